Background: an optimization exercise with open tools, aiming at small area. Do not read the settings as production practice.
Only simulation tests tie the RTL to the original design; equivalence was not proved.
The runs stand in the order in which they began. Some may have run side by side, so a run need not build on the results above it, and the first need not be the original design.
The series may have gaps, and a smaller design here may also do less where the tests do not look.
Power and IR drop assume default switching activity.

===== flow/design.v =====
module spu_wb_stage #(
  parameter int unsigned DEPTH  = 7,
  parameter int unsigned ADDR_W = 7,
  parameter int unsigned DATA_W = 128
) (
  input  logic              clk,
  input  logic              rst,
  input  logic              flush,
  input  logic              ex_v_e,
  input  logic [ADDR_W-1:0] ex_addr_e,
  input  logic [DATA_W-1:0] ex_data_e,
  input  logic [2:0]        ex_lat_e,
  input  logic              ex_v_o,
  input  logic [ADDR_W-1:0] ex_addr_o,
  input  logic [DATA_W-1:0] ex_data_o,
  input  logic [2:0]        ex_lat_o,
  output logic              rt_we_e,
  output logic [ADDR_W-1:0] rt_addr_e,
  output logic [DATA_W-1:0] rt_data_e,
  output logic              rt_we_o,
  output logic [ADDR_W-1:0] rt_addr_o,
  output logic [DATA_W-1:0] rt_data_o,
  input  logic [ADDR_W-1:0] q0_addr,
  input  logic [ADDR_W-1:0] q1_addr,
  output logic              q0_pend,
  output logic              q1_pend,
  output logic              q0_fwd_v,
  output logic              q1_fwd_v,
  output logic [DATA_W-1:0] q0_fwd_data,
  output logic [DATA_W-1:0] q1_fwd_data,
  output logic              err_lat,
  output logic              err_col,
  output logic              waw_drop
);
  localparam int unsigned NS = DEPTH - 1;
  logic [1:0]                    in_v;
  logic [1:0][ADDR_W-1:0]        in_addr;
  logic [1:0][DATA_W-1:0]        in_data;
  logic [1:0][2:0]               in_lat;
  logic [1:0][31:0]              lat_w;
  logic [1:0][NS:1]              st_v_q, st_v_d;
  logic [1:0][NS:1][ADDR_W-1:0]  st_a_q, st_a_d;
  logic [1:0][NS:1][DATA_W-1:0]  st_d_q, st_d_d;
  logic [1:0]                    r_v_q, r_v_d;
  logic [1:0][ADDR_W-1:0]        r_a_q, r_a_d;
  logic [1:0][DATA_W-1:0]        r_d_q, r_d_d;
  logic                          err_lat_q, err_lat_d;
  logic                          err_col_q, err_col_d;
  logic                          waw_q, waw_d;
  logic [1:0][ADDR_W-1:0]        q_addr;
  logic [1:0]                    q_pend;
  always_comb begin
    in_v    = {ex_v_o, ex_v_e};
    in_addr = {ex_addr_o, ex_addr_e};
    in_data = {ex_data_o, ex_data_e};
    in_lat  = {ex_lat_o, ex_lat_e};
    q_addr  = {q1_addr, q0_addr};
  end
  always_comb begin
    st_v_d    = '0;
    st_a_d    = '0;
    st_d_d    = '0;
    r_v_d     = '0;
    r_a_d     = '0;
    r_d_d     = '0;
    lat_w     = '0;
    err_lat_d = 1'b0;
    err_col_d = 1'b0;
    waw_d     = 1'b0;
    for (int unsigned p = 0; p < 2; p++) begin
      r_v_d[p] = st_v_q[p][1];
      r_a_d[p] = st_a_q[p][1];
      r_d_d[p] = st_d_q[p][1];
      for (int unsigned k = 1; k < NS; k++) begin
        st_v_d[p][k] = st_v_q[p][k+1];
        st_a_d[p][k] = st_a_q[p][k+1];
        st_d_d[p][k] = st_d_q[p][k+1];
      end
      lat_w[p] = 32'(in_lat[p]);
      if (in_v[p]) begin
        if (lat_w[p] == 0 || lat_w[p] > DEPTH) begin
          err_lat_d = 1'b1;
        end else if (lat_w[p] == 1) begin
          if (r_v_d[p]) begin
            err_col_d = 1'b1;
          end else begin
            r_v_d[p] = 1'b1;
            r_a_d[p] = in_addr[p];
            r_d_d[p] = in_data[p];
          end
        end else begin
          for (int unsigned k = 1; k <= NS; k++) begin
            if (lat_w[p] == k + 1) begin
              if (st_v_d[p][k]) begin
                err_col_d = 1'b1;
              end else begin
                st_v_d[p][k] = 1'b1;
                st_a_d[p][k] = in_addr[p];
                st_d_d[p][k] = in_data[p];
              end
            end
          end
        end
      end
    end
    if (flush) begin
      st_v_d    = '0;
      r_v_d     = '0;
      err_lat_d = 1'b0;
      err_col_d = 1'b0;
    end
    if (r_v_d[0] && r_v_d[1] && (r_a_d[0] == r_a_d[1])) begin
      r_v_d[0] = 1'b0;
      waw_d    = 1'b1;
    end
  end
  always_ff @(posedge clk) begin
    if (!rst) begin
      st_v_q    <= '0;
      st_a_q    <= '0;
      st_d_q    <= '0;
      r_v_q     <= '0;
      r_a_q     <= '0;
      r_d_q     <= '0;
      err_lat_q <= 1'b0;
      err_col_q <= 1'b0;
      waw_q     <= 1'b0;
    end else begin
      st_v_q    <= st_v_d;
      st_a_q    <= st_a_d;
      st_d_q    <= st_d_d;
      r_v_q     <= r_v_d;
      r_a_q     <= r_a_d;
      r_d_q     <= r_d_d;
      err_lat_q <= err_lat_d;
      err_col_q <= err_col_d;
      waw_q     <= waw_d;
    end
  end
  always_comb begin
    q_pend = '0;
    for (int unsigned q = 0; q < 2; q++) begin
      for (int unsigned p = 0; p < 2; p++) begin
        for (int unsigned k = 1; k <= NS; k++) begin
          if (st_v_q[p][k] && (st_a_q[p][k] == q_addr[q])) begin
            q_pend[q] = 1'b1;
          end
        end
      end
    end
  end
  logic [1:0][DATA_W-1:0] fwd_data;
  always_comb begin
    fwd_data = '0;
    for (int unsigned q = 0; q < 2; q++) begin
      for (int unsigned k = 1; k <= NS; k++) begin
        for (int unsigned p = 0; p < 2; p++) begin
          if (st_v_q[p][k] && (st_a_q[p][k] == q_addr[q])) begin
            fwd_data[q] = st_d_q[p][k];
          end
        end
      end
    end
  end
  assign q0_fwd_v    = q_pend[0];
  assign q1_fwd_v    = q_pend[1];
  assign q0_fwd_data = fwd_data[0];
  assign q1_fwd_data = fwd_data[1];
  assign q0_pend   = q_pend[0];
  assign q1_pend   = q_pend[1];
  assign rt_we_e   = r_v_q[0];
  assign rt_addr_e = r_a_q[0];
  assign rt_data_e = r_d_q[0];
  assign rt_we_o   = r_v_q[1];
  assign rt_addr_o = r_a_q[1];
  assign rt_data_o = r_d_q[1];
  assign err_lat   = err_lat_q;
  assign err_col   = err_col_q;
  assign waw_drop  = waw_q;
endmodule

===== flow/run.sh =====
#!/bin/bash
# synth_recipe.tcl (not shown) runs the flow's synth.tcl, then flattens the netlist and writes it again
# the make line also repeats each setting of config.mk as NAME=value (left out here)
make -C /OpenROAD-flow-scripts/flow DESIGN_CONFIG=/design/flow/config.mk WORK_HOME=/design/flow/orfs CLKGATE_MAP_FILE= SYNTH_SCRIPT=/design/flow/synth_recipe.tcl finish

===== flow/config.mk =====
export PLATFORM = sky130hd
export DESIGN_NAME = spu_wb_stage
export DESIGN_NICKNAME = spu_wb_stage
export VERILOG_FILES = /design/flow/design.v
export SDC_FILE = /design/flow/constraint.sdc
export NUM_CORES = 4
export LEC_CHECK = 0
export CAP_MARGIN = 20
export CORE_MARGIN = 2
export CORE_UTILIZATION = 40
export SETUP_SLACK_MARGIN = 0.5
export SLEW_MARGIN = 20

===== flow/constraint.sdc =====
create_clock -name core_clock -period 8.0 [get_ports {clk}]
set_input_delay 1.6000 -clock core_clock [delete_from_list [all_inputs] [get_ports {clk}]]
set_output_delay 1.6000 -clock core_clock [all_outputs]
set_load 0.01 [all_outputs]

==> flow_metrics.py, run 1 <==
metrics = {
    "setup_path": {
        "crit_type": "in -> out",
        "required_ns": 6.40,
        "critPathCaptureType": "output port",
        "arrival_ns": 5.98,
        "r2r-start": "st_v_q[3]",
        "rr_worst_depth": 5,
        "cpMostUsedCell": "buf_4",
        "crit_fanout": 32,
        "cpPeakStageDelay_ns": 0.86,
        "worstPathCellList": "clkdlybuf4s50_1, buf_4, xor2_1, nor4bb_1, nand2_4, buf_4, buf_4, o22ai_1, a211o_1, nand3_1, clkdlybuf4s50_1",
        "reg2reg_to": "st_d_q[336]",
        "cp_slowest_cell": "clkdlybuf4s50_1",
        "cp-start-kind": "input pin",
        "ff2ff_setup_slack_ns": 4.68,
    },
    "drt": {
        "finalWirelength_mm": 530,
        "drtPass1Iterations": 10,
        "route.detailed.drc": 0,
        "vias_per_cell": 6.81,
        "num_vias": 106304,
        "drtIter0Drc": 21003,
        "antenna_left": 0,
        "wire_per_inst_um": 34.0,
    },
    "floorplan": {
        "die_h_um": 482,
        "core_um2": 227000,
        "die_width_um": 482,
        "rows": 175,
        "start_util_pct": 40.2,
        "die_area_um2": 233000,
        "io_pins": 830,
    },
    "min_path": {
        "holdPathStages": 2,
        "hold_path.class": "reg -> reg",
        "worstHoldStart": "st_d_q[1250]",
        "hold-path-endpoint": "st_d_q[1122]",
    },
    "global_route": {
        "first_global_vias": 99938,
        "antenna_found_initial": 45,
        "grt_use_total_pct": 43.2,
        "grt_overflow": 0,
        "grt_pass1_wl_mm": 732,
        "grt_max_degree": 218,
    },
    "clock_network": {
        "clk_path_buf_depth": 3,
        "holdBufCountCts": 0,
        "cts_tree": "done",
        "cts_root_buf": "clkbuf_16",
        "cts_buffers": 211,
        "clk-insertion-delay-late_ns": 0.92,
        "cts_resized": 3,
        "htree_levels": 4,
        "cts_setup_buffers": 0,
        "clkSinkCount": 1907,
        "cts.clk_slew.worst_paths_ns": 0.06,
    },
    "layout": {
        "areaGrowthSynthToFinish_pct": 20.9,
        "final_cell_mix": "nand2_1 (3659), dfxtp_1 (1907), a21oi_1 (1860)",
        "fin_nets": 12713,
        "drive_above_1_share_pct": 8.42,
        "instances_no_fill": 15609,
        "final_common_cell": "nand2_1",
    },
    "sta": {
        "fin_setup_tns_ns": 0,
        "fin_crit_sh_pct": 94.8,
        "finalHoldViolations": 0,
        "slew_viol_final": 0,
        "rsz0062_at_grt": "no",
        "worstMarginPinSlew_ns": 1.32,
        "fmax_ghz": 0.132,
        "relSlewSlack_pct": 12.2,
        "finClkSkew_ns": 0.0575,
        "setup_viol": 0,
        "min_period_ns": 7.58,
    },
    "yosys": {
        "synth_seq_area_share_pct": 41.7,
        "netlist_area_um2": 91500,
        "syn_nets": 12438,
        "ys_ff_latch": 1907,
        "syn_inst": 12143,
        "yosysWarnings": 1,
        "synth_area_per_cell_um2": 7.53,
        "yosysUniqueCellTypes": 74,
        "synth_ff_type": "dfxtp_1",
        "synth-edff-count": 0,
        "synthArstFlopShare_pct": 0,
    },
    "run_status": {
        "outcome": "complete, no violations",
    },
    "power_and_ir_drop": {
        "leakage_nw": 38.0,
        "power.density_nw_per_um2": 193,
        "max-vdd-ir-drop_uv": 204,
    },
    "placement": {
        "dp_cells": 15214,
        "port_buffers": 829,
        "place_congestion": 0.966,
        "post-dp-hpwl_mm": 302,
    },
    "run": {
        "drv_cap": 0,
    },
}
worst max path at each step:
stage | startpoint | end | slack [ns]
global placement | q1_addr[2] | q1_fwd_data[24] | 0.28
detailed placement | q1_addr[0] | q1_fwd_data[24] | 0.26
floorplan | q1_addr[6] | q1_pend | 2.87
CTS | q1_addr[6] | q1_fwd_data[53] | 0.59
finish | q0_addr[1] | q0_fwd_data[25] | 0.42
global route | q0_addr[0] | q0_fwd_data[25] | 0.51
metrics by stage:
| step | util [%] | hold slack, ns | area (um^2) | setup slack, ns | power (mW) |
|---|---|---|---|---|---|
| floorplan | - | 0.436 | 91500 | 2.87 | 10.5 |
| global placement | 45.5 | 0.452 | 104000 | 0.279 | 11.2 |
| detailed placement | 45.5 | 0.454 | 104000 | 0.258 | 11.3 |
| CTS | 48.6 | 0.444 | 111000 | 0.588 | 21.2 |
| global route | 48.6 | 0.467 | 111000 | 0.505 | 21.7 |
| finish | 48.6 | 0.439 | 111000 | 0.419 | 21.3 |
critical path, delay by kind of cell:
family / cells / cell delay, ns
xor+xnor: 1 / 0.19
compound gates: 2 / 0.48
simple gates: 3 / 0.64
buf+inv: 5 / 3.04
power by group:
part           leakage, nW  switching (mW)  internal, mW
Combinational         19.1           0.921         0.385
Sequential            15.4           0.160          9.67
Clock                 3.51            4.43          5.74
Total                 38.0            5.51          15.8
layer usage:
layer / GRT usage, % / wire, um / part of all wire (%) / up-vias
met1: 52.7 / 184000 / 35 / 49413
met3: 15.1 / 82900 / 16 / 3052
li1: - / - / - / 43114
met4: 31.4 / 45800 / 8.6 / 50
met2: 62.9 / 217000 / 41 / 10675
met5: 0 / 357 / 0.067 / -
synthesized netlist by cell type (13+ instances only):
master / count / area share [%]
xnor2_1: 111 / 1.1
a311oi_1: 144 / 1.4
xor2_1: 59 / 0.56
dfxtp_1: 1907 / 42
o22ai_1: 254 / 1.7
nor4_1: 18 / 0.12
mux2i_1: 125 / 1.4
a2bb2oi_1: 14 / 0.13
buf_2: 144 / 0.79
clkbuf_1: 892 / 3.7
or4_1: 59 / 0.48
nand4_1: 40 / 0.27
nand2_1: 3667 / 15
a211oi_1: 232 / 1.9
o311ai_0: 52 / 0.50
o221ai_2: 44 / 0.72
a221o_1: 121 / 1.3
and3_1: 36 / 0.25
buf_6: 17 / 0.21
o311ai_1: 16 / 0.15
a31oi_1: 13 / 0.089
o221ai_1: 67 / 0.64
nor3_1: 80 / 0.44
a21oi_1: 1862 / 10
buf_1: 71 / 0.29
o211ai_1: 165 / 1.4
or2_2: 19 / 0.13
mux2_2: 18 / 0.22
buf_4: 30 / 0.25
a22oi_1: 20 / 0.16
a211o_1: 19 / 0.18
o22a_1: 18 / 0.17
and2_1: 276 / 1.9
o311a_1: 58 / 0.63
o211ai_2: 80 / 1.1
a211oi_2: 80 / 1.1
a221oi_1: 146 / 1.4
or3_1: 13 / 0.089
o21ai_0: 232 / 1.3
nor2_1: 440 / 1.8
nand3_1: 383 / 2.1
cell type report:
cell class	count	area (um^2)
clock buffer	297	6060
timing repair buffer	1227	12800
antenna	17	42.5
tap	3009	3760
sequential	1907	38200
multi-input combinational	9062	48700
inverter	9	41.3
fill	21774	117000
clock inverter	81	1020
state kept, by name, summed over array words and instances (netlist names):
register   flops
err_col_q      1
err_lat_q      1
r_a_q         14
r_d_q        256
r_v_q          2
st_a_q        84
st_d_q      1536
st_v_q        12
waw_q          1
kinds of logic after synthesis:
kind of cell           synth area share, %
AO/OA/AOI/OAI                         26.5
buffers and inverters                 5.47
AND/OR/NAND/NOR                       23.0
multiplexers                          1.59
XOR/XNOR                              1.72
flip-flops                            41.7
==> inputs of run 2 (changes only) <==
==> flow/design.v (replaced) <==
module spu_wb_stage #(
  parameter int unsigned DEPTH  = 7,
  parameter int unsigned ADDR_W = 7,
  parameter int unsigned DATA_W = 128
) (
  input  logic              clk,
  input  logic              rst,
  input  logic              flush,
  input  logic              ex_v_e,
  input  logic [ADDR_W-1:0] ex_addr_e,
  input  logic [DATA_W-1:0] ex_data_e,
  input  logic [2:0]        ex_lat_e,
  input  logic              ex_v_o,
  input  logic [ADDR_W-1:0] ex_addr_o,
  input  logic [DATA_W-1:0] ex_data_o,
  input  logic [2:0]        ex_lat_o,
  output logic              rt_we_e,
  output logic [ADDR_W-1:0] rt_addr_e,
  output logic [DATA_W-1:0] rt_data_e,
  output logic              rt_we_o,
  output logic [ADDR_W-1:0] rt_addr_o,
  output logic [DATA_W-1:0] rt_data_o,
  input  logic [ADDR_W-1:0] q0_addr,
  input  logic [ADDR_W-1:0] q1_addr,
  output logic              q0_pend,
  output logic              q1_pend,
  output logic              q0_fwd_v,
  output logic              q1_fwd_v,
  output logic [DATA_W-1:0] q0_fwd_data,
  output logic [DATA_W-1:0] q1_fwd_data,
  output logic              err_lat,
  output logic              err_col,
  output logic              waw_drop
);
  localparam int unsigned NS = DEPTH - 1;
  logic [1:0]                    in_v;
  logic [1:0][ADDR_W-1:0]        in_addr;
  logic [1:0][DATA_W-1:0]        in_data;
  logic [1:0][2:0]               in_lat;
  logic [1:0][ADDR_W-1:0]        q_addr;
  logic [1:0][NS:0]              v_q, v_d;
  logic [1:0][NS:0][ADDR_W-1:0]  a_q, a_d;
  logic [1:0][NS:0][DATA_W-1:0]  s_q, s_d;    
  logic [1:0][NS:0][DATA_W-1:0]  dv;          
  logic [1:0][NS:0]              sv;          
  logic [1:0][NS:0]              hit;         
  logic [1:0][NS:0]              ins;         
  logic                          err_lat_q, err_col_q, waw_q;
  logic                          err_lat_d, err_col_d, waw_d;
  assign in_v    = {ex_v_o, ex_v_e};
  assign in_addr = {ex_addr_o, ex_addr_e};
  assign in_data = {ex_data_o, ex_data_e};
  assign in_lat  = {ex_lat_o, ex_lat_e};
  assign q_addr  = {q1_addr, q0_addr};
  always_comb begin
    for (int p = 0; p < 2; p++) begin
      for (int k = 0; k <= NS; k++) begin
        dv[p][k] = (k % 2 == 1) ? ~s_q[p][k] : s_q[p][k];
        sv[p][k] = (k < NS) ? v_q[p][k+1] : 1'b0;
        hit[p][k] = (in_lat[p] == 3'(k + 1));
        ins[p][k] = hit[p][k] & ~sv[p][k];
      end
    end
  end
  always_comb begin
    for (int p = 0; p < 2; p++) begin
      for (int k = 0; k <= NS; k++) begin
        logic [DATA_W-1:0] nd;
        if (k == NS) begin
          a_d[p][k] = in_addr[p];
          nd        = in_data[p];
        end else begin
          a_d[p][k] = ins[p][k] ? in_addr[p] : a_q[p][k+1];
          nd        = ins[p][k] ? in_data[p] : dv[p][k+1];
        end
        s_d[p][k] = (k % 2 == 1) ? ~nd : nd;
      end
    end
  end
  always_comb begin
    logic lat0, col;
    lat0 = 1'b0;
    col  = 1'b0;
    for (int p = 0; p < 2; p++) begin
      lat0 = lat0 | (in_v[p] & (in_lat[p] == 3'd0));
      col  = col  | (in_v[p] & |(hit[p] & sv[p]));
      for (int k = 0; k <= NS; k++)
        v_d[p][k] = ~flush & (sv[p][k] | (in_v[p] & hit[p][k]));
    end
    waw_d     = v_d[0][0] & v_d[1][0] & (a_d[0][0] == a_d[1][0]);
    v_d[0][0] = v_d[0][0] & ~waw_d;
    err_lat_d = ~flush & lat0;
    err_col_d = ~flush & col;
  end
  always_ff @(posedge clk) begin
    if (!rst) begin
      v_q       <= '0;
      err_lat_q <= 1'b0;
      err_col_q <= 1'b0;
      waw_q     <= 1'b0;
    end else begin
      v_q       <= v_d;
      err_lat_q <= err_lat_d;
      err_col_q <= err_col_d;
      waw_q     <= waw_d;
    end
  end
  always_ff @(posedge clk) begin
    a_q <= a_d;
    s_q <= s_d;
  end
  logic [1:0]             q_pend;
  logic [1:0][DATA_W-1:0] fwd_data;
  always_comb begin
    for (int q = 0; q < 2; q++) begin
      logic              found;
      logic [DATA_W-1:0] acc;
      found = 1'b0;
      acc   = '0;
      for (int k = NS; k >= 1; k--) begin
        for (int p = 1; p >= 0; p--) begin
          logic m;
          m = v_q[p][k] & (a_q[p][k] == q_addr[q]);
          acc = acc | ({DATA_W{m & ~found}} & dv[p][k]);
          found = found | m;
        end
      end
      q_pend[q]   = found;
      fwd_data[q] = acc;
    end
  end
  assign q0_pend     = q_pend[0];
  assign q1_pend     = q_pend[1];
  assign q0_fwd_v    = q_pend[0];
  assign q1_fwd_v    = q_pend[1];
  assign q0_fwd_data = fwd_data[0];
  assign q1_fwd_data = fwd_data[1];
  assign rt_we_e   = v_q[0][0];
  assign rt_addr_e = a_q[0][0];
  assign rt_data_e = s_q[0][0];
  assign rt_we_o   = v_q[1][0];
  assign rt_addr_o = a_q[1][0];
  assign rt_data_o = s_q[1][0];
  assign err_lat   = err_lat_q;
  assign err_col   = err_col_q;
  assign waw_drop  = waw_q;
endmodule
--- a/flow/config.mk
+++ b/flow/config.mk
@@ -7,6 +7,6 @@
 export LEC_CHECK = 0
 export CAP_MARGIN = 20
 export CORE_MARGIN = 2
-export CORE_UTILIZATION = 40
+export CORE_UTILIZATION = 60
 export SETUP_SLACK_MARGIN = 0.5
 export SLEW_MARGIN = 20
==> flow_metrics.py, run 2 <==
metrics = {
    "run_status": {
        "outcome": "complete, no violations",
    },
    "sta": {
        "rsz0062_at_grt": "no",
        "worstMarginPinSlew_ns": 1.17,
        "slew_viol_final": 0,
        "finClkSkew_ns": 0.0234,
        "setup_viol": 0,
        "finalHoldViolations": 0,
        "fin_setup_tns_ns": 0,
        "fin_crit_sh_pct": 93.7,
        "relSlewSlack_pct": 21.7,
        "min_period_ns": 7.49,
        "fmax_ghz": 0.133,
    },
    "layout": {
        "fillers": 10202,
        "multi_input_area_um2": 37600,
        "drive_above_1_share_pct": 7.84,
        "fin_nets": 9215,
        "final_common_cell": "dfxtp_1",
        "final_cell_mix": "dfxtp_1 (1907), o21ai_0 (1162), nand2_1 (995)",
        "design_area_um2": 95500,
        "reg_top3": "s_q: 1792 flops, a_q: 98 flops, v_q: 14 flops",
        "largest_reg_flops": 1792,
        "register_area_um2": 38200,
        "top_register": "s_q",
        "areaGrowthSynthToFinish_pct": 18.4,
    },
    "setup_path": {
        "required_ns": 6.40,
        "arrival_ns": 5.89,
        "worstPathCellList": "clkdlybuf4s50_1, buf_4, xor2_1, nor4_1, and4_4, buf_4, a22o_1, a211oi_1, nand3_1, clkdlybuf4s50_1",
        "critPathTopFamily": "buffers and inverters",
        "critPathCaptureType": "output port",
        "cp_slowest_cell": "buf_4",
        "cpPeakStageDelay_ns": 0.76,
        "startpoint": "q1_addr[1]",
        "r2r-start": "v_q[1]",
        "cp_num_buf_inv": 4,
        "crit_fanout": 46,
        "cp-start-kind": "input pin",
        "crit_type": "in -> out",
    },
    "placement": {
        "place_area_um2": 88900,
        "port_buffers": 829,
        "place_congestion": 0.967,
        "post-dp-hpwl_mm": 203,
    },
    "yosys": {
        "synth_top_area_share_pct": 47.3,
        "synth_area_leaders": "dfxtp_1 (47%), mux2i_1 (9.9%), o21ai_0 (7.2%), nand2_1 (4.6%), o221ai_1 (3.2%)",
        "synth_area_per_cell_um2": 9.27,
        "synthArstFlopShare_pct": 0,
        "syn_inst": 8704,
        "synth_seq_area_share_pct": 47.3,
        "synth_top_area_cell": "dfxtp_1",
        "synth_ff_type": "dfxtp_1",
        "netlist_area_um2": 80700,
        "yosysUniqueCellTypes": 63,
        "syn_nets": 8999,
        "ys_ff_latch": 1907,
        "synth-edff-count": 0,
        "netlist_top_cells_count": "dfxtp_1 (1907), o21ai_0 (1163), nand2_1 (996)",
        "yosysWarnings": 1,
        "synth_most_common_cell": "dfxtp_1",
    },
    "floorplan": {
        "rows": 134,
        "core_um2": 133000,
        "die_width_um": 371,
        "die_h_um": 371,
        "io_pins": 830,
        "die_area_um2": 137000,
        "start_util_pct": 60.5,
    },
    "clock_network": {
        "clk-insertion-delay-late_ns": 0.84,
        "clkSinkCount": 1907,
        "cts_tree": "done",
        "cts_root_buf": "clkbuf_16",
        "clk_path_buf_depth": 3,
        "cts_buffers": 190,
        "cts.clk_slew.worst_paths_ns": 0.06,
        "htree_levels": 4,
    },
    "power_and_ir_drop": {
        "max-vdd-ir-drop_uv": 219,
        "leakage_nw": 35.8,
        "power.density_nw_per_um2": 238,
    },
    "run": {
        "drv_cap": 0,
    },
    "drt": {
        "antenna_left": 0,
        "met1Wirelength_mm": 122,
        "num_vias": 75926,
        "wl_met3_mm": 47.8,
        "drtIter0Drc": 11374,
        "top_layer_used": "met5",
        "dr_wl_met2_mm": 144,
        "vias_per_cell": 6.98,
        "wire_per_inst_um": 31.5,
        "finalWirelength_mm": 343,
        "route.detailed.drc": 0,
        "drtPass1Iterations": 14,
    },
    "global_route": {
        "antenna_found_initial": 40,
        "grt_overflow": 0,
        "first_global_vias": 72097,
        "grt_pass1_wl_mm": 484,
        "grt_use_total_pct": 47.5,
        "grt_max_degree": 182,
    },
    "min_path": {
        "worstHoldStart": "s_q[1490]",
        "hold_path.class": "reg -> reg",
    },
}
[run 2: cell count changes after synthesis, sizes merged, moves of 202 or more]
cell,before,now
and2,277,4
clkbuf,892,570
a2bb2oi,14,216
nand3,384,102
o21ai,234,1176
nand2,3668,996
a211oi,313,74
a21oi,1862,268
mux2i,125,801
[run 2: worst register-to-register path, cell delays in order (launching register included)]
cell and delay (ns):
dfxtp_1 0.41, nor3_4 0.70, buf_4 0.64, buf_4 0.75, o21ai_0 0.44
[run 2: kinds of logic after synthesis]
family	after synthesis	synth area share, %
buffers and inverters	1052	6.39
AO/OA/AOI/OAI	2832	23.7
XOR/XNOR	175	1.90
flip-flops	1907	47.3
AND/OR/NAND/NOR	1852	9.59
multiplexers	886	11.1
[run 2: path summary, 6_finish.rpt]
kind                           to  slack [ns]  cells past startpoint
setup / recovery  q1_fwd_data[40]        0.51                     10
hold / removal          s_q[1362]        0.45                      1
setup reg to reg           s_q[7]        4.82                      4
hold reg to reg         s_q[1362]        0.45                      1
[run 2: power by group]
part | switching [mW] | internal, mW | total [mW]
logic | 1.03 | 0.975 | 2.01
clock network | 3.93 | 5.47 | 9.40
registers | 0.835 | 10.5 | 11.4
total | 5.80 | 17.0 | 22.8
[run 2: layout make-up]
class,count,area share (%)
repair buffers,1046,11.4
flip-flops and latches,1907,40.0
clock buffers,283,6.00
diodes,22,0.0576
multi-input cells,5745,39.3
well taps,1768,2.32
clock inverters,71,0.845
inverters,30,0.118
[run 2: what timing repair did]
item,CTS,global route
setup endpoints to repair,0,6
resized for setup,0,3
hold buffers,0,0
setup buffers,0,5
[run 2: per-stage QoR]
step                power [mW]  instances  utilization, %  setup slack [ns]  hold slack (ns)
global placement          13.4      10490            66.6             0.668            0.436
detailed placement        13.4      10490            66.6             0.637            0.441
CTS                       22.6      10844            71.5             0.614            0.448
finish                    22.8      10872            71.6             0.505            0.449
global route              23.3      10868            71.6             0.517            0.463
floorplan                 12.4       8704               -              2.64            0.421
[run 2: routing by layer]
layer  vias to the layer above  track usage [%]
met4                        32             35.4
met5                         -           0.0350
li1                      31981                -
met3                      1659             14.9
met2                      6488             69.9
met1                     35766             58.4
==> inputs of run 3 (changes only) <==
--- a/flow/design.v
+++ b/flow/design.v
@@ -55,7 +55,7 @@
   always_comb begin
     for (int p = 0; p < 2; p++) begin
       for (int k = 0; k <= NS; k++) begin
-        dv[p][k] = (k % 2 == 1) ? ~s_q[p][k] : s_q[p][k];
+        dv[p][k] = s_q[p][k];
         sv[p][k] = (k < NS) ? v_q[p][k+1] : 1'b0;
         hit[p][k] = (in_lat[p] == 3'(k + 1));
         ins[p][k] = hit[p][k] & ~sv[p][k];
@@ -71,9 +71,9 @@
           nd        = in_data[p];
         end else begin
           a_d[p][k] = ins[p][k] ? in_addr[p] : a_q[p][k+1];
-          nd        = ins[p][k] ? in_data[p] : dv[p][k+1];
+          nd        = ({DATA_W{ins[p][k]}} & in_data[p]) | ({DATA_W{sv[p][k]}} & dv[p][k+1]);
         end
-        s_d[p][k] = (k % 2 == 1) ? ~nd : nd;
+        s_d[p][k] = nd;
       end
     end
   end
@@ -111,23 +111,33 @@
   end
   logic [1:0]             q_pend;
   logic [1:0][DATA_W-1:0] fwd_data;
+  logic [1:0][NS:1][1:0]  fsel;    
   always_comb begin
     for (int q = 0; q < 2; q++) begin
-      logic              found;
-      logic [DATA_W-1:0] acc;
+      logic found;
       found = 1'b0;
-      acc   = '0;
       for (int k = NS; k >= 1; k--) begin
         for (int p = 1; p >= 0; p--) begin
           logic m;
           m = v_q[p][k] & (a_q[p][k] == q_addr[q]);
-          acc = acc | ({DATA_W{m & ~found}} & dv[p][k]);
+          fsel[q][k][p] = m & ~found;
           found = found | m;
         end
       end
-      q_pend[q]   = found;
-      fwd_data[q] = acc;
+      q_pend[q] = found;
     end
+  end
+  logic [NS:1][1:0][DATA_W-1:0] fdin;
+  always_comb
+    for (int k = 1; k <= NS; k++)
+      for (int p = 0; p < 2; p++)
+        fdin[k][p] = s_q[p][k];
+  for (genvar q = 0; q < 2; q++) begin : g_fwd
+    spu_wb_fwd_mux #(.N(2 * NS), .W(DATA_W)) u_mux (
+      .sel (fsel[q]),
+      .din (fdin),
+      .dout(fwd_data[q])
+    );
   end
   assign q0_pend     = q_pend[0];
   assign q1_pend     = q_pend[1];
@@ -145,3 +155,36 @@
   assign err_col   = err_col_q;
   assign waw_drop  = waw_q;
 endmodule
+module spu_wb_fwd_mux #(
+  parameter int unsigned N = 12,
+  parameter int unsigned W = 128
+) (
+  input  logic [N-1:0]        sel,
+  input  logic [N-1:0][W-1:0] din,
+  output logic [W-1:0]        dout
+);
+  for (genvar b = 0; b < W; b++) begin : g_bit
+    logic [N/3-1:0] t;
+    for (genvar g = 0; g < N / 3; g++) begin : g_grp
+      spu_wb_aoi222 u_aoi (
+        .a1(sel[3*g]),   .a2(din[3*g][b]),
+        .b1(sel[3*g+1]), .b2(din[3*g+1][b]),
+        .c1(sel[3*g+2]), .c2(din[3*g+2][b]),
+        .y (t[g])
+      );
+    end
+    spu_wb_nand4 u_nand (.a(t[0]), .b(t[1]), .c(t[2]), .d(t[3]), .y(dout[b]));
+  end
+endmodule
+module spu_wb_aoi222 (
+  input  logic a1, a2, b1, b2, c1, c2,
+  output logic y
+);
+  assign y = ~((a1 & a2) | (b1 & b2) | (c1 & c2));
+endmodule
+module spu_wb_nand4 (
+  input  logic a, b, c, d,
+  output logic y
+);
+  assign y = ~(a & b & c & d);
+endmodule
==> flow/flow/run.sh (new file) <==
#!/bin/bash
set -euo pipefail
export BUFFER_PORTS_ARGS="-buffer_cell sky130_fd_sc_hd__buf_1"
export CTS_ARGS="-sink_clustering_enable -repair_clock_nets -dont_use_dummy_load"
bash standard.sh finish > standard_flow.log 2>&1
==> flow/standard.sh (new file) <==
#!/bin/bash
# synth_recipe.tcl (not shown) runs the flow's synth.tcl, then flattens the netlist and writes it again
# the make line also repeats each setting of config.mk as NAME=value (left out here)
make -C /OpenROAD-flow-scripts/flow DESIGN_CONFIG=/design/flow/config.mk WORK_HOME=/design/flow/orfs CLKGATE_MAP_FILE= SYNTH_SCRIPT=/design/flow/synth_recipe.tcl "${@:-finish}"
--- a/flow/config.mk
+++ b/flow/config.mk
@@ -10,3 +10,5 @@
 export CORE_UTILIZATION = 60
 export SETUP_SLACK_MARGIN = 0.5
 export SLEW_MARGIN = 20
+export SYNTH_HIERARCHICAL = 1
+export SYNTH_MINIMUM_KEEP_SIZE = 0
removed: flow/run.sh
==> flow_metrics.py, run 3 <==
metrics = {
    "sta": {
        "rsz0062_at_grt": "no",
        "setup_viol": 0,
        "fin_crit_sh_pct": 89.1,
        "timing.hold.ws_ns": 0.468,
        "finClkSkew_ns": 0.0699,
        "worstMarginPinSlew_ns": 1.29,
        "min_period_ns": 7.13,
        "relSlewSlack_pct": 13.7,
        "finalHoldViolations": 0,
        "slew_viol_final": 0,
        "fmax_ghz": 0.140,
    },
    "min_path": {
        "hold_path.class": "reg -> reg",
        "hold-path-endpoint": "s_q[1531]",
        "worstHoldStart": "s_q[1659]",
        "holdPathStages": 1,
    },
    "drt": {
        "wl_met3_mm": 59.2,
        "route.detailed.drc": 0,
        "dr_wl_met2_mm": 136,
        "drtIter0Drc": 16560,
        "wire_per_inst_um": 42.3,
        "num_vias": 68479,
        "top_layer_used": "met5",
        "drtPass1Iterations": 22,
        "antenna_left": 0,
        "finalWirelength_mm": 333,
        "vias_per_cell": 8.69,
        "met1Wirelength_mm": 108,
    },
    "yosys": {
        "syn_nets": 6120,
        "synth_ff_type": "dfxtp_1",
        "syn_inst": 5825,
        "synth_area_per_cell_um2": 12.1,
        "synthArstFlopShare_pct": 0,
        "netlist_top_cells_count": "dfxtp_1 (1907), a22o_1 (1536), a222oi_1 (1024)",
        "ys_ff_latch": 1907,
        "synth_area_leaders": "dfxtp_1 (54%), a22o_1 (19%), a222oi_1 (15%), buf_4 (2.9%), nand4_1 (2.6%)",
        "yosysWarnings": 7,
        "synth_seq_area_share_pct": 54.0,
        "yosysUniqueCellTypes": 39,
        "synth_top_area_cell": "dfxtp_1",
        "netlist_area_um2": 70700,
        "synth_most_common_cell": "dfxtp_1",
        "synth-edff-count": 0,
        "synth_top_area_share_pct": 54.0,
    },
    "placement": {
        "dp_cells": 7651,
        "place_area_um2": 73900,
        "post-dp-hpwl_mm": 169,
        "port_buffers": 829,
        "place_congestion": 0.961,
    },
    "clock_network": {
        "cts_setup_buffers": 0,
        "holdBufCountCts": 0,
        "clkSinkCount": 1907,
        "clk_path_buf_depth": 3,
        "cts_buffers": 188,
        "htree_levels": 4,
        "cts_tree": "done",
        "cts_resized": 0,
        "cts_root_buf": "clkbuf_16",
        "cts.clk_slew.worst_paths_ns": 0.05,
        "clk-insertion-delay-late_ns": 0.82,
    },
    "layout": {
        "areaGrowthSynthToFinish_pct": 11.4,
        "top_register": "s_q",
        "reg_top3": "s_q: 1792 flops, a_q: 98 flops, v_q: 14 flops",
        "fin_nets": 6612,
        "largest_reg_flops": 1792,
        "instances_no_fill": 7883,
        "drive_above_1_share_pct": 7.03,
        "final_common_cell": "dfxtp_1",
        "final_cell_mix": "dfxtp_1 (1895), a22o_1 (1536), a222oi_1 (1024)",
        "design_area_um2": 78700,
    },
    "floorplan": {
        "die_width_um": 347,
        "io_pins": 830,
        "start_util_pct": 60.7,
        "core_um2": 117000,
        "rows": 125,
        "die_h_um": 347,
        "die_area_um2": 121000,
    },
    "setup_path": {
        "r2r-start": "v_q[1]",
        "critPathCaptureType": "output port",
        "required_ns": 6.40,
        "ff2ff_setup_slack_ns": 4.21,
        "cp-start-kind": "input pin",
        "crit_type": "in -> out",
        "arrival_ns": 5.53,
        "reg2reg_to": "waw_q",
        "crit_fanout": 45,
        "rr_worst_depth": 7,
    },
    "global_route": {
        "first_global_vias": 65954,
        "antenna_found_initial": 69,
        "grt_pass1_wl_mm": 463,
        "grt_use_total_pct": 52.1,
        "grt_overflow": 0,
        "grt_max_degree": 136,
    },
    "run": {
        "drv_cap": 0,
    },
    "run_status": {
        "outcome": "complete, no violations",
    },
    "power_and_ir_drop": {
        "max-vdd-ir-drop_uv": 238,
        "power.density_nw_per_um2": 238,
        "leakage_nw": 28.4,
    },
}
## run 3: cell families after synthesis
kind of cell / synth area share, %
xor gates and xnor gates: 2.17
DFF: 54.0
AOI/OAI and AO/OA: 33.7
buffers and inverters: 5.18
and+or+nand+nor: 3.50
muxes: 1.39
## run 3: routing by layer
| layer | up-vias | track usage [%] |
|---|---|---|
| met4 | 58 | 39.4 |
| met2 | 7481 | 75.0 |
| met3 | 2199 | 21.9 |
| met1 | 32726 | 61.7 |
| met5 | - | 1.04 |
| li1 | 26015 | - |
## run 3: power by group
part / switching [mW] / internal (mW) / leakage [nW]
Sequential: 0.308 / 9.85 / 15.6
Combinational: 0.637 / 0.337 / 10.5
Clock: 3.49 / 4.10 / 2.32
## run 3: cell type report
class	count	area [um^2]
Sequential cell	1907	38200
Fill cell	9116	37800
Multi-Input combinational cell	3258	29100
Clock buffer	188	4700
Timing Repair Buffer	955	4630
Tap cell	1524	1910
Antenna cell	44	110
Inverter	7	26.3
## run 3: stage by stage
stage / setup TNS, ns / power, mW / util, % / worst slack (ns)
4_1_cts: 0 / 18.6 / 67.5 / 1.20
3_5_place_dp: 0 / 11.3 / 63.4 / 1.20
5_1_grt: 0 / 19.1 / 67.5 / 0.757
2_1_floorplan: -1549.52 / 10.8 / - / -6.08
6_report: 0 / 18.7 / 67.6 / 0.871
3_3_place_gp: 0 / 11.2 / 63.4 / 1.28
## run 3: worst max-delay path, cell delays in order
cell and delay (ns):
buf_1 0.58, buf_4 0.27, xnor2_1 0.13, nand4_1 0.22
nor2_1 0.36, a211o_1 0.42, nor4_4 0.10, buf_12 0.28
buf_4 0.34, a222oi_1 0.34, nand4_1 0.54, buf_1 0.29
## run 3: Yosys stat by module (local to each module, per instance), excerpt
module         flops+latches  times used  cells  cell area, um^2
spu_wb_aoi222              0        1024      1             10.0
spu_wb_stage            1907           1   4545            58800
spu_wb_nand4               0         256      1             6.26
## run 3: worst max path at each step
stage,depth (start not counted),start,to,slack [ns]
detailed placement,11,q0_addr[1],q0_fwd_data[68],1.20
finish,12,q0_addr[2],q0_fwd_data[6],0.87
CTS,11,q0_addr[1],q0_fwd_data[68],1.20
global placement,11,q0_addr[1],q0_fwd_data[84],1.28
floorplan,6,q1_addr[6],q1_fwd_data[0],-6.08
global route,12,q0_addr[1],q0_fwd_data[6],0.76
==> inputs of run 4 (changes only) <==
==> flow/flow/run.sh (replaced) <==
#!/bin/bash
set -euo pipefail
export BUFFER_PORTS_ARGS="-buffer_cell sky130_fd_sc_hd__buf_1"
export CTS_ARGS="-sink_clustering_enable -repair_clock_nets -dont_use_dummy_load -buf_list sky130_fd_sc_hd__clkbuf_8 -sink_clustering_size 16 -sink_clustering_max_diameter 50"
bash standard.sh finish > standard_flow.log 2>&1
--- a/flow/config.mk
+++ b/flow/config.mk
@@ -7,7 +7,7 @@
 export LEC_CHECK = 0
 export CAP_MARGIN = 20
 export CORE_MARGIN = 2
-export CORE_UTILIZATION = 60
+export CORE_UTILIZATION = 70
 export SETUP_SLACK_MARGIN = 0.5
 export SLEW_MARGIN = 20
 export SYNTH_HIERARCHICAL = 1
==> flow_metrics.py, run 4 <==
metrics = {
    "run_status": {
        "outcome": "complete, no violations",
    },
    "layout": {
        "register_area_um2": 38200,
        "fillers": 7001,
        "multi_input_area_um2": 29100,
        "design_area_um2": 75900,
        "reg_top3": "s_q: 1792 flops, a_q: 98 flops, v_q: 14 flops",
        "instances_no_fill": 7649,
        "top_register": "s_q",
        "drive_above_1_share_pct": 6.63,
        "largest_reg_flops": 1792,
        "areaGrowthSynthToFinish_pct": 7.44,
        "final_common_cell": "dfxtp_1",
        "final_cell_mix": "dfxtp_1 (1895), a22o_1 (1536), a222oi_1 (1024)",
        "fin_nets": 6585,
    },
    "floorplan": {
        "die_area_um2": 104000,
        "die_width_um": 322,
        "start_util_pct": 70.6,
        "die_h_um": 322,
        "io_pins": 830,
        "rows": 116,
        "core_um2": 100000,
    },
    "sta": {
        "relSlewSlack_pct": 9.55,
        "fmax_ghz": 0.138,
        "finalHoldViolations": 0,
        "fin_setup_tns_ns": 0,
        "worstMarginPinSlew_ns": 1.36,
        "min_period_ns": 7.23,
        "slew_viol_final": 0,
        "setup_viol": 0,
        "rsz0062_at_grt": "no",
        "fin_crit_sh_pct": 90.4,
        "finClkSkew_ns": 0.0913,
    },
    "yosys": {
        "synth_top_area_cell": "dfxtp_1",
        "syn_inst": 5825,
        "muxShareOfSynthArea_pct": 1.39,
        "synthArstFlopShare_pct": 0,
        "synth_fa_ha_area_share_pct": 0,
        "synthXorXnorAreaFrac_pct": 2.17,
        "syn_nets": 6120,
        "synth-simple-area-share_pct": 3.50,
        "synth_area_leaders": "dfxtp_1 (54%), a22o_1 (19%), a222oi_1 (15%), buf_4 (2.9%), nand4_1 (2.6%)",
        "netlist_top_cells_count": "dfxtp_1 (1907), a22o_1 (1536), a222oi_1 (1024)",
        "synth_area_per_cell_um2": 12.1,
        "yosysWarnings": 7,
        "synth_compound_area_share_pct": 33.7,
        "ys_ff_latch": 1907,
        "synth_comb_area_leader": "compound AO/OA/AOI/OAI gates",
        "netlist_area_um2": 70700,
        "synth-edff-count": 0,
        "synth_top_area_share_pct": 54.0,
        "yosysUniqueCellTypes": 39,
        "synth_seq_area_share_pct": 54.0,
        "synth_ff_type": "dfxtp_1",
        "synth_most_common_cell": "dfxtp_1",
    },
    "clock_network": {
        "cts.clk_slew.worst_paths_ns": 0.10,
        "cts_tree": "done",
        "cts_setup_buffers": 0,
        "cts_buffers": 152,
        "clkSinkCount": 1907,
        "cts_resized": 0,
        "cts_root_buf": "clkbuf_8",
        "holdBufCountCts": 0,
        "clk-insertion-delay-late_ns": 0.92,
        "htree_levels": 4,
        "clk_path_buf_depth": 3,
    },
    "drt": {
        "vias_per_cell": 9.09,
        "finalWirelength_mm": 317,
        "wire_per_inst_um": 41.4,
        "drtIter0Drc": 20123,
        "route.detailed.drc": 0,
        "drtPass1Iterations": 19,
        "num_vias": 69546,
        "antenna_left": 0,
    },
    "global_route": {
        "antenna_found_initial": 79,
        "grt_max_degree": 136,
        "grt_overflow": 0,
        "grt_use_total_pct": 57.8,
        "first_global_vias": 66166,
        "grt_pass1_wl_mm": 442,
    },
    "setup_path": {
        "arrival_ns": 5.63,
        "critPathCaptureType": "output port",
        "cpPeakStageDelay_ns": 0.89,
        "ff2ff_setup_slack_ns": 4.64,
        "critPathTopFamily": "simple AND/OR/NAND/NOR gates",
        "cp_num_buf_inv": 3,
        "cp_slowest_cell": "nor4b_4",
        "crit_fanout": 20,
        "reg2reg_to": "s_q[97]",
        "worstPathCellList": "buf_1, xnor2_1, nand4_1, nor2_1, or4_4, nor4b_4, buf_4, a222oi_1, nand4_1, buf_1",
        "r2r-start": "v_q[1]",
        "cp-start-kind": "input pin",
        "required_ns": 6.40,
        "crit_type": "in -> out",
        "rr_worst_depth": 4,
    },
    "power_and_ir_drop": {
        "leakage_nw": 27.3,
        "power.density_nw_per_um2": 209,
        "max-vdd-ir-drop_uv": 176,
    },
    "placement": {
        "dp_cells": 7432,
        "place_area_um2": 73600,
        "post-dp-hpwl_mm": 165,
        "port_buffers": 829,
        "place_congestion": 1.00,
    },
    "min_path": {
        "hold_path.class": "reg -> reg",
        "worstHoldStart": "s_q[1026]",
        "hold-path-endpoint": "s_q[898]",
        "holdPathStages": 1,
    },
    "run": {
        "drv_cap": 0,
    },
}
[run 4: layout make-up]
type	count	share of cell area, %
clock buffer	152	2.75
timing repair buffer	964	6.19
inverter	7	0.0346
multi-input combinational	3258	38.3
antenna	63	0.208
sequential	1907	50.3
tap	1298	2.14
[run 4: per-stage QoR]
step | setup slack, ns | util, % | hold slack [ns] | total power [mW]
final | 0.768 | 75.8 | 0.467 | 15.9
after global routing | 0.789 | 75.8 | 0.479 | 16.2
after CTS | 1.15 | 75.6 | 0.462 | 15.7
after detailed placement | 1.18 | 73.5 | 0.489 | 11.2
after global placement | 1.17 | 73.5 | 0.479 | 11.2
after floorplan | -6.08 | - | 0.475 | 10.8
[run 4: kinds of logic (layout without fill, tap and decap cells)]
| group | Yosys count | count (layout) |
|---|---|---|
| AND/OR/NAND/NOR | 411 | 411 |
| XOR/XNOR | 175 | 175 |
| AO/OA/AOI/OAI | 2584 | 2584 |
| flip-flops | 1907 | 1907 |
| other | 0 | 63 |
| multiplexers | 88 | 88 |
| buffers and inverters | 660 | 1123 |
[run 4: how the worst max path moves through the flow]
stage               startpoint              end  slack [ns]  cells past startpoint
floorplan           q1_addr[6]   q1_fwd_data[0]       -6.08                      6
global placement    q0_addr[3]  q0_fwd_data[71]        1.17                     10
detailed placement  q1_addr[0]  q1_fwd_data[72]        1.18                     10
CTS                 q1_addr[0]  q1_fwd_data[72]        1.15                     10
global route        q1_addr[2]  q1_fwd_data[62]        0.79                     10
finish              q1_addr[4]  q1_fwd_data[62]        0.77                     10
[run 4: per-layer routing]
layer  track usage (%)  up-vias  wire length [um]  share of wire [%]
met5             0.378        -               282              0.089
met4              47.6       44             31900                 10
met3              28.6     2571             62500                 20
met2              77.7     8523            124000                 39
met1              68.9    32427             98200                 31
li1                  -    25981                 -                  -
[run 4: modules after synthesis (local to each module, per instance), a selection]
module	cell area, um^2	times used	flip-flops and latches	cells inside
spu_wb_stage	58800	1	1907	4545
spu_wb_aoi222	10.0	1024	0	1
spu_wb_nand4	6.26	256	0	1
[run 4: where the power goes]
part	switching (mW)	internal (mW)	total, mW
sequential	0.317	9.83	10.2
clock	3.06	1.70	4.76
combinational	0.636	0.337	0.974
==> inputs of run 5 (changes only) <==
==> flow/design.v (replaced) <==
module spu_wb_stage #(
  parameter int unsigned DEPTH  = 7,
  parameter int unsigned ADDR_W = 7,
  parameter int unsigned DATA_W = 128
) (
  input  logic              clk,
  input  logic              rst,
  input  logic              flush,
  input  logic              ex_v_e,
  input  logic [ADDR_W-1:0] ex_addr_e,
  input  logic [DATA_W-1:0] ex_data_e,
  input  logic [2:0]        ex_lat_e,
  input  logic              ex_v_o,
  input  logic [ADDR_W-1:0] ex_addr_o,
  input  logic [DATA_W-1:0] ex_data_o,
  input  logic [2:0]        ex_lat_o,
  output logic              rt_we_e,
  output logic [ADDR_W-1:0] rt_addr_e,
  output logic [DATA_W-1:0] rt_data_e,
  output logic              rt_we_o,
  output logic [ADDR_W-1:0] rt_addr_o,
  output logic [DATA_W-1:0] rt_data_o,
  input  logic [ADDR_W-1:0] q0_addr,
  input  logic [ADDR_W-1:0] q1_addr,
  output logic              q0_pend,
  output logic              q1_pend,
  output logic              q0_fwd_v,
  output logic              q1_fwd_v,
  output logic [DATA_W-1:0] q0_fwd_data,
  output logic [DATA_W-1:0] q1_fwd_data,
  output logic              err_lat,
  output logic              err_col,
  output logic              waw_drop
);
  localparam int unsigned NS = DEPTH - 1;
  logic [1:0]                    in_v;
  logic [1:0][2:0]               in_lat;
  logic [1:0][ADDR_W-1:0]        q_addr;
  logic [1:0][NS:0]              v_q, v_d;
  localparam int unsigned PW = ADDR_W + DATA_W;
  logic [1:0][NS:0][PW-1:0]      s_q, s_d;
  logic [1:0][NS:0][ADDR_W-1:0]  a_q, a_d;
  logic [1:0][PW-1:0]            in_pl;
  logic [1:0][NS:0]              sv;          
  logic [1:0][NS:0]              hit;         
  logic [1:0][NS:0]              ins;         
  logic [1:0][NS:0]              nsv, nins;
  logic                          err_lat_q, err_col_q, waw_q;
  logic                          err_lat_d, err_col_d, waw_d;
  assign in_v    = {ex_v_o, ex_v_e};
  assign in_lat  = {ex_lat_o, ex_lat_e};
  assign q_addr  = {q1_addr, q0_addr};
  assign in_pl   = {ex_addr_o, ex_data_o, ex_addr_e, ex_data_e};
  always_comb
    for (int p = 0; p < 2; p++)
      for (int k = 0; k <= NS; k++) begin
        a_q[p][k] = s_q[p][k][PW-1:DATA_W] ^ {ADDR_W{k % 2 == 1}};
        a_d[p][k] = s_d[p][k][PW-1:DATA_W] ^ {ADDR_W{k % 2 == 1}};
      end
  always_comb begin
    for (int p = 0; p < 2; p++) begin
      for (int k = 0; k <= NS; k++) begin
        sv[p][k]   = (k < NS) ? v_q[p][k+1] : 1'b0;
        hit[p][k]  = (in_lat[p] == 3'(k + 1));
        ins[p][k]  = hit[p][k] & ~sv[p][k];
        nsv[p][k]  = ~sv[p][k];
        nins[p][k] = ~ins[p][k];
      end
    end
  end
  for (genvar p = 0; p < 2; p++) begin : g_pipe
    logic [PW-1:0] nx;
    assign s_d[p][NS] = in_pl[p];
    for (genvar b = 0; b < PW; b++) begin : g_inv
      spu_wb_inv u_inv (.a(in_pl[p][b]), .y(nx[b]));
    end
    for (genvar k = 0; k < NS; k++) begin : g_slot
      for (genvar b = 0; b < PW; b++) begin : g_bit
        spu_wb_oai22 u_sel (
          .a1(nsv[p][k]), .a2(s_q[p][k+1][b]),
          .b1((k % 2 == 1) ? in_pl[p][b] : nx[b]), .b2(nins[p][k]),
          .y (s_d[p][k][b])
        );
      end
    end
  end
  always_comb begin
    logic lat0, col;
    lat0 = 1'b0;
    col  = 1'b0;
    for (int p = 0; p < 2; p++) begin
      lat0 = lat0 | (in_v[p] & (in_lat[p] == 3'd0));
      col  = col  | (in_v[p] & |(hit[p] & sv[p]));
      for (int k = 0; k <= NS; k++)
        v_d[p][k] = ~flush & (sv[p][k] | (in_v[p] & hit[p][k]));
    end
    waw_d     = v_d[0][0] & v_d[1][0] & (a_d[0][0] == a_d[1][0]);
    v_d[0][0] = v_d[0][0] & ~waw_d;
    err_lat_d = ~flush & lat0;
    err_col_d = ~flush & col;
  end
  always_ff @(posedge clk) begin
    if (!rst) begin
      v_q       <= '0;
      err_lat_q <= 1'b0;
      err_col_q <= 1'b0;
      waw_q     <= 1'b0;
    end else begin
      v_q       <= v_d;
      err_lat_q <= err_lat_d;
      err_col_q <= err_col_d;
      waw_q     <= waw_d;
    end
  end
  always_ff @(posedge clk) begin
    s_q <= s_d;
  end
  logic [1:0]             q_pend;
  logic [1:0][NS:1][1:0]  fsel, nfsel;
  logic [1:0][DATA_W-1:0] fwd_data;
  always_comb begin
    for (int q = 0; q < 2; q++) begin
      logic found;
      found = 1'b0;
      for (int k = NS; k >= 1; k--) begin
        for (int p = 1; p >= 0; p--) begin
          logic m;
          m = v_q[p][k] & (a_q[p][k] == q_addr[q]);
          fsel[q][k][p]  = m & ~found;
          nfsel[q][k][p] = ~fsel[q][k][p];
          found = found | m;
        end
      end
      q_pend[q] = found;
    end
  end
  for (genvar q = 0; q < 2; q++) begin : g_fwd
    for (genvar b = 0; b < DATA_W; b++) begin : g_bit
      logic l1, l2, h1, h2, h3;
      spu_wb_aoi222 u_t0 (
        .a1(fsel[q][2][0]), .a2(s_q[0][2][b]),
        .b1(fsel[q][4][0]), .b2(s_q[0][4][b]),
        .c1(fsel[q][6][0]), .c2(s_q[0][6][b]),
        .y (l1)
      );
      spu_wb_aoi222 u_t1 (
        .a1(fsel[q][2][1]), .a2(s_q[1][2][b]),
        .b1(fsel[q][4][1]), .b2(s_q[1][4][b]),
        .c1(fsel[q][6][1]), .c2(s_q[1][6][b]),
        .y (l2)
      );
      spu_wb_oai22 u_i1 (
        .a1(nfsel[q][1][0]), .a2(s_q[0][1][b]),
        .b1(nfsel[q][1][1]), .b2(s_q[1][1][b]),
        .y (h1)
      );
      spu_wb_oai22 u_i3 (
        .a1(nfsel[q][3][0]), .a2(s_q[0][3][b]),
        .b1(nfsel[q][3][1]), .b2(s_q[1][3][b]),
        .y (h2)
      );
      spu_wb_oai22 u_i5 (
        .a1(nfsel[q][5][0]), .a2(s_q[0][5][b]),
        .b1(nfsel[q][5][1]), .b2(s_q[1][5][b]),
        .y (h3)
      );
      spu_wb_merge5 u_out (.l1(l1), .l2(l2), .h1(h1), .h2(h2), .h3(h3), .y(fwd_data[q][b]));
    end
  end
  assign q0_pend     = q_pend[0];
  assign q1_pend     = q_pend[1];
  assign q0_fwd_v    = q_pend[0];
  assign q1_fwd_v    = q_pend[1];
  assign q0_fwd_data = fwd_data[0];
  assign q1_fwd_data = fwd_data[1];
  assign rt_we_e   = v_q[0][0];
  assign rt_addr_e = s_q[0][0][PW-1:DATA_W];
  assign rt_data_e = s_q[0][0][DATA_W-1:0];
  assign rt_we_o   = v_q[1][0];
  assign rt_addr_o = s_q[1][0][PW-1:DATA_W];
  assign rt_data_o = s_q[1][0][DATA_W-1:0];
  assign err_lat   = err_lat_q;
  assign err_col   = err_col_q;
  assign waw_drop  = waw_q;
endmodule
module spu_wb_inv (
  input  logic a,
  output logic y
);
  assign y = ~a;
endmodule
module spu_wb_oai22 (
  input  logic a1, a2, b1, b2,
  output logic y
);
  assign y = ~((a1 | a2) & (b1 | b2));
endmodule
module spu_wb_aoi222 (
  input  logic a1, a2, b1, b2, c1, c2,
  output logic y
);
  assign y = ~((a1 & a2) | (b1 & b2) | (c1 & c2));
endmodule
module spu_wb_merge5 (
  input  logic l1, l2, h1, h2, h3,
  output logic y
);
  assign y = ~(l1 & l2 & ~(h1 | h2 | h3));
endmodule
==> flow_metrics.py, run 5 <==
metrics = {
    "power_and_ir_drop": {
        "pwr-share-clk_pct": 29.6,
        "max-vdd-ir-drop_uv": 220,
        "swShare_pct": 25.4,
        "pwr-share-comb_pct": 6.1,
        "internal_power_mw": 11.8,
        "seqPwrFrac_pct": 64.2,
        "leakage_nw": 29.7,
        "power.density_nw_per_um2": 215,
        "netSwitchingPower_mw": 4.03,
    },
    "floorplan": {
        "die_area_um2": 98300,
        "die_width_um": 314,
        "die_h_um": 314,
        "rows": 113,
        "io_pins": 830,
        "core_um2": 95000,
        "start_util_pct": 70.6,
    },
    "setup_path": {
        "startpoint": "q0_addr[4]",
        "rr_worst_depth": 8,
        "crit_fanout": 42,
        "cp-start-kind": "input pin",
        "r2r-start": "v_q[1]",
        "arrival_ns": 5.76,
        "required_ns": 6.40,
        "cpPeakStageDelay_ns": 1.02,
        "ff2ff_setup_slack_ns": 4.02,
        "worstPathCellList": "buf_1, xnor2_1, nand4_1, nor2_4, nor4_4, and4_4, buf_4, a222oi_1, nand2_1, or4_1, buf_1",
        "reg2reg_to": "waw_q",
        "cpMostUsedCell": "buf_1",
        "cp_slowest_cell": "and4_4",
        "critPathCaptureType": "output port",
        "crit_type": "in -> out",
    },
    "yosys": {
        "yosysWarnings": 7,
        "yosysUniqueCellTypes": 45,
        "netlist_top_cells_count": "o22ai_1 (2388), dfxtp_1 (1907), a222oi_1 (512)",
        "synth_top_area_share_pct": 56.9,
        "syn_nets": 6552,
        "synth_top_area_cell": "dfxtp_1",
        "synth-edff-count": 0,
        "syn_inst": 6257,
        "synth_area_leaders": "dfxtp_1 (57%), o22ai_1 (22%), a222oi_1 (7.6%), buf_4 (3.0%), or4_1 (2.9%)",
        "synthArstFlopShare_pct": 0,
        "synth_most_common_cell": "o22ai_1",
        "netlist_area_um2": 67100,
        "synth_seq_area_share_pct": 56.9,
        "synth_ff_type": "dfxtp_1",
        "ys_ff_latch": 1907,
        "synth_area_per_cell_um2": 10.7,
    },
    "run_status": {
        "outcome": "complete, no violations",
    },
    "sta": {
        "slew_viol_final": 0,
        "fin_setup_tns_ns": 0,
        "finClkSkew_ns": 0.0683,
        "rsz0062_at_grt": "no",
        "fin_crit_sh_pct": 92.0,
        "worstMarginPinSlew_ns": 1.38,
        "relSlewSlack_pct": 7.97,
        "min_period_ns": 7.36,
        "finalHoldViolations": 0,
        "setup_viol": 0,
        "fmax_ghz": 0.136,
    },
    "drt": {
        "drtPass1Iterations": 23,
        "num_vias": 74415,
        "finalWirelength_mm": 329,
        "drtIter0Drc": 20352,
        "vias_per_cell": 8.82,
        "antenna_left": 0,
        "route.detailed.drc": 0,
        "wire_per_inst_um": 39.0,
    },
    "global_route": {
        "grt_pass1_wl_mm": 462,
        "grt_use_total_pct": 63.4,
        "antenna_found_initial": 82,
        "grt_overflow": 0,
        "first_global_vias": 70394,
        "grt_max_degree": 132,
    },
    "clock_network": {
        "cts_setup_buffers": 0,
        "cts_resized": 0,
        "htree_levels": 4,
        "cts.clk_slew.worst_paths_ns": 0.11,
        "cts_tree": "done",
        "cts_root_buf": "clkbuf_8",
        "clk-insertion-delay-late_ns": 0.90,
        "clk_path_buf_depth": 3,
        "holdBufCountCts": 0,
        "clkSinkCount": 1907,
        "cts_buffers": 149,
    },
    "layout": {
        "final_cell_mix": "o22ai_1 (2388), dfxtp_1 (1907), buf_1 (829)",
        "areaGrowthSynthToFinish_pct": 10.2,
        "fin_nets": 7400,
        "fillers": 6620,
        "largest_reg_flops": 1890,
        "reg_top3": "s_q: 1890 flops, v_q: 14 flops",
        "final_common_cell": "o22ai_1",
        "top_register": "s_q",
        "instances_no_fill": 8441,
        "drive_above_1_share_pct": 5.07,
    },
    "placement": {
        "post-dp-hpwl_mm": 182,
        "port_buffers": 829,
        "place_congestion": 1.02,
        "dp_cells": 8218,
    },
    "min_path": {
        "hold_path.class": "reg -> reg",
        "hold-path-endpoint": "s_q[1305]",
        "holdPathStages": 1,
        "worstHoldStart": "s_q[1440]",
    },
    "run": {
        "drv_cap": 0,
    },
}
==> run 5: cell types whose count changed after synthesis, moves of 255 or more <==
| cell | previous run | this run |
|---|---|---|
| o22ai_1 | 0 | 2388 |
| a22o_1 | 1536 | 0 |
| a222oi_1 | 1024 | 512 |
| clkbuf_1 | 320 | 4 |
| inv_1 | 7 | 283 |
| nand2_1 | 11 | 271 |
| or4_1 | 1 | 256 |
==> run 5: metrics by stage <==
stage	hold WS, ns	power [mW]	area (um^2)	setup WS, ns	utilization, %
after floorplan	0.450	10.9	67100	-2.73	-
after global placement	0.460	11.2	71500	0.776	75.3
after detailed placement	0.467	11.3	71600	1.02	75.4
after CTS	0.439	15.6	73700	0.999	77.6
after global routing	0.451	16.1	73800	0.706	77.7
final	0.447	15.9	73900	0.637	77.8
==> run 5: how the worst max path moves through the flow <==
stage	to	slack, ns	cells past startpoint
floorplan	q0_fwd_data[0]	-2.73	7
global route	q0_fwd_data[2]	0.71	11
CTS	q1_fwd_data[117]	1.0	11
finish	q0_fwd_data[2]	0.64	11
global placement	q1_fwd_data[93]	0.78	10
detailed placement	q1_fwd_data[117]	1.02	11
==> run 5: kinds of logic (layout without fill, tap and decap cells) <==
logic type / count (synthesis) / after routing / synth area share [%]
AOI/OAI and AO/OA: 2923 / 2923 / 30.1
other: 0 / 73 / 0
muxes: 2 / 2 / 0.0317
xor gates and xnor gates: 175 / 175 / 2.28
buffers and inverters: 573 / 1419 / 4.88
and+or+nand+nor: 677 / 677 / 5.77
DFF: 1907 / 1907 / 56.9
==> run 5: critical path, delay by kind of cell <==
family | cells | cell delay, ns
xor gates and xnor gates | 1 | 0.16
buffers and inverters | 3 | 1.70
AOI/OAI and AO/OA | 1 | 0.20
and+or+nand+nor | 6 | 2.06
==> run 5: metal layers <==
layer	wire length (um)	vias to the layer above	share of wire (%)	GRT usage (%)
met5	640	-	0.19	2.80
met1	97600	33536	30	73.9
met3	71400	3506	22	37.5
met2	120000	9512	36	81.3
li1	-	27811	-	-
met4	39700	50	12	54.1
==> run 5: Yosys stat by module (local to each module, per instance) <==
module / cells inside / copies in the design / area (um^2)
spu_wb_oai22: 1 / 2388 / 6.26
spu_wb_stage: 2575 / 1 / 43100
spu_wb_aoi222: 1 / 512 / 10.0
spu_wb_merge5: 2 / 256 / 11.3
spu_wb_inv: 1 / 270 / 3.75
==> run 5: cell type report <==
class	count	area (um^2)	share of cell area (%)
Sequential cell	1907	38200	51.7
Multi-Input combinational cell	3777	25900	35.0
Antenna cell	73	183	0.247
Inverter	283	1120	1.52
Clock buffer	149	2050	2.78
Tap cell	1265	1580	2.14
Timing Repair Buffer	987	4920	6.66
==> run 5: power groups by stage <==
| stage | clock [mW] | sequential, mW | combinational [mW] |
|---|---|---|---|
| after floorplan | 0 | 10.3 | 0.572 |
| after global placement | 0 | 10.4 | 0.868 |
| after detailed placement | 0 | 10.4 | 0.890 |
| after global routing | 4.94 | 10.2 | 0.974 |
| final | 4.71 | 10.2 | 0.973 |
| after CTS | 4.57 | 10.2 | 0.893 |
==> inputs of run 6 (changes only) <==
==> flow/flow/run.sh (replaced) <==
#!/bin/bash
set -euo pipefail
export BUFFER_PORTS_ARGS="-buffer_cell sky130_fd_sc_hd__buf_1"
export CTS_ARGS="-sink_clustering_enable -repair_clock_nets -dont_use_dummy_load -buf_list sky130_fd_sc_hd__clkbuf_8 -sink_clustering_size 16 -sink_clustering_max_diameter 50"
export RECOVER_POWER=100
bash standard.sh finish > standard_flow.log 2>&1
--- a/flow/config.mk
+++ b/flow/config.mk
@@ -7,7 +7,7 @@
 export LEC_CHECK = 0
 export CAP_MARGIN = 20
 export CORE_MARGIN = 2
-export CORE_UTILIZATION = 70
+export CORE_UTILIZATION = 62
 export SETUP_SLACK_MARGIN = 0.5
 export SLEW_MARGIN = 20
 export SYNTH_HIERARCHICAL = 1
==> flow_metrics.py, run 6 <==
metrics = {
    "sta": {
        "rsz0062_at_grt": "no",
        "finClkSkew_ns": 0.0849,
        "worstMarginPinSlew_ns": 5.93,
        "finalHoldViolations": 0,
        "layout_setup_ws_ns": -0.153,
        "fin_crit_sh_pct": 102,
        "timing.hold.ws_ns": 0.439,
        "min_period_ns": 8.15,
        "setup_viol": 2,
        "slew_viol_final": 1697,
        "fmax_ghz": 0.123,
        "relSlewSlack_pct": -295,
    },
    "power_and_ir_drop": {
        "leakage_nw": 29.6,
        "netSwitchingPower_mw": 4.02,
        "pwr-share-clk_pct": 29.8,
        "swShare_pct": 25.3,
        "pwr-share-comb_pct": 6.1,
        "seqPwrFrac_pct": 64.1,
        "power.density_nw_per_um2": 216,
        "max-vdd-ir-drop_uv": 223,
        "internal_power_mw": 11.9,
    },
    "layout": {
        "final_common_cell": "o22ai_1",
        "areaGrowthSynthToFinish_pct": 9.90,
        "drive_above_1_share_pct": 4.60,
        "largest_reg_flops": 1890,
        "top_register": "s_q",
        "fin_nets": 7401,
        "reg_top3": "s_q: 1890 flops, v_q: 14 flops",
        "final_cell_mix": "o22ai_1 (2388), dfxtp_1 (1907), buf_1 (700)",
        "design_area_um2": 73700,
    },
    "setup_path": {
        "cp-start-kind": "input pin",
        "required_ns": 8.49,
        "crit_type": "in -> reg",
        "ff2ff_setup_slack_ns": 0.45,
        "critPathCaptureType": "flip-flop",
        "crit_fanout": 50,
        "arrival_ns": 8.64,
    },
    "drt": {
        "num_vias": 72233,
        "drtIter0Drc": 15892,
        "drtPass1Iterations": 14,
        "finalWirelength_mm": 334,
        "route.detailed.drc": 0,
        "antenna_left": 0,
        "wire_per_inst_um": 39.0,
        "vias_per_cell": 8.44,
    },
    "clock_network": {
        "cts_tree": "done",
        "clk_path_buf_depth": 3,
        "cts_resized": 0,
        "htree_levels": 4,
        "cts_root_buf": "clkbuf_8",
        "cts_buffers": 152,
        "cts.clk_slew.worst_paths_ns": 0.10,
        "clk-insertion-delay-late_ns": 0.94,
        "cts_setup_buffers": 0,
        "clkSinkCount": 1907,
        "holdBufCountCts": 0,
    },
    "yosys": {
        "ys_ff_latch": 1907,
        "yosysUniqueCellTypes": 45,
        "syn_nets": 6552,
        "syn_inst": 6257,
        "netlist_top_cells_count": "o22ai_1 (2388), dfxtp_1 (1907), a222oi_1 (512)",
        "synth_area_per_cell_um2": 10.7,
        "synthArstFlopShare_pct": 0,
        "synth_top_area_cell": "dfxtp_1",
        "synth_most_common_cell": "o22ai_1",
        "synth_seq_area_share_pct": 56.9,
        "synth_top_area_share_pct": 56.9,
        "synth_ff_type": "dfxtp_1",
        "synth-edff-count": 0,
        "yosysWarnings": 7,
        "netlist_area_um2": 67100,
        "synth_area_leaders": "dfxtp_1 (57%), o22ai_1 (22%), a222oi_1 (7.6%), buf_4 (3.0%), or4_1 (2.9%)",
    },
    "global_route": {
        "grt_max_degree": 136,
        "grt_overflow": 0,
        "first_global_vias": 68352,
        "antenna_found_initial": 79,
        "grt_use_total_pct": 57.0,
        "grt_pass1_wl_mm": 467,
    },
    "run": {
        "drv_cap": 32,
    },
    "min_path": {
        "hold_path.class": "reg -> reg",
    },
    "floorplan": {
        "start_util_pct": 62.6,
        "die_h_um": 333,
        "core_um2": 107000,
        "die_area_um2": 111000,
        "rows": 120,
        "die_width_um": 333,
        "io_pins": 830,
    },
    "run_status": {
        "violations": "capacitance limit, slew limit, setup timing",
        "outcome": "finished with violations",
    },
    "placement": {
        "place_area_um2": 71800,
        "post-dp-hpwl_mm": 184,
        "port_buffers": 829,
        "place_congestion": 0.975,
    },
}
[run 6: cell counts after synthesis]
No cell type changed its count.
[run 6: final cells by class]
class	count	area [um^2]
timing repair buffer	985	4700
sequential	1907	38200
fill	8604	33500
multi-input combinational	3777	25800
clock buffer	152	2090
tap	1403	1760
antenna	50	125
inverter	283	1120
[run 6: per-module statistics from Yosys, one instance, submodules excluded]
module | cell area [um^2] | times used
spu_wb_aoi222 | 10.0 | 512
spu_wb_inv | 3.75 | 270
spu_wb_merge5 | 11.3 | 256
spu_wb_oai22 | 6.26 | 2388
spu_wb_stage | 43100 | 1
[run 6: path summary, 6_finish.rpt]
kind / cells after the start / startpoint / end
hold reg to reg: 1 / s_q[1241] / s_q[1106]
setup / recovery: 6 / ex_lat_e[2] / s_q[109]
hold / removal: 1 / s_q[1241] / s_q[1106]
setup reg to reg: 5 / v_q[1] / s_q[109]
[run 6: logic make-up after synthesis]
| logic type | after synthesis | share of synthesized area, % |
|---|---|---|
| buffers and inverters | 573 | 4.88 |
| AND/OR/NAND/NOR | 677 | 5.77 |
| AO/OA/AOI/OAI | 2923 | 30.1 |
| multiplexers | 2 | 0.0317 |
| flip-flops | 1907 | 56.9 |
| XOR/XNOR | 175 | 2.28 |
[run 6: metrics by stage]
stage / setup WS [ns] / power, mW / util [%] / TNS (ns) / std cells
floorplan: -2.73 / 10.9 / - / -690.99 / 6257
global placement: 1.02 / 11.3 / 66.9 / 0 / 8354
detailed placement: 0.993 / 11.3 / 66.9 / 0 / 8354
CTS: 0.984 / 15.7 / 68.9 / 0 / 8506
global route: 0.335 / 16.2 / 68.8 / 0 / 8549
finish: -0.153 / 15.9 / 68.8 / -0.162 / 8557
[run 6: power groups by stage]
stage | combinational (mW) | sequential [mW] | clock (mW)
floorplan | 0.572 | 10.3 | 0
global placement | 0.883 | 10.4 | 0
detailed placement | 0.897 | 10.4 | 0
CTS | 0.900 | 10.2 | 4.65
global route | 0.982 | 10.2 | 5.00
finish | 0.973 | 10.2 | 4.75
[run 6: critical path: stages]
cell      delay, ns
clkbuf_1       0.43
inv_1          0.20
nand3_1        0.29
clkbuf_1       1.79
clkbuf_1       3.39
o22ai_1        0.87
[run 6: layer usage]
layer / vias up / GRT usage (%) / routed length [um]
met5: - / 0.391 / 342
met4: 56 / 47.3 / 36000
met3: 2750 / 27.0 / 65200
met2: 8531 / 77.9 / 129000
met1: 33120 / 67.4 / 104000
li1: 27776 / - / -
==> inputs of run 7 (changes only) <==
==> flow/flow/run.sh (replaced) <==
#!/bin/bash
set -euo pipefail
export BUFFER_PORTS_ARGS="-buffer_cell sky130_fd_sc_hd__buf_1"
export CTS_ARGS="-sink_clustering_enable -repair_clock_nets -dont_use_dummy_load -buf_list sky130_fd_sc_hd__clkbuf_8 -sink_clustering_size 16 -sink_clustering_max_diameter 50"
bash standard.sh finish > standard_flow.log 2>&1
--- a/flow/config.mk
+++ b/flow/config.mk
@@ -8,7 +8,7 @@
 export CAP_MARGIN = 20
 export CORE_MARGIN = 2
 export CORE_UTILIZATION = 62
-export SETUP_SLACK_MARGIN = 0.5
+export SETUP_SLACK_MARGIN = 0.2
 export SLEW_MARGIN = 20
 export SYNTH_HIERARCHICAL = 1
 export SYNTH_MINIMUM_KEEP_SIZE = 0
==> flow_metrics.py, run 7 <==
metrics = {
    "setup_path": {
        "cpPeakStageDelay_ns": 1.23,
        "cp_num_buf_inv": 4,
        "crit_fanout": 54,
        "critPathCaptureType": "output port",
        "crit_path_end": "q1_fwd_data[34]",
        "arrival_ns": 5.86,
        "cpMostUsedCell": "buf_1",
        "ff2ff_setup_slack_ns": 4.71,
        "required_ns": 6.40,
        "cp.depth": 12,
        "startpoint": "q1_addr[5]",
        "cp_slowest_cell": "and4_4",
        "rr_worst_depth": 9,
        "worstPathCellList": "buf_1, buf_4, xor2_1, nand4_1, nor2_1, nor4_4, and4_4, buf_12, a222oi_1, nand2_1, or4_1, buf_1",
        "crit_type": "in -> out",
        "r2r-start": "v_q[1]",
        "reg2reg_to": "waw_q",
        "critPathTopFamily": "simple AND/OR/NAND/NOR gates",
        "cp-start-kind": "input pin",
    },
    "sta": {
        "worstMarginPinSlew_ns": 1.36,
        "rsz0062_at_grt": "no",
        "fin_crit_sh_pct": 93.3,
        "setup_viol": 0,
        "slew_viol_final": 0,
        "relSlewSlack_pct": 9.55,
        "min_period_ns": 7.46,
        "finalHoldViolations": 0,
        "fin_setup_tns_ns": 0,
        "fmax_ghz": 0.134,
        "finClkSkew_ns": 0.0872,
    },
    "yosys": {
        "synth_seq_area_share_pct": 56.9,
        "synth-simple-area-share_pct": 5.77,
        "synth_comb_area_leader": "compound AO/OA/AOI/OAI gates",
        "muxShareOfSynthArea_pct": 0.0317,
        "syn_nets": 6552,
        "synthArstFlopShare_pct": 0,
        "synth-edff-count": 0,
        "synth_area_leaders": "dfxtp_1 (57%), o22ai_1 (22%), a222oi_1 (7.6%), buf_4 (3.0%), or4_1 (2.9%)",
        "ys_ff_latch": 1907,
        "synth_top_area_cell": "dfxtp_1",
        "yosysWarnings": 7,
        "synth_top_area_share_pct": 56.9,
        "synth_area_per_cell_um2": 10.7,
        "synth_fa_ha_area_share_pct": 0,
        "synth_most_common_cell": "o22ai_1",
        "yosysUniqueCellTypes": 45,
        "netlist_top_cells_count": "o22ai_1 (2388), dfxtp_1 (1907), a222oi_1 (512)",
        "syn_inst": 6257,
        "synthXorXnorAreaFrac_pct": 2.28,
        "netlist_area_um2": 67100,
        "synth_compound_area_share_pct": 30.1,
        "synth_ff_type": "dfxtp_1",
    },
    "layout": {
        "fillers": 8559,
        "reg_top3": "s_q: 1890 flops, v_q: 14 flops",
        "design_area_um2": 74000,
        "register_area_um2": 38200,
        "drive_above_1_share_pct": 5.08,
        "utilization_pct": 69.0,
        "areaGrowthSynthToFinish_pct": 10.3,
        "fin_nets": 7401,
        "largest_reg_flops": 1890,
        "multi_input_area_um2": 25900,
        "top_register": "s_q",
        "final_common_cell": "o22ai_1",
        "final_cell_mix": "o22ai_1 (2388), dfxtp_1 (1907), buf_1 (829)",
    },
    "clock_network": {
        "htree_levels": 4,
        "cts.clk_slew.worst_paths_ns": 0.10,
        "cts_buffers": 152,
        "clkSinkCount": 1907,
        "cts_tree": "done",
        "clk_path_buf_depth": 3,
        "holdBufCountCts": 0,
        "clk-insertion-delay-late_ns": 0.95,
        "cts_setup_buffers": 0,
        "cts_root_buf": "clkbuf_8",
        "cts_resized": 0,
    },
    "run": {
        "drv_cap": 0,
    },
    "global_route": {
        "grt_max_degree": 136,
        "grt_pass1_wl_mm": 467,
        "grt_use_total_pct": 57.0,
        "grt_overflow": 0,
        "first_global_vias": 68352,
        "antenna_found_initial": 80,
    },
    "min_path": {
        "worstHoldStart": "s_q[624]",
        "hold_path.class": "reg -> reg",
        "holdPathStages": 1,
    },
    "floorplan": {
        "rows": 120,
        "core_um2": 107000,
        "die_h_um": 333,
        "die_area_um2": 111000,
        "start_util_pct": 62.6,
        "io_pins": 830,
        "die_width_um": 333,
    },
    "placement": {
        "place_congestion": 0.975,
        "port_buffers": 829,
        "place_area_um2": 71800,
        "post-dp-hpwl_mm": 184,
    },
    "run_status": {
        "outcome": "complete, no violations",
    },
    "power_and_ir_drop": {
        "power.density_nw_per_um2": 215,
        "power.total_mw": 15.9,
        "max-vdd-ir-drop_uv": 223,
        "leakage_nw": 29.7,
    },
    "drt": {
        "vias_per_cell": 8.41,
        "drtPass1Iterations": 17,
        "wire_per_inst_um": 39.0,
        "antenna_left": 0,
        "route.detailed.drc": 0,
        "finalWirelength_mm": 334,
        "drtIter0Drc": 16322,
        "num_vias": 71977,
    },
}
run 7: cell count changes in the layout (fill, tap and decap cells not counted), moves of 6 or more:
cell,before,now
nand3_1,6,0
clkbuf_1,152,0
buf_12,39,45
nand3_4,5,11
buf_4,87,110
buf_1,700,829
run 7: worst reg2reg max path, stage by stage, from the launching register on:
cell,delay (ns)
dfxtp_1,0.51
inv_6,0.26
nand3_4,0.19
buf_4,0.88
o22ai_1,0.56
xnor2_1,0.29
nand4_1,0.12
nor2_1,0.14
and3_1,0.19
and2_1,0.12
run 7: routing by layer:
metal  GRT usage, %  wire length [um]  share of wire [%]
met1           67.4            103000                 31
met2           77.9            129000                 39
met3           27.0             65200                 20
met4           47.3             36000                 11
met5          0.391               445               0.13
run 7: cell families after synthesis:
| logic type | Yosys count |
|---|---|
| mux | 2 |
| xor+xnor | 175 |
| buf+inv | 573 |
| simple gates | 677 |
| flops | 1907 |
| compound gates | 2923 |
run 7: how the worst min path moves through the flow:
stage,to,slack (ns)
2_1_floorplan,s_q[1080],0.45
3_3_place_gp,s_q[1161],0.46
3_5_place_dp,s_q[1568],0.47
4_1_cts,s_q[1106],0.44
5_1_grt,s_q[1106],0.46
6_report,s_q[489],0.44
run 7: cell type report:
cell class / count / area share [%]
antenna: 48 / 0.162
clock buffer: 152 / 2.83
inverter: 283 / 1.52
multi-input combinational: 3777 / 34.9
sequential: 1907 / 51.6
tap: 1403 / 2.37
timing repair buffer: 985 / 6.58
run 7: where the power goes:
part           switching (mW)  leakage (nW)  internal, mW
Sequential              0.318          15.6          9.88
Clock                    3.06          1.09          1.70
Combinational           0.661          13.0         0.301
run 7: per-stage QoR:
stage	hold WS (ns)	worst slack (ns)	std cells
2_1_floorplan	0.450	-2.73	6257
3_3_place_gp	0.461	1.02	8354
3_5_place_dp	0.467	0.993	8354
4_1_cts	0.441	0.984	8506
5_1_grt	0.458	0.598	8548
6_report	0.437	0.536	8555
run 7: per-module statistics from Yosys (local to each module, per instance):
| module | times used | area [um^2] | cells | flip-flops and latches |
|---|---|---|---|---|
| spu_wb_aoi222 | 512 | 10.0 | 1 | 0 |
| spu_wb_inv | 270 | 3.75 | 1 | 0 |
| spu_wb_merge5 | 256 | 11.3 | 2 | 0 |
| spu_wb_oai22 | 2388 | 6.26 | 1 | 0 |
| spu_wb_stage | 1 | 43100 | 2575 | 1907 |

-- re-timing with driven ports --
How much do the figures lean on ideal ports? The routed layouts below were timed once more, with nothing changed but the port constraints. Step 1: set_driving_cell puts a clkbuf_16 on clk and a buf_2 on each other input, an assumption about the parent block. Step 2 times the ports against the registers' clock, not the clock port: input delays grow and output delays shrink by t, the midpoint of the rising clock arrivals with the driver on. Three values: ideal ports, drivers, drivers and shift; two values: the first two.
run	t (ns)	setup WS [ns]	worst setup path after step 2	clock arrival spread, ns	worst register clock-pin slew, ns
run 1	0.989	0.419 / 0.396 / 0.396	input to output	0.071 / 0.071	0.07 / 0.07
run 2	0.913	0.505 / 0.483 / 0.483	input to output	0.029 / 0.030	0.07 / 0.07
run 3	0.876	0.871 / 0.832 / 0.832	input to output	0.077 / 0.078	0.07 / 0.07
run 4	0.966	0.768 / 0.739 / 0.739	input to output	0.113 / 0.113	0.11 / 0.11
run 5	0.967	0.637 / 0.609 / 0.609	input to output	0.112 / 0.111	0.11 / 0.11
run 6	0.984	-0.153 / -0.095 / -1.079	input to register	0.089 / 0.090	0.10 / 0.10
run 7	0.986	0.536 / 0.509 / 0.509	input to output	0.094 / 0.094	0.11 / 0.11
For run 6, which loses most, drivers alone change the setup slack by +0.058 ns; drivers and shift together by -0.926 ns.
